From an optimization exercise on the open Yosys and OpenROAD flow, aimed at small area, a short achievable clock period and few clock cycles per item; shortcuts taken in it are not production practice.
Function was checked by simulation only, so behaviour that the tests miss may differ from the original.
Order is by start time. A run may have started before the one above it ended, and the first run may already hold edits.
The series may have gaps, and a smaller design here may also do less where the tests do not look.

--- flow/run.sh ---
#!/bin/bash
# synth_recipe.tcl (not shown) runs the flow's synth.tcl, then flattens the netlist and writes it again
# the make line also repeats each setting of config.mk as NAME=value (left out here)
make -C /OpenROAD-flow-scripts/flow DESIGN_CONFIG=/design/flow/config.mk WORK_HOME=/design/flow/orfs CLKGATE_MAP_FILE= SYNTH_SCRIPT=/design/flow/synth_recipe.tcl finish
--- flow/config.mk ---
export PLATFORM = sky130hd
export DESIGN_NAME = kepler_orbit_solver
export DESIGN_NICKNAME = kepler_orbit_solver
export VERILOG_FILES = /design/flow/design.v
export SDC_FILE = /design/flow/constraint.sdc
export NUM_CORES = 4
export LEC_CHECK = 0
export CAP_MARGIN = 20
export CORE_MARGIN = 2
export CORE_UTILIZATION = 40
export SLEW_MARGIN = 20
--- flow/constraint.sdc ---
create_clock -name core_clock -period 10.0 [get_ports {clk}]
set_input_delay 2.0000 -clock core_clock [delete_from_list [all_inputs] [get_ports {clk}]]
set_output_delay 2.0000 -clock core_clock [all_outputs]
set_load 0.01 [all_outputs]
--- flow/design.v ---
package kos_pkg;
  localparam int ANG_W        = 27;   
  localparam int EST_W        = 26;   
  localparam int VEC_W        = 36;   
  localparam int MUL_W        = 34;   
  localparam int PROD_W       = 2 * MUL_W;
  localparam int DIVD_W       = 66;   
  localparam int DVSR_W       = 34;   
  localparam int SQ_W         = 61;   
  localparam int SQ_STEPS     = (SQ_W + 1) / 2;
  localparam int CORDIC_STEPS = 19;
  localparam int STEP_W       = 5;
  localparam int CNT_W        = 7;
  typedef logic signed [ANG_W-1:0]  ang_t;
  typedef logic signed [EST_W-1:0]  est_t;
  typedef logic signed [VEC_W-1:0]  vec_t;
  typedef logic signed [MUL_W-1:0]  mop_t;
  typedef logic signed [PROD_W-1:0] prod_t;
  localparam ang_t DEG360 = 27'sd23592960;
  localparam ang_t DEG180 = 27'sd11796480;
  localparam ang_t DEG90  = 27'sd5898240;
  localparam est_t E_LOW  = -26'sd3754937;
  localparam est_t E_HIGH = 26'sd27347897;
  localparam mop_t ONE_Q30     = 34'sd1073741824;
  localparam mop_t RAD_TO_DEG  = 34'sd961263669;
  localparam vec_t CORDIC_GAIN = 36'sd652032874;
  localparam logic [32:0] RADIUS_MAX = 33'h1_FFFF_FFFF;
  localparam logic [3:0]  ITER_RESET = 4'd10;
  localparam logic [15:0] TOL_RESET  = 16'd328;
  localparam logic CFG_ITER_LIMIT = 1'b0;
  localparam logic CFG_TOLERANCE  = 1'b1;
  typedef enum logic [4:0] {
    ST_IDLE, ST_CS_START, ST_CS_WAIT, ST_SC, ST_SC_W,
    ST_EC, ST_EC_W, ST_EC2, ST_EC2_W,
    ST_T2, ST_T2_W, ST_EST,
    ST_F2, ST_DIV_W, ST_CHK,
    ST_SQ, ST_SQ_W, ST_Y2, ST_AT_W,
    ST_RD2, ST_RD2_W, ST_RD3, ST_RD_DIV, ST_DONE
  } state_t;
  typedef enum logic [1:0] {PH_INIT, PH_NEWTON, PH_TRUE, PH_RAD} phase_t;
  typedef struct packed {
    logic start;
    logic vec_mode;    
    vec_t x;
    vec_t y;
    ang_t z;
  } cordic_req_t;
  function automatic ang_t atan_deg(input logic [STEP_W-1:0] i);
    ang_t r;
    unique case (i)
      5'd0:  r = 27'sd2949120;
      5'd1:  r = 27'sd1740967;
      5'd2:  r = 27'sd919879;
      5'd3:  r = 27'sd466945;
      5'd4:  r = 27'sd234379;
      5'd5:  r = 27'sd117304;
      5'd6:  r = 27'sd58666;
      5'd7:  r = 27'sd29335;
      5'd8:  r = 27'sd14668;
      5'd9:  r = 27'sd7334;
      5'd10: r = 27'sd3667;
      5'd11: r = 27'sd1833;
      5'd12: r = 27'sd917;
      5'd13: r = 27'sd458;
      5'd14: r = 27'sd229;
      5'd15: r = 27'sd115;
      5'd16: r = 27'sd57;
      5'd17: r = 27'sd29;
      5'd18: r = 27'sd14;
      default: r = '0;
    endcase
    atan_deg = r;
  endfunction
  function automatic prod_t rnd_sh(input prod_t p, input int unsigned s);
    rnd_sh = (p + (prod_t'(1) <<< (s - 1))) >>> s;
  endfunction
endpackage
module kos_cordic (
  input  logic                clk,
  input  logic                rst_n,
  input  kos_pkg::cordic_req_t req,
  output logic                done,
  output kos_pkg::vec_t       x_out,
  output kos_pkg::vec_t       y_out,
  output kos_pkg::ang_t       z_out
);
  kos_pkg::vec_t x_r, y_r, x_nxt, y_nxt;
  kos_pkg::ang_t z_r, z_nxt;
  logic vec_r;
  logic busy_r, done_r;
  logic [kos_pkg::STEP_W-1:0] step_r;
  logic ccw;
  always_comb begin
    ccw   = vec_r ? y_r[kos_pkg::VEC_W-1] : !z_r[kos_pkg::ANG_W-1];
    if (ccw) begin
      x_nxt = x_r - (y_r >>> step_r);
      y_nxt = y_r + (x_r >>> step_r);
      z_nxt = z_r - kos_pkg::atan_deg(step_r);
    end else begin
      x_nxt = x_r + (y_r >>> step_r);
      y_nxt = y_r - (x_r >>> step_r);
      z_nxt = z_r + kos_pkg::atan_deg(step_r);
    end
  end
  always_ff @(posedge clk) begin
    if (!rst_n) begin
      busy_r <= 1'b0;
      done_r <= 1'b0;
      step_r <= '0;
    end else begin
      done_r <= 1'b0;
      if (req.start) begin
        busy_r <= 1'b1;
        step_r <= '0;
      end else if (busy_r) begin
        step_r <= step_r + 1'b1;
        if (step_r == kos_pkg::STEP_W'(kos_pkg::CORDIC_STEPS - 1)) begin
          busy_r <= 1'b0;
          done_r <= 1'b1;
        end
      end
    end
  end
  always_ff @(posedge clk) begin
    if (req.start) begin
      x_r   <= req.x;
      y_r   <= req.y;
      z_r   <= req.z;
      vec_r <= req.vec_mode;
    end else if (busy_r) begin
      x_r <= x_nxt;
      y_r <= y_nxt;
      z_r <= z_nxt;
    end
  end
  assign done  = done_r;
  assign x_out = x_r;
  assign y_out = y_r;
  assign z_out = z_r;
endmodule
module kos_divider (
  input  logic                         clk,
  input  logic                         rst_n,
  input  logic                         start,
  input  logic [kos_pkg::DIVD_W-1:0]   dividend,
  input  logic [kos_pkg::DVSR_W-1:0]   divisor,
  output logic                         done,
  output logic [kos_pkg::DIVD_W-1:0]   quotient
);
  logic [kos_pkg::DVSR_W-1:0] rem_r, dvs_r;
  logic [kos_pkg::DIVD_W-1:0] quo_r;
  logic [kos_pkg::CNT_W-1:0]  cnt_r;
  logic busy_r, done_r;
  logic [kos_pkg::DVSR_W:0]   rem2;
  logic                       fits;
  always_comb begin
    rem2 = {rem_r, quo_r[kos_pkg::DIVD_W-1]};
    fits = rem2 >= {1'b0, dvs_r};
  end
  always_ff @(posedge clk) begin
    if (!rst_n) begin
      busy_r <= 1'b0;
      done_r <= 1'b0;
      cnt_r  <= '0;
    end else begin
      done_r <= 1'b0;
      if (start) begin
        busy_r <= 1'b1;
        cnt_r  <= '0;
      end else if (busy_r) begin
        cnt_r <= cnt_r + 1'b1;
        if (cnt_r == kos_pkg::CNT_W'(kos_pkg::DIVD_W - 1)) begin
          busy_r <= 1'b0;
          done_r <= 1'b1;
        end
      end
    end
  end
  always_ff @(posedge clk) begin
    if (start) begin
      rem_r <= '0;
      quo_r <= dividend;
      dvs_r <= divisor;
    end else if (busy_r) begin
      rem_r <= fits ? kos_pkg::DVSR_W'(rem2 - {1'b0, dvs_r})
                    : rem2[kos_pkg::DVSR_W-1:0];
      quo_r <= {quo_r[kos_pkg::DIVD_W-2:0], fits};
    end
  end
  assign done     = done_r;
  assign quotient = quo_r;
endmodule
module kos_isqrt (
  input  logic                     clk,
  input  logic                     rst_n,
  input  logic                     start,
  input  logic [kos_pkg::SQ_W-1:0] radicand,
  output logic                     done,
  output logic [kos_pkg::SQ_W-1:0] root
);
  logic [kos_pkg::SQ_W-1:0] n_r, r_r, b;
  logic [kos_pkg::SQ_W:0]   trial;
  logic [kos_pkg::STEP_W-1:0] k_r;
  logic busy_r, done_r;
  always_comb begin
    b     = kos_pkg::SQ_W'(1) << {k_r, 1'b0};
    trial = {1'b0, r_r} + {1'b0, b};
  end
  always_ff @(posedge clk) begin
    if (!rst_n) begin
      busy_r <= 1'b0;
      done_r <= 1'b0;
      k_r    <= '0;
    end else begin
      done_r <= 1'b0;
      if (start) begin
        busy_r <= 1'b1;
        k_r    <= kos_pkg::STEP_W'(kos_pkg::SQ_STEPS - 1);
      end else if (busy_r) begin
        k_r <= k_r - 1'b1;
        if (k_r == '0) begin
          busy_r <= 1'b0;
          done_r <= 1'b1;
        end
      end
    end
  end
  always_ff @(posedge clk) begin
    if (start) begin
      n_r <= radicand;
      r_r <= '0;
    end else if (busy_r) begin
      if ({1'b0, n_r} >= trial) begin
        n_r <= n_r - trial[kos_pkg::SQ_W-1:0];
        r_r <= (r_r >> 1) + b;
      end else begin
        r_r <= r_r >> 1;
      end
    end
  end
  assign done = done_r;
  assign root = r_r;
endmodule
module kepler_orbit_solver (
  input  logic        clk,
  input  logic        rst_n,
  input  logic        in_tvalid,
  output logic        in_tready,
  input  logic [79:0] in_tdata,    
  output logic        out_tvalid,
  input  logic        out_tready,
  output logic [87:0] out_tdata,   
  input  logic        cfg_wr_en,
  input  logic        cfg_index,
  input  logic [15:0] cfg_wdata
);
  kos_pkg::state_t state_r, state_nxt;
  kos_pkg::phase_t phase_r;
  logic [3:0]  iter_limit_r;
  logic [15:0] tol_r;
  logic [24:0] m_r;
  logic [15:0] e_r;
  logic [31:0] a_r;
  logic [32:0] ome2_r;
  logic [3:0]  k_r;
  kos_pkg::ang_t ang_r;
  logic        flip_r;
  kos_pkg::mop_t s_r, c_r, es_r, ec_r, den_r;
  kos_pkg::est_t est_r, nxt_r;
  logic        fneg_r;
  logic [30:0] root_r;
  logic [24:0] v_r;
  logic [32:0] rad_r;
  kos_pkg::mop_t mul_a_r, mul_b_r, mul_a_nxt, mul_b_nxt;
  kos_pkg::prod_t prod_r;
  logic        out_valid_r;
  logic [25:0] o_ecc_r;
  logic [24:0] o_true_r;
  logic [32:0] o_rad_r;
  kos_pkg::cordic_req_t cord_req;
  logic          cord_done;
  kos_pkg::vec_t cord_x, cord_y;
  kos_pkg::ang_t cord_z;
  logic                        div_start, div_done;
  logic [kos_pkg::DIVD_W-1:0]  div_dividend, div_quot;
  logic [kos_pkg::DVSR_W-1:0]  div_divisor;
  logic                        sq_start, sq_done;
  logic [kos_pkg::SQ_W-1:0]    sq_root;
  kos_pkg::ang_t a1, a2, a3;
  logic          flip;
  kos_pkg::prod_t r16, r30, r38;
  kos_pkg::vec_t  f_val, f_abs;
  kos_pkg::mop_t  g_val, den_val;
  kos_pkg::prod_t q_s, diff;
  kos_pkg::est_t  nxt_val;
  logic signed [kos_pkg::EST_W:0] step_d;
  logic [kos_pkg::EST_W:0]        step_abs;
  kos_pkg::vec_t  tx, ty;
  kos_pkg::ang_t  vz;
  logic           can_out, last_step;
  always_comb begin
    if (ang_r < 0)                    a1 = ang_r + kos_pkg::DEG360;
    else if (ang_r >= kos_pkg::DEG360) a1 = ang_r - kos_pkg::DEG360;
    else                              a1 = ang_r;
    a2   = (a1 > kos_pkg::DEG180) ? a1 - kos_pkg::DEG360 : a1;
    flip = 1'b0;
    a3   = a2;
    if (a2 > kos_pkg::DEG90) begin
      a3   = a2 - kos_pkg::DEG180;
      flip = 1'b1;
    end else if (a2 < -kos_pkg::DEG90) begin
      a3   = a2 + kos_pkg::DEG180;
      flip = 1'b1;
    end
    r16 = kos_pkg::rnd_sh(prod_r, 16);
    r30 = kos_pkg::rnd_sh(prod_r, 30);
    r38 = kos_pkg::rnd_sh(prod_r, 38);
    f_val = kos_pkg::VEC_W'(est_r) - kos_pkg::VEC_W'(r38)
            - kos_pkg::VEC_W'({11'b0, m_r});
    f_abs = f_val[kos_pkg::VEC_W-1] ? -f_val : f_val;
    g_val = kos_pkg::ONE_Q30 - ec_r;
    if (g_val < 1) g_val = kos_pkg::mop_t'(1);
    q_s  = kos_pkg::prod_t'({2'b0, div_quot});
    if (fneg_r) q_s = -q_s;
    diff = kos_pkg::prod_t'(est_r) - q_s;
    if (diff < kos_pkg::prod_t'(kos_pkg::E_LOW))       nxt_val = kos_pkg::E_LOW;
    else if (diff > kos_pkg::prod_t'(kos_pkg::E_HIGH)) nxt_val = kos_pkg::E_HIGH;
    else                                               nxt_val = diff[kos_pkg::EST_W-1:0];
    step_d    = (kos_pkg::EST_W+1)'(nxt_r) - (kos_pkg::EST_W+1)'(est_r);
    step_abs  = step_d[kos_pkg::EST_W] ? unsigned'(-step_d) : unsigned'(step_d);
    last_step = ({1'b0, k_r} + 5'd1) == {1'b0, iter_limit_r};
    tx = kos_pkg::VEC_W'(c_r) - kos_pkg::VEC_W'({e_r, 14'b0});
    ty = r30[kos_pkg::VEC_W-1:0];
    if (cord_z < 0)                     vz = cord_z + kos_pkg::DEG360;
    else if (cord_z >= kos_pkg::DEG360) vz = cord_z - kos_pkg::DEG360;
    else                                vz = cord_z;
    den_val = kos_pkg::ONE_Q30 + r16[kos_pkg::MUL_W-1:0];
    if (den_val < 1) den_val = kos_pkg::mop_t'(1);
    can_out = !out_valid_r || out_tready;
  end
  always_comb begin
    state_nxt = state_r;
    unique case (state_r)
      kos_pkg::ST_IDLE:     if (in_tvalid) state_nxt = kos_pkg::ST_CS_START;
      kos_pkg::ST_CS_START: state_nxt = kos_pkg::ST_CS_WAIT;
      kos_pkg::ST_CS_WAIT:  if (cord_done) state_nxt = kos_pkg::ST_SC;
      kos_pkg::ST_SC:       state_nxt = kos_pkg::ST_SC_W;
      kos_pkg::ST_SC_W: begin
        unique case (phase_r)
          kos_pkg::PH_TRUE: state_nxt = kos_pkg::ST_Y2;
          kos_pkg::PH_RAD:  state_nxt = kos_pkg::ST_RD2;
          default:          state_nxt = kos_pkg::ST_EC;
        endcase
      end
      kos_pkg::ST_EC:       state_nxt = kos_pkg::ST_EC_W;
      kos_pkg::ST_EC_W:     state_nxt = kos_pkg::ST_EC2;
      kos_pkg::ST_EC2:      state_nxt = kos_pkg::ST_EC2_W;
      kos_pkg::ST_EC2_W:
        state_nxt = (phase_r == kos_pkg::PH_INIT) ? kos_pkg::ST_T2 : kos_pkg::ST_F2;
      kos_pkg::ST_T2:       state_nxt = kos_pkg::ST_T2_W;
      kos_pkg::ST_T2_W:     state_nxt = kos_pkg::ST_EST;
      kos_pkg::ST_EST:
        state_nxt = (iter_limit_r == '0) ? kos_pkg::ST_SQ : kos_pkg::ST_CS_START;
      kos_pkg::ST_F2:       state_nxt = kos_pkg::ST_DIV_W;
      kos_pkg::ST_DIV_W:    if (div_done) state_nxt = kos_pkg::ST_CHK;
      kos_pkg::ST_CHK: begin
        if (step_abs < {11'b0, tol_r} || last_step) state_nxt = kos_pkg::ST_SQ;
        else                                        state_nxt = kos_pkg::ST_CS_START;
      end
      kos_pkg::ST_SQ:       state_nxt = kos_pkg::ST_SQ_W;
      kos_pkg::ST_SQ_W:     if (sq_done) state_nxt = kos_pkg::ST_CS_START;
      kos_pkg::ST_Y2:
        state_nxt = (tx == '0 && ty == '0) ? kos_pkg::ST_CS_START : kos_pkg::ST_AT_W;
      kos_pkg::ST_AT_W:     if (cord_done) state_nxt = kos_pkg::ST_CS_START;
      kos_pkg::ST_RD2:      state_nxt = kos_pkg::ST_RD2_W;
      kos_pkg::ST_RD2_W:    state_nxt = kos_pkg::ST_RD3;
      kos_pkg::ST_RD3:      state_nxt = kos_pkg::ST_RD_DIV;
      kos_pkg::ST_RD_DIV:   if (div_done) state_nxt = kos_pkg::ST_DONE;
      kos_pkg::ST_DONE:     if (can_out) state_nxt = kos_pkg::ST_IDLE;
      default:              state_nxt = kos_pkg::ST_IDLE;
    endcase
  end
  always_comb begin
    cord_req     = '0;
    div_start    = 1'b0;
    div_dividend = '0;
    div_divisor  = '0;
    sq_start     = 1'b0;
    mul_a_nxt    = mul_a_r;
    mul_b_nxt    = mul_b_r;
    unique case (state_r)
      kos_pkg::ST_CS_START: begin
        cord_req.start = 1'b1;
        cord_req.x     = kos_pkg::CORDIC_GAIN;
        cord_req.z     = a3;
      end
      kos_pkg::ST_SC: begin
        unique case (phase_r)
          kos_pkg::PH_TRUE: begin
            mul_a_nxt = kos_pkg::mop_t'({3'b0, root_r});
            mul_b_nxt = s_r;
          end
          kos_pkg::PH_RAD: begin
            mul_a_nxt = kos_pkg::mop_t'({18'b0, e_r});
            mul_b_nxt = c_r;
          end
          default: begin
            mul_a_nxt = kos_pkg::mop_t'({18'b0, e_r});
            mul_b_nxt = s_r;
          end
        endcase
      end
      kos_pkg::ST_EC: begin
        mul_a_nxt = kos_pkg::mop_t'({18'b0, e_r});
        mul_b_nxt = c_r;
      end
      kos_pkg::ST_EC2: begin
        mul_a_nxt = es_r;
        mul_b_nxt = (phase_r == kos_pkg::PH_INIT)
                    ? kos_pkg::ONE_Q30 + r16[kos_pkg::MUL_W-1:0] : kos_pkg::RAD_TO_DEG;
      end
      kos_pkg::ST_T2: begin
        mul_a_nxt = r30[kos_pkg::MUL_W-1:0];
        mul_b_nxt = kos_pkg::RAD_TO_DEG;
      end
      kos_pkg::ST_F2: begin
        div_start    = 1'b1;
        div_dividend = kos_pkg::DIVD_W'(unsigned'(f_abs)) << 30;
        div_divisor  = unsigned'(g_val);
      end
      kos_pkg::ST_SQ:   sq_start = 1'b1;
      kos_pkg::ST_Y2: begin
        cord_req.start    = !(tx == '0 && ty == '0);
        cord_req.vec_mode = 1'b1;
        cord_req.x        = tx[kos_pkg::VEC_W-1] ? -tx : tx;
        cord_req.y        = tx[kos_pkg::VEC_W-1] ? -ty : ty;
        cord_req.z        = tx[kos_pkg::VEC_W-1] ? kos_pkg::DEG180 : '0;
      end
      kos_pkg::ST_RD2: begin
        mul_a_nxt = kos_pkg::mop_t'({2'b0, a_r});
        mul_b_nxt = kos_pkg::mop_t'({1'b0, ome2_r});
      end
      kos_pkg::ST_RD3: begin
        div_start    = 1'b1;
        div_dividend = prod_r[kos_pkg::DIVD_W-1:0]
                       + (kos_pkg::DIVD_W'(unsigned'(den_r)) << 1);
        div_divisor  = unsigned'(den_r) << 2;
      end
      default: ;
    endcase
  end
  always_ff @(posedge clk) begin
    if (!rst_n) begin
      state_r      <= kos_pkg::ST_IDLE;
      iter_limit_r <= kos_pkg::ITER_RESET;
      tol_r        <= kos_pkg::TOL_RESET;
      out_valid_r  <= 1'b0;
    end else begin
      state_r <= state_nxt;
      if (cfg_wr_en) begin
        unique case (cfg_index)
          kos_pkg::CFG_ITER_LIMIT: iter_limit_r <= cfg_wdata[3:0];
          kos_pkg::CFG_TOLERANCE:  tol_r        <= cfg_wdata;
          default: ;
        endcase
      end
      if (state_r == kos_pkg::ST_DONE && can_out) out_valid_r <= 1'b1;
      else if (out_tready)                        out_valid_r <= 1'b0;
    end
  end
  always_ff @(posedge clk) begin
    mul_a_r <= mul_a_nxt;
    mul_b_r <= mul_b_nxt;
    prod_r  <= mul_a_r * mul_b_r;
    unique case (state_r)
      kos_pkg::ST_IDLE: if (in_tvalid) begin
        m_r     <= in_tdata[24:0];
        e_r     <= in_tdata[40:25];
        a_r     <= in_tdata[72:41];
        ome2_r  <= 33'h1_0000_0000
                   - {1'b0, 32'(in_tdata[40:25]) * 32'(in_tdata[40:25])};
        ang_r   <= kos_pkg::ang_t'({2'b0, in_tdata[24:0]});
        phase_r <= kos_pkg::PH_INIT;
        k_r     <= '0;
      end
      kos_pkg::ST_CS_START: flip_r <= flip;
      kos_pkg::ST_CS_WAIT: if (cord_done) begin
        s_r <= flip_r ? -cord_y[kos_pkg::MUL_W-1:0] : cord_y[kos_pkg::MUL_W-1:0];
        c_r <= flip_r ? -cord_x[kos_pkg::MUL_W-1:0] : cord_x[kos_pkg::MUL_W-1:0];
      end
      kos_pkg::ST_EC:  es_r <= r16[kos_pkg::MUL_W-1:0];
      kos_pkg::ST_EC2: ec_r <= r16[kos_pkg::MUL_W-1:0];
      kos_pkg::ST_EST: begin
        if (kos_pkg::prod_t'($signed({2'b0, m_r})) + r38 < kos_pkg::prod_t'(kos_pkg::E_LOW)) begin
          est_r <= kos_pkg::E_LOW;
          nxt_r <= kos_pkg::E_LOW;
          ang_r <= kos_pkg::ANG_W'(kos_pkg::E_LOW);
        end else if (kos_pkg::prod_t'($signed({2'b0, m_r})) + r38
                     > kos_pkg::prod_t'(kos_pkg::E_HIGH)) begin
          est_r <= kos_pkg::E_HIGH;
          nxt_r <= kos_pkg::E_HIGH;
          ang_r <= kos_pkg::ANG_W'(kos_pkg::E_HIGH);
        end else begin
          est_r <= kos_pkg::EST_W'(kos_pkg::prod_t'($signed({2'b0, m_r})) + r38);
          nxt_r <= kos_pkg::EST_W'(kos_pkg::prod_t'($signed({2'b0, m_r})) + r38);
          ang_r <= kos_pkg::ANG_W'(kos_pkg::prod_t'($signed({2'b0, m_r})) + r38);
        end
        phase_r <= kos_pkg::PH_NEWTON;
      end
      kos_pkg::ST_F2:    fneg_r <= f_val[kos_pkg::VEC_W-1];
      kos_pkg::ST_DIV_W: if (div_done) nxt_r <= nxt_val;
      kos_pkg::ST_CHK: begin
        est_r <= nxt_r;
        ang_r <= kos_pkg::ANG_W'(nxt_r);
        k_r   <= k_r + 1'b1;
      end
      kos_pkg::ST_SQ_W: if (sq_done) begin
        root_r  <= sq_root[30:0];
        ang_r   <= kos_pkg::ANG_W'(nxt_r);
        phase_r <= kos_pkg::PH_TRUE;
      end
      kos_pkg::ST_Y2: begin
        v_r     <= '0;
        ang_r   <= '0;
        phase_r <= kos_pkg::PH_RAD;
      end
      kos_pkg::ST_AT_W: if (cord_done) begin
        v_r   <= vz[24:0];
        ang_r <= vz;
      end
      kos_pkg::ST_RD2: den_r <= den_val;
      kos_pkg::ST_RD_DIV: if (div_done) begin
        rad_r <= (div_quot > kos_pkg::DIVD_W'(kos_pkg::RADIUS_MAX))
                 ? kos_pkg::RADIUS_MAX : div_quot[32:0];
      end
      kos_pkg::ST_DONE: if (can_out) begin
        o_ecc_r  <= unsigned'(nxt_r);
        o_true_r <= v_r;
        o_rad_r  <= rad_r;
      end
      default: ;
    endcase
  end
  kos_cordic u_cordic (
    .clk   (clk),
    .rst_n (rst_n),
    .req   (cord_req),
    .done  (cord_done),
    .x_out (cord_x),
    .y_out (cord_y),
    .z_out (cord_z)
  );
  kos_divider u_divider (
    .clk      (clk),
    .rst_n    (rst_n),
    .start    (div_start),
    .dividend (div_dividend),
    .divisor  (div_divisor),
    .done     (div_done),
    .quotient (div_quot)
  );
  kos_isqrt u_isqrt (
    .clk      (clk),
    .rst_n    (rst_n),
    .start    (sq_start),
    .radicand ({ome2_r, 28'b0}),
    .done     (sq_done),
    .root     (sq_root)
  );
  assign in_tready  = (state_r == kos_pkg::ST_IDLE);
  assign out_tvalid = out_valid_r;
  assign out_tdata  = {4'b0, o_rad_r, o_true_r, o_ecc_r};
endmodule
==> results of run 1 <==
-- state kept, by name, summed over array words and instances (netlist names), 34 cells and up, named ones only --
name and cells:
es_r 34, c_r 34, u_cordic.y_r 36, u_cordic.x_r 36, u_divider.dvs_r 34, u_divider.rem_r 34, mul_b_r 34, prod_r 68
mul_a_r 34, u_divider.quo_r 66, u_isqrt.n_r 61, ec_r 34, u_isqrt.r_r 61, den_r 34, s_r 34
-- layout make-up --
| class | instances | share of cell area |
|---|---|---|
| repair buffers | 445 | 0.02673 |
| diodes | 16 | 0.0002735 |
| well taps | 4515 | 0.03859 |
| clock buffers | 176 | 0.02582 |
| clock inverters | 78 | 0.005812 |
| multi-input cells | 11330 | 0.6471 |
| inverters | 1891 | 0.04848 |
| flip-flops and latches | 1097 | 0.2072 |
-- worst paths after layout --
check / from / end / slack [ns] / cells past startpoint
hold / removal: v_r[3] / o_true_r[3] / 0.41 / 0
setup reg to reg: mul_a_r[12] / prod_r[67] / 0.54 / 27
setup / recovery: mul_a_r[12] / prod_r[67] / 0.54 / 27
hold reg to reg: v_r[3] / o_true_r[3] / 0.41 / 0
-- routing by layer --
layer  wire length (um)  up-vias  track usage
met5                 78        -            0
met4              22690        8       0.1118
met3              44280      841      0.05913
met2             201900     4771       0.4059
met1             189700    55500       0.3592
li1                   -    51000            -
-- logic make-up (layout without fill, tap and decap cells) --
group,after synthesis,in the layout,synth area share
AND/OR/NAND/NOR,4679,4679,0.1662
AO/OA/AOI/OAI,3107,3107,0.1508
buffers and inverters,2603,2590,0.07315
adder cells (fa/ha/maj),2286,2286,0.2922
flip-flops,1097,1097,0.2250
XOR/XNOR,1044,1044,0.06787
multiplexers,209,209,0.02459
other,1,21,0.00002783
-- through the flow --
step	setup WS, ns	instance area [sq um]	cells	hold WS, ns
2_1_floorplan	1.137	134700	15030	0.4003
3_3_place_gp	0.6367	141700	19280	0.4021
3_5_place_dp	0.6728	141700	19280	0.4045
4_1_cts	0.5966	146300	19530	0.4161
5_1_grt	0.2275	146400	19540	0.4213
6_report	0.5373	146400	19550	0.4135
-- cell usage in the layout (no fill, tap or decap), types with 141 or more instances in the layout --
cell type / synthesis / layout
xor2_1: 428 / 428
o21ai_0: 687 / 686
nor2_1: 873 / 865
dfxtp_1: 262 / 256
inv_1: 1882 / 1877
xnor2_1: 616 / 616
edfxtp_1: 835 / 835
ha_1: 851 / 851
nand2_1: 1783 / 1779
clkbuf_16: 0 / 141
nand3_1: 198 / 197
a21o_1: 258 / 257
a31oi_1: 164 / 164
fa_1: 1435 / 1435
nand2b_1: 147 / 147
and2_1: 558 / 556
clkdlybuf4s50_1: 0 / 180
nor3_1: 273 / 269
a21oi_1: 767 / 766
buf_4: 8 / 254
==> metrics.cfg, run 1 <==
[setup_path]
worstSetupEndpointType = flip-flop
critPathRequiredTime_ns = 10.70
critical-path-slowest-cell = edfxtp_1
cpMostUsedCell = fa_1
start_kind = flip-flop
slowest_delay_ns = 1.05
critPathArrivalTime_ns = 10.16
cp_max_fo = 17
critPathKind = flip-flop to flip-flop
path_buf_inv = 5
cp_top_family = adder cells

[yosys]
synth_cell_types = 114
seq_area_frac_synth = 0.2250
synth_edf_count = 835
synthCells = 15030
yosysMostFrequentCell = inv_1
synth_flop_cell = edfxtp_1
yosys_warnings = 4
ys_seq_elements = 1097
synth_largest_area_cell = fa_1
post_synth_instance_area_sq_um = 134700
synthTopCellsByArea = fa_1 (21%), edfxtp_1 (19%), ha_1 (7.9%)
ys_async_sr_fraction = 0
synthTopCellsByCount = inv_1 (1882), nand2_1 (1783), fa_1 (1435), nor2_1 (873), ha_1 (851)
synth_top_area_share = 0.2132
syn_area_per_cell_sq_um = 8.967

[layout]
utilization = 0.4356
multi_input_area_sq_um = 94730
fin_nets = 17290
fill_cells = 33020
seq_area_sq_um = 30330
drive_gt1_frac = 0.05334
layout-area-overhead-vs-synth_pct = 8.659

[place]
dp_hpwl_um = 366300
port_buffers = 180
gp_congestion = 0.9949

[die]
rows = 213
core-area_sq_um = 336100
io_pins = 192
die_h_um = 584.4
start_util = 0.4009
dieArea_sq_um = 341500
die-width_um = 584.4

[detailed_routing]
via_count = 112100
routed_via_density = 5.735
ant_nets = 0
dr.pass1.iters = 10
post-route-drc-count = 0
post_drt_wl_per_cell_um = 23.46
wirelength_um = 458700
drt_iter0_markers = 12240

[sta]
clock.fmax_mhz = 105.7
max_slew_margin = 0.1670
fin_crit_ns = 9.463
skew_ns = 0.06362
rsz0062_at_grt = no
setup_viol = 0
fin_crit_sh = 0.9463
slew_viol_final = 0
worstMarginPinSlew_ns = 1.241
setup_tns_ns = 0
hold_violations = 0

[clocking]
numCtsBuffers = 140
cts_tree = built
insertion_delay_ns = 0.89
clk_root_buffer_cell = clkbuf_16
cts_resized = 0
clock-sinks = 1097
htreeDepth = 4
clock_path_buffers = 4
clk_pin_slew_ns = 0.06
post_cts_buffers = 0
cts_hold_buffers = 0

[global_routing]
track_usage = 0.2647
grt_max_degree = 78
grt-ovfl-total = 0
antenna_found_initial = 36
grt_pass1_wl_um = 687400
first_global_vias = 107700

[flow_run]
drv_cap = 0

[status]
outcome = finished clean

[min_path]
hold_class = flip-flop to flip-flop

Testbench counts, summed over its fixed seeds: cycles 521,480, items 1,200.
Power of run 1 is left out: the tool's default activity adds up to more than one toggle a clock period on the data nets, which glitch-free logic cannot reach.
==> run 2, diff against run 1 <==
==> flow/design.v (replaced) <==
package kos_pkg;
  localparam logic signed [26:0] DEG45  = 27'sd2949120;
  localparam logic signed [26:0] DEG90  = 27'sd5898240;
  localparam logic signed [26:0] DEG135 = 27'sd8847360;
  localparam logic signed [26:0] DEG180 = 27'sd11796480;
  localparam logic signed [26:0] DEG225 = 27'sd14745600;
  localparam logic signed [26:0] DEG270 = 27'sd17694720;
  localparam logic signed [26:0] DEG315 = 27'sd20643840;
  localparam logic signed [26:0] DEG360 = 27'sd23592960;
  localparam logic signed [26:0] DEG405 = 27'sd26542080;
  localparam logic signed [26:0] DEG450 = 27'sd29491200;
  localparam logic signed [26:0] DEG495 = 27'sd32440320;
  localparam logic signed [27:0] E_LOW  = -28'sd3754937;
  localparam logic signed [27:0] E_HIGH = 28'sd27347897;
  localparam logic signed [33:0] GAIN    = 34'sd652032874;
  localparam logic [31:0]        R2D     = 32'd961263669;
  localparam logic [32:0]        RAD_MAX = 33'h1_FFFF_FFFF;
  localparam logic [3:0]  ITER_RESET = 4'd10;
  localparam logic [15:0] TOL_RESET  = 16'd328;
  function automatic logic signed [25:0] atan_deg(input logic [4:0] i);
    logic signed [25:0] r;
    case (i)
      5'd0:  r = 26'sd2949120;
      5'd1:  r = 26'sd1740967;
      5'd2:  r = 26'sd919879;
      5'd3:  r = 26'sd466945;
      5'd4:  r = 26'sd234379;
      5'd5:  r = 26'sd117304;
      5'd6:  r = 26'sd58666;
      5'd7:  r = 26'sd29335;
      5'd8:  r = 26'sd14668;
      5'd9:  r = 26'sd7334;
      5'd10: r = 26'sd3667;
      5'd11: r = 26'sd1833;
      5'd12: r = 26'sd917;
      5'd13: r = 26'sd458;
      5'd14: r = 26'sd229;
      5'd15: r = 26'sd115;
      5'd16: r = 26'sd57;
      5'd17: r = 26'sd29;
      5'd18: r = 26'sd14;
      default: r = '0;
    endcase
    atan_deg = r;
  endfunction
endpackage
module kos_cordic (
  input  logic               clk,
  input  logic               rst_n,
  input  logic               start,
  input  logic               vec_in,
  input  logic               first1,    
  input  logic signed [33:0] x0,
  input  logic signed [33:0] y0,
  input  logic signed [25:0] z0,
  input  logic               ld_x,      
  output logic               busy,
  output logic signed [33:0] x,
  output logic signed [33:0] y,
  output logic signed [25:0] z
);
  logic [4:0] step_r;
  logic       vec_r;
  logic       ccw;
  logic signed [33:0] xs, ys;
  logic signed [25:0] at;
  always_comb begin
    ccw = vec_r ? y[33] : !z[25];
    xs  = x >>> step_r;
    ys  = y >>> step_r;
    at  = kos_pkg::atan_deg(step_r);
  end
  always_ff @(posedge clk) begin
    if (!rst_n) busy <= 1'b0;
    else if (start) busy <= 1'b1;
    else if (busy && step_r == 5'd18) busy <= 1'b0;
  end
  always_ff @(posedge clk) begin
    if (start) begin
      x      <= x0;
      y      <= y0;
      z      <= z0;
      vec_r  <= vec_in;
      step_r <= first1 ? 5'd1 : 5'd0;
    end else if (busy) begin
      x      <= ccw ? x - ys : x + ys;
      y      <= ccw ? y + xs : y - xs;
      z      <= ccw ? z - at : z + at;
      step_r <= step_r + 5'd1;
    end else if (ld_x) begin
      x      <= x0;
    end
  end
endmodule
module kos_divider (
  input  logic        clk,
  input  logic        rst_n,
  input  logic        ld_r,
  input  logic [32:0] r_in,
  input  logic        ld_d,
  input  logic [33:0] d_in,
  input  logic        go,
  input  logic [32:0] q_in,
  input  logic [5:0]  n_in,
  output logic        busy,
  output logic        ovf,
  output logic [32:0] q
);
  logic [32:0] r_r;
  logic [33:0] d_r;
  logic [5:0]  n_r;
  logic        first_r;
  logic [33:0] rem2;
  logic        fits;
  always_comb begin
    rem2 = {r_r, q[32]};
    fits = rem2 >= d_r;
  end
  always_ff @(posedge clk) begin
    if (!rst_n) busy <= 1'b0;
    else if (go) busy <= 1'b1;
    else if (busy && n_r == 6'd1) busy <= 1'b0;
  end
  always_ff @(posedge clk) begin
    if (go) begin
      q       <= q_in;
      n_r     <= n_in;
      first_r <= 1'b1;
    end else if (busy) begin
      q       <= {q[31:0], fits};
      n_r     <= n_r - 6'd1;
      first_r <= 1'b0;
    end
    if (busy && first_r) ovf <= ({1'b0, r_r} >= d_r);
    if (ld_r) r_r <= r_in;
    else if (busy) r_r <= fits ? 33'(rem2 - d_r) : rem2[32:0];
    if (ld_d) d_r <= d_in;
  end
endmodule
module kos_isqrt (
  input  logic        clk,
  input  logic        rst_n,
  input  logic        start,
  input  logic [32:0] ome2,
  output logic        busy,
  output logic [30:0] root
);
  logic [32:0] rem_r;
  logic [4:0]  i_r;      
  logic [1:0]  pair;
  logic [34:0] r4;
  logic [32:0] t;
  logic        fits;
  logic [33:0] o2;
  always_comb begin
    o2   = {1'b0, ome2};
    pair = 2'b00;
    if (i_r >= 5'd14) pair = o2[(i_r - 5'd14) * 2 +: 2];
    r4   = {rem_r, pair};
    t    = {root, 2'b01};
    fits = r4 >= {2'b0, t};
  end
  always_ff @(posedge clk) begin
    if (!rst_n) busy <= 1'b0;
    else if (start) busy <= 1'b1;
    else if (busy && i_r == 5'd0) busy <= 1'b0;
  end
  always_ff @(posedge clk) begin
    if (start) begin
      rem_r <= '0;
      root  <= '0;
      i_r   <= 5'd30;
    end else if (busy) begin
      rem_r <= fits ? 33'(r4 - {2'b0, t}) : r4[32:0];
      root  <= {root[29:0], fits};
      i_r   <= i_r - 5'd1;
    end
  end
endmodule
module kos_mac (
  input  logic               clk,
  input  logic               rst_n,
  input  logic               go,
  input  logic               use_e,
  input  logic               four,
  input  logic               keep_b,
  input  logic signed [33:0] a_in,
  input  logic [31:0]        b_in,
  input  logic [15:0]        e_in,
  input  logic signed [39:0] bias,
  output logic               busy,
  output logic signed [39:0] acc,
  output logic [31:0]        lo
);
  logic signed [33:0] ma_r;
  logic [31:0]        mb_r;
  logic [2:0]         cnt_r;
  logic               ue_r;
  logic [7:0]         d;
  logic signed [42:0] sum;
  assign busy = (cnt_r != 3'd0);
  always_comb begin
    if (ue_r) d = cnt_r[1] ? e_in[7:0] : e_in[15:8];
    else      d = mb_r[7:0];
    sum = 43'(acc) + ma_r * $signed({1'b0, d});
  end
  always_ff @(posedge clk) begin
    if (!rst_n) cnt_r <= 3'd0;
    else if (go) cnt_r <= four ? 3'd4 : 3'd2;
    else if (busy) cnt_r <= cnt_r - 3'd1;
  end
  always_ff @(posedge clk) begin
    if (go) begin
      ma_r <= a_in;
      if (!keep_b) mb_r <= b_in;
      ue_r <= use_e;
      acc  <= bias;
    end else if (busy) begin
      acc  <= 40'(sum >>> 8);
      lo   <= {sum[7:0], lo[31:8]};
      if (!ue_r) mb_r <= mb_r >> 8;
    end
  end
endmodule
module kepler_orbit_solver (
  input  logic        clk,
  input  logic        rst_n,
  input  logic        in_tvalid,
  output logic        in_tready,
  input  logic [79:0] in_tdata,
  output logic        out_tvalid,
  input  logic        out_tready,
  output logic [87:0] out_tdata,
  input  logic        cfg_wr_en,
  input  logic        cfg_index,
  input  logic [15:0] cfg_wdata
);
  typedef enum logic [4:0] {
    S_IDLE, S_START, S_EE, S_SQ, S_C0, S_I1, S_I2, S_I3, S_I4, S_ROT, S_CW,
    S_N1, S_N2, S_N3, S_N4, S_N5, S_F1, S_F2, S_F3, S_F4, S_F5, S_F6
  } st_t;
  st_t st_r;
  logic [3:0]  iter_limit_r;
  logic [15:0] tol_r;
  logic [24:0] m_r;
  logic [15:0] e_r;
  logic [31:0] a_r;
  logic [32:0] ome2_r;
  logic signed [27:0] est_r, nxt_r;
  logic [3:0]  k_r;
  logic [24:0] v_r;
  logic        flip_r, fneg_r, final_r;
  logic        out_valid_r, rad_pend_r;
  logic [25:0] o_ecc_r;
  logic [24:0] o_true_r;
  logic [32:0] o_rad_r;
  logic               c_start, c_vec, c_first1, c_ldx, c_busy;
  logic signed [33:0] c_x0, c_y0, c_x, c_y;
  logic signed [25:0] c_z0, c_z;
  logic               m_go, m_use_e, m_four, m_keep_b, m_busy;
  logic signed [33:0] m_a;
  logic [31:0]        m_b, m_lo;
  logic signed [39:0] m_bias, m_acc;
  logic        d_ld_r, d_ld_d, d_go, d_busy, d_ovf;
  logic [32:0] d_r_in, d_q_in, d_q;
  logic [33:0] d_d_in;
  logic [5:0]  d_n_in;
  logic        s_start, s_busy;
  logic [30:0] s_root;
  logic signed [26:0] ang, rz;
  logic               rflip, rccw;
  always_comb begin
    unique case (st_r)
      S_START: ang = 27'(m_r);
      S_F3:    ang = 27'(v_r);
      default: ang = 27'(nxt_r);
    endcase
    rflip = 1'b0;
    if (ang < 0) begin
      rz = ang + kos_pkg::DEG45;  rccw = 1'b0;
    end else if (ang <= kos_pkg::DEG90) begin
      rz = ang - kos_pkg::DEG45;  rccw = 1'b1;
    end else if (ang < kos_pkg::DEG180) begin
      rz = ang - kos_pkg::DEG135; rccw = 1'b0; rflip = 1'b1;
    end else if (ang < kos_pkg::DEG270) begin
      rz = ang - kos_pkg::DEG225; rccw = 1'b1; rflip = 1'b1;
    end else if (ang < kos_pkg::DEG360) begin
      rz = ang - kos_pkg::DEG315; rccw = 1'b0;
    end else if (ang <= kos_pkg::DEG450) begin
      rz = ang - kos_pkg::DEG405; rccw = 1'b1;
    end else begin
      rz = ang - kos_pkg::DEG495; rccw = 1'b0; rflip = 1'b1;
    end
  end
  logic signed [33:0] cval, sval, tx, ty, r16;
  logic signed [33:0] g_val, den_val;
  logic signed [28:0] r38;
  logic signed [29:0] e0_sum;
  logic signed [27:0] e0_val, f_val, q_s, nxt_val;
  logic [26:0]        f_abs;
  logic signed [28:0] step_d;
  logic [27:0]        step_abs;
  logic               last_step, stop;
  logic signed [25:0] vz;
  logic               tx_neg, vzero;
  always_comb begin
    cval = flip_r ? -c_x : c_x;
    sval = flip_r ? -c_y : c_y;
    r16  = m_acc[33:0];
    r38  = 29'(m_acc >>> 6);
    ty   = {m_acc[31:0], m_lo[31:30]};
    e0_sum = 30'(m_r) + 30'(r38);
    if (e0_sum < 30'(kos_pkg::E_LOW))       e0_val = kos_pkg::E_LOW;
    else if (e0_sum > 30'(kos_pkg::E_HIGH)) e0_val = kos_pkg::E_HIGH;
    else                                    e0_val = 28'(e0_sum);
    f_val = est_r - 28'(r38) - 28'(m_r);
    f_abs = f_val[27] ? 27'(-f_val) : 27'(f_val);
    g_val = 34'sd1073741824 - r16;
    if (g_val < 1) g_val = 34'sd1;
    den_val = 34'sd1073741824 + r16;
    if (den_val < 1) den_val = 34'sd1;
    q_s = fneg_r ? 28'(d_q[25:0]) : -(28'(d_q[25:0]));
    nxt_val = est_r + q_s;
    if (d_ovf)                          nxt_val = fneg_r ? kos_pkg::E_HIGH : kos_pkg::E_LOW;
    else if (nxt_val < kos_pkg::E_LOW)  nxt_val = kos_pkg::E_LOW;
    else if (nxt_val > kos_pkg::E_HIGH) nxt_val = kos_pkg::E_HIGH;
    step_d    = 29'(nxt_r) - 29'(est_r);
    step_abs  = step_d[28] ? 28'(-step_d) : 28'(step_d);
    last_step = ({1'b0, k_r} + 5'd1) == {1'b0, iter_limit_r};
    stop      = (step_abs < {12'b0, tol_r}) || last_step;
    tx     = c_x;
    tx_neg = tx[33];
    vzero  = (tx == 0) && (ty == 0);
    if (c_z < 0)                         vz = c_z + 26'(kos_pkg::DEG360);
    else if (c_z >= 26'(kos_pkg::DEG360)) vz = c_z - 26'(kos_pkg::DEG360);
    else                                 vz = c_z;
  end
  always_comb begin
    c_start = 1'b0; c_vec = 1'b0; c_first1 = 1'b1; c_ldx = 1'b0;
    c_x0 = kos_pkg::GAIN;
    c_y0 = rccw ? kos_pkg::GAIN : -kos_pkg::GAIN;
    c_z0 = 26'(rz);
    m_go = 1'b0; m_use_e = 1'b1; m_four = 1'b0; m_keep_b = 1'b0;
    m_a = cval; m_b = '0; m_bias = 40'sd32768;
    d_ld_r = 1'b0; d_ld_d = 1'b0; d_go = 1'b0;
    d_r_in = 33'({f_abs, 4'b0}); d_d_in = g_val; d_q_in = '0; d_n_in = 6'd26;
    s_start = 1'b0;
    unique case (st_r)
      S_START: begin
        c_start = 1'b1;
        m_go = 1'b1; m_a = 34'(e_r); m_bias = '0;
      end
      S_SQ: s_start = 1'b1;
      S_C0: if (!c_busy) m_go = 1'b1;                  
      S_I1: if (!m_busy) begin                          
        m_go = 1'b1; m_a = sval; m_b = 32'(34'sd1073741824 + r16);
      end
      S_I2: if (!m_busy) begin                          
        m_go = 1'b1; m_use_e = 1'b0; m_four = 1'b1; m_keep_b = 1'b1;
        m_a = r16; m_bias = 40'sd536870912;
      end
      S_I3: if (!m_busy) begin                          
        m_go = 1'b1; m_use_e = 1'b0; m_four = 1'b1;
        m_a = ty; m_b = kos_pkg::R2D; m_bias = 40'sd137438953472;
      end
      S_ROT, S_N5, S_F3: c_start = 1'b1;
      S_CW: if (!c_busy && !(final_r && s_busy)) begin
        m_go = 1'b1; m_a = sval;
        if (final_r) begin                              
          m_use_e = 1'b0; m_four = 1'b1; m_b = 32'(s_root); m_bias = 40'sd536870912;
          c_ldx = 1'b1; c_x0 = cval - 34'({e_r, 14'b0});
        end
      end
      S_N1: if (!m_busy) begin                          
        m_go = 1'b1; m_use_e = 1'b0; m_four = 1'b1;
        m_a = r16; m_b = kos_pkg::R2D; m_bias = 40'sd137438953472;
      end
      S_N2: if (!m_busy && !d_busy) begin               
        d_ld_r = 1'b1;
        m_go = 1'b1;
      end
      S_N3: if (!m_busy) begin
        d_ld_d = 1'b1; d_go = 1'b1;
      end
      S_F1: if (!m_busy && !s_busy && !vzero) begin
        c_start = 1'b1; c_vec = 1'b1; c_first1 = 1'b0;
        c_x0 = tx_neg ? -tx : tx;
        c_y0 = tx_neg ? -ty : ty;
        c_z0 = tx_neg ? 26'(kos_pkg::DEG180) : 26'sd0;
      end
      S_F4: if (!c_busy) m_go = 1'b1;                  
      S_F5: if (!m_busy && !d_busy) begin               
        d_ld_d = 1'b1; d_d_in = 34'(den_val <<< 2);
        m_go = 1'b1; m_use_e = 1'b0; m_four = 1'b1;
        m_a = 34'(ome2_r); m_b = a_r; m_bias = 40'(den_val) <<< 1;
      end
      S_F6: if (!m_busy && !d_busy && !out_valid_r) begin
        d_ld_r = 1'b1; d_r_in = 33'(m_acc[32:1]);
        d_go = 1'b1; d_q_in = {m_acc[0], m_lo}; d_n_in = 6'd33;
      end
      default: ;
    endcase
  end
  always_ff @(posedge clk) begin
    if (!rst_n) begin
      st_r         <= S_IDLE;
      iter_limit_r <= kos_pkg::ITER_RESET;
      tol_r        <= kos_pkg::TOL_RESET;
      out_valid_r  <= 1'b0;
      rad_pend_r   <= 1'b0;
    end else begin
      if (cfg_wr_en) begin
        if (cfg_index) tol_r <= cfg_wdata;
        else           iter_limit_r <= cfg_wdata[3:0];
      end
      if (out_valid_r && out_tready) out_valid_r <= 1'b0;
      if (rad_pend_r && !d_busy) begin
        out_valid_r <= 1'b1;
        rad_pend_r  <= 1'b0;
      end
      unique case (st_r)
        S_IDLE:  if (in_tvalid) st_r <= S_START;
        S_START: st_r <= S_EE;
        S_EE:    if (!m_busy) st_r <= S_SQ;
        S_SQ:    st_r <= S_C0;
        S_C0:    if (!c_busy) st_r <= S_I1;
        S_I1:    if (!m_busy) st_r <= S_I2;
        S_I2:    if (!m_busy) st_r <= S_I3;
        S_I3:    if (!m_busy) st_r <= S_I4;
        S_I4:    if (!m_busy) st_r <= S_ROT;
        S_ROT:   st_r <= S_CW;
        S_CW:    if (!c_busy && !(final_r && s_busy)) st_r <= final_r ? S_F1 : S_N1;
        S_N1:    if (!m_busy) st_r <= S_N2;
        S_N2:    if (!m_busy && !d_busy) st_r <= S_N3;
        S_N3:    if (!m_busy) st_r <= S_N4;
        S_N4:    if (!d_busy) st_r <= S_N5;
        S_N5:    st_r <= S_CW;
        S_F1:    if (!m_busy && !s_busy) st_r <= vzero ? S_F3 : S_F2;
        S_F2:    if (!c_busy) st_r <= S_F3;
        S_F3:    st_r <= S_F4;
        S_F4:    if (!c_busy) st_r <= S_F5;
        S_F5:    if (!m_busy && !d_busy) st_r <= S_F6;
        S_F6:    if (!m_busy && !d_busy && !out_valid_r) begin
          st_r       <= S_IDLE;
          rad_pend_r <= 1'b1;
        end
        default: st_r <= S_IDLE;
      endcase
    end
  end
  always_ff @(posedge clk) begin
    unique case (st_r)
      S_IDLE: if (in_tvalid) begin
        m_r <= in_tdata[24:0];
        e_r <= in_tdata[40:25];
        a_r <= in_tdata[72:41];
        k_r <= '0;
      end
      S_EE: if (!m_busy) ome2_r <= 33'h1_0000_0000 - 33'({m_acc[15:0], m_lo[31:16]});
      S_I4: if (!m_busy) begin
        est_r   <= e0_val;
        nxt_r   <= e0_val;
        final_r <= (iter_limit_r == 4'd0);
      end
      S_N2: if (!m_busy && !d_busy) fneg_r <= f_val[27];
      S_N4: if (!d_busy) nxt_r <= nxt_val;
      S_N5: begin
        est_r   <= nxt_r;
        k_r     <= k_r + 4'd1;
        final_r <= stop;
      end
      S_F1: if (!m_busy && !s_busy && vzero) v_r <= '0;
      S_F2: if (!c_busy) v_r <= vz[24:0];
      S_F6: if (!m_busy && !d_busy && !out_valid_r) begin
        o_ecc_r  <= nxt_r[25:0];
        o_true_r <= v_r;
      end
      default: ;
    endcase
    if (S_START == st_r || S_ROT == st_r || S_N5 == st_r || S_F3 == st_r) flip_r <= rflip;
    if (rad_pend_r && !d_busy) o_rad_r <= d_ovf ? kos_pkg::RAD_MAX : d_q;
  end
  kos_cordic u_cordic (
    .clk(clk), .rst_n(rst_n), .start(c_start), .vec_in(c_vec), .first1(c_first1),
    .x0(c_x0), .y0(c_y0), .z0(c_z0), .ld_x(c_ldx), .busy(c_busy),
    .x(c_x), .y(c_y), .z(c_z)
  );
  kos_mac u_mac (
    .clk(clk), .rst_n(rst_n), .go(m_go), .use_e(m_use_e), .four(m_four),
    .keep_b(m_keep_b), .a_in(m_a), .b_in(m_b), .e_in(e_r), .bias(m_bias),
    .busy(m_busy), .acc(m_acc), .lo(m_lo)
  );
  kos_divider u_divider (
    .clk(clk), .rst_n(rst_n), .ld_r(d_ld_r), .r_in(d_r_in), .ld_d(d_ld_d),
    .d_in(d_d_in), .go(d_go), .q_in(d_q_in), .n_in(d_n_in), .busy(d_busy),
    .ovf(d_ovf), .q(d_q)
  );
  kos_isqrt u_isqrt (
    .clk(clk), .rst_n(rst_n), .start(s_start), .ome2(ome2_r), .busy(s_busy),
    .root(s_root)
  );
  assign in_tready  = (st_r == S_IDLE);
  assign out_tvalid = out_valid_r;
  assign out_tdata  = {4'b0, o_rad_r, o_true_r, o_ecc_r};
endmodule
==> run 2 against run 1 <==
Design area down 47%. Highest routed layer unchanged. Synthesized cell count shrank 49%. Clock skew down 0.020 ns. Routed wire length is 39% lower. Die area decreased by 47%. Worst hold slack better by 0.036 ns. Count of clock-buffer cells in the layout fell by 72. Sequential share of layout area rose by 5.7 points. Largest cell class unchanged. Setup slack improved by 1.0 ns. Final cell count fell by 48%. Area after synthesis shrank 47%.
==> metrics.cfg, run 2 <==
[sta]
setup_tns_ns = 0  ; unchanged
skew_ns = 0.04384  ; -0.01977 ns
hold_violations = 0  ; unchanged
rsz0062_at_grt = no
max_slew_margin = 0.2080  ; +0.04096
fin_crit_ns = 8.443  ; -1.020 ns
setup_viol = 0  ; unchanged
slew_viol_final = 0  ; unchanged
fin_crit_sh = 0.8443  ; -0.1020
worstMarginPinSlew_ns = 1.178  ; -0.06259 ns
clock.fmax_mhz = 118.4  ; +12%

[global_routing]
grt_util_met3 = 0.04979  ; -0.009349
grt_use_met1 = 0.4156  ; +0.05643
track_usage = 0.3009  ; +0.03613
met2_usage = 0.4639  ; +0.05793
first_global_vias = 58330  ; -46%
grt-ovfl-total = 0  ; unchanged
antenna_found_initial = 14  ; -61%
grt_max_degree = 94  ; +21%
grt_pass1_wl_um = 402800  ; -41%
busiest_layer = met2

[setup_path]
worstSetupEndpointType = flip-flop
critPathArrivalTime_ns = 8.92  ; -1.24 ns
critPathRequiredTime_ns = 10.48  ; -0.22 ns
cp_max_fo = 25  ; +8
critPathKind = flip-flop to flip-flop
start_kind = flip-flop

[die]
core-area_sq_um = 175900  ; -48%
start_util = 0.4024  ; +0.001480
die-width_um = 424.7  ; -27%
dieArea_sq_um = 180400  ; -47%
io_pins = 192  ; unchanged
die_h_um = 424.7  ; -27%
rows = 154  ; -28%

[place]
dp_hpwl_um = 217800  ; -41%
port_buffers = 180  ; unchanged
gp_congestion = 0.9913  ; -0.36%

[clocking]
post_cts_buffers = 0  ; unchanged
clock-sinks = 723  ; -34%
numCtsBuffers = 89  ; -36%
insertion_delay_ns = 0.76  ; -0.13 ns
htreeDepth = 3  ; -1
cts_resized = 0  ; unchanged
cts_tree = built
clk_root_buffer_cell = clkbuf_16
clock_path_buffers = 3  ; -1
cts_hold_buffers = 0  ; unchanged
clk_pin_slew_ns = 0.06  ; about the same

[yosys]
ys_async_sr_fraction = 0  ; unchanged
yosys_warnings = 5  ; +1
synth_flop_cell = edfxtp_1
yosysMostFrequentCell = nand2_1
synth_largest_area_cell = edfxtp_1
post_synth_instance_area_sq_um = 70790  ; -47%
synthTopCellsByCount = nand2_1 (708), edfxtp_1 (620), inv_1 (618), a21oi_1 (514), ha_1 (493)
synthCells = 7738  ; -49%
synth_top_area_share = 0.2630  ; +0.04978
syn_area_per_cell_sq_um = 9.148  ; +2.0%
synth_cell_types = 119  ; +4.4%
seq_area_frac_synth = 0.2921  ; +0.06710
synthTopCellsByArea = edfxtp_1 (26%), ha_1 (8.7%), fa_1 (8.0%)
ys_seq_elements = 723  ; -34%
synth_edf_count = 620  ; -26%

[layout]
layout-area-overhead-vs-synth_pct = 10.44
multi_input_area_sq_um = 46320  ; -51%
drive_gt1_frac = 0.07662  ; +0.02328
largest-register = u_mac.acc
largest_reg_flops = 36  ; -47%
fill_cells = 16950  ; -49%
seq_area_sq_um = 20680  ; -32%
layout_commonest_cell = nand2_1
layout_common_cells = nand2_1 (706), edfxtp_1 (620), inv_1 (617)
fin_nets = 8638  ; -50%

[min_path]
hold_class = flip-flop to flip-flop

[detailed_routing]
wirelength_um = 278800  ; -39%
via_count = 62700  ; -44%
post_drt_wl_per_cell_um = 27.39  ; +17%
ant_nets = 0  ; unchanged
dr.pass1.iters = 9  ; -1
post-route-drc-count = 0  ; unchanged
drt_iter0_markers = 7727  ; -37%
routed_via_density = 6.160  ; +7.4%

[status]
outcome = finished clean

[flow_run]
drv_cap = 0  ; unchanged

## run 2: worst max-delay path: stages (launching register included)
cell and delay (ns):
edfxtp_1 0.82, nor2_1 0.14, a21oi_2 0.49, buf_4 0.41, nand2_1 0.13, fa_1 0.56
inv_1 0.06, fa_1 0.52, fa_1 0.45, fa_1 0.55, inv_1 0.05, fa_1 0.49
inv_1 0.04, ha_1 0.39, nand3_1 0.14, or2_2 0.36, o41ai_1 0.72, a221o_1 0.44
a2111oi_0 0.17, buf_4 0.19, a2111oi_0 0.43, or3_1 0.19, xor2_1 0.09, a221o_1 0.32
## run 2: kinds of logic (layout without fill, tap and decap cells)
kind of cell,count (synthesis),count (layout),share of synthesized area
other,1,11,0.00005297
xor gates and xnor gates,617,617,0.07634
buffers and inverters,1022,1112,0.05693
adders and majority gates,777,777,0.1672
muxes,247,247,0.05564
AOI/OAI and AO/OA,2101,2101,0.1954
DFF,723,723,0.2921
and+or+nand+nor,2250,2250,0.1563
## run 2: final cells by class
class / count / share of cell area
antenna: 7 / 0.0002241
tap: 2340 / 0.03745
clock inverter: 57 / 0.008162
timing repair buffer: 324 / 0.03738
multi-input combinational: 5996 / 0.5925
sequential: 723 / 0.2646
clock buffer: 104 / 0.02961
inverter: 627 / 0.03010
## run 2: final timing paths
path / from / to / slack, ns / cells after the start
setup / recovery: u_mac.ue_r / u_mac.acc[37] / 1.56 / 23
hold / removal: v_r[13] / o_true_r[13] / 0.45 / 0
setup reg to reg: u_mac.ue_r / u_mac.acc[37] / 1.56 / 23
hold reg to reg: v_r[13] / o_true_r[13] / 0.45 / 0
## run 2: routing by layer
metal	wire (um)	up-vias
met5	181	-
met1	116500	31080
li1	-	28130
met3	24610	505
met2	123800	2979
met4	13690	10
## run 2: stage by stage
stage | utilization | setup WS (ns) | area, sq um | hold WS [ns] | instances
6_report | 0.4444 | 1.557 | 78180 | 0.4497 | 10180
3_3_place_gp | 0.4273 | 1.668 | 75170 | 0.4329 | 10010
3_5_place_dp | 0.4273 | 1.708 | 75170 | 0.4366 | 10010
4_1_cts | 0.4441 | 1.601 | 78130 | 0.4482 | 10170
2_1_floorplan | - | 2.317 | 70800 | 0.4174 | 7741
5_1_grt | 0.4443 | 1.108 | 78160 | 0.4561 | 10170
Testbench counts for the RTL of run 2, summed over its fixed seeds: cycles 300,886, items 1,200.
Power of run 2 is left out for the same reason.
==> run 3, diff against run 2 <==
==> flow/design.v (replaced) <==
package kos_pkg;
  localparam logic signed [26:0] DEG45  = 27'sd2949120;
  localparam logic signed [26:0] DEG90  = 27'sd5898240;
  localparam logic signed [26:0] DEG135 = 27'sd8847360;
  localparam logic signed [26:0] DEG180 = 27'sd11796480;
  localparam logic signed [26:0] DEG225 = 27'sd14745600;
  localparam logic signed [26:0] DEG270 = 27'sd17694720;
  localparam logic signed [26:0] DEG315 = 27'sd20643840;
  localparam logic signed [26:0] DEG360 = 27'sd23592960;
  localparam logic signed [26:0] DEG405 = 27'sd26542080;
  localparam logic signed [26:0] DEG450 = 27'sd29491200;
  localparam logic signed [26:0] DEG495 = 27'sd32440320;
  localparam logic signed [26:0] AT1    = 27'sd1740967;    
  localparam logic signed [33:0] GAIN_H = 34'sd326016437;  
  localparam logic signed [25:0] E_LOW  = -26'sd3754937;
  localparam logic signed [25:0] E_HIGH = 26'sd27347897;
  localparam logic signed [33:0] GAIN    = 34'sd652032874;
  localparam logic [31:0]        R2D     = 32'd961263669;
  localparam logic [32:0]        RAD_MAX = 33'h1_FFFF_FFFF;
  localparam logic [3:0]  ITER_RESET = 4'd10;
  localparam logic [15:0] TOL_RESET  = 16'd328;
  function automatic logic signed [25:0] atan_deg(input logic [4:0] i);
    logic signed [25:0] r;
    case (i)
      5'd0:  r = 26'sd2949120;
      5'd1:  r = 26'sd1740967;
      5'd2:  r = 26'sd919879;
      5'd3:  r = 26'sd466945;
      5'd4:  r = 26'sd234379;
      5'd5:  r = 26'sd117304;
      5'd6:  r = 26'sd58666;
      5'd7:  r = 26'sd29335;
      5'd8:  r = 26'sd14668;
      5'd9:  r = 26'sd7334;
      5'd10: r = 26'sd3667;
      5'd11: r = 26'sd1833;
      5'd12: r = 26'sd917;
      5'd13: r = 26'sd458;
      5'd14: r = 26'sd229;
      5'd15: r = 26'sd115;
      5'd16: r = 26'sd57;
      5'd17: r = 26'sd29;
      5'd18: r = 26'sd14;
      default: r = '0;
    endcase
    atan_deg = r;
  endfunction
endpackage
module kos_cordic (
  input  logic               clk,
  input  logic               rst_n,
  input  logic               start,
  input  logic               vec_in,
  input  logic signed [33:0] x0,
  input  logic signed [33:0] y0,
  input  logic signed [26:0] z0,      
  input  logic               ld_x,    
  output logic               busy,
  output logic               prep,    
  output logic               flip,
  output logic signed [33:0] x,
  output logic signed [33:0] y,
  output logic signed [26:0] z
);
  logic [4:0] step_r;
  logic       vec_r, prep_r;
  logic       ccw;
  logic signed [33:0] xs, ys;
  logic signed [26:0] at_r;
  logic signed [26:0] kz;
  logic               rd0, rd1;
  logic signed [33:0] rx, ry;
  always_comb begin
    if (z < 0) begin
      rd0 = 1'b0; flip = 1'b0; rd1 = (z >= -kos_pkg::DEG45);
      kz = rd1 ? 27'sd1208153 : 27'sd4690087;
    end else if (z <= kos_pkg::DEG90) begin
      rd0 = 1'b1; flip = 1'b0; rd1 = (z >= kos_pkg::DEG45);
      kz = rd1 ? -27'sd4690087 : -27'sd1208153;
    end else if (z < kos_pkg::DEG180) begin
      rd0 = 1'b0; flip = 1'b1; rd1 = (z >= kos_pkg::DEG135);
      kz = rd1 ? -27'sd10588327 : -27'sd7106393;
    end else if (z < kos_pkg::DEG270) begin
      rd0 = 1'b1; flip = 1'b1; rd1 = (z >= kos_pkg::DEG225);
      kz = rd1 ? -27'sd16486567 : -27'sd13004633;
    end else if (z < kos_pkg::DEG360) begin
      rd0 = 1'b0; flip = 1'b0; rd1 = (z >= kos_pkg::DEG315);
      kz = rd1 ? -27'sd22384807 : -27'sd18902873;
    end else if (z <= kos_pkg::DEG450) begin
      rd0 = 1'b1; flip = 1'b0; rd1 = (z >= kos_pkg::DEG405);
      kz = rd1 ? -27'sd28283047 : -27'sd24801113;
    end else begin
      rd0 = 1'b0; flip = 1'b1; rd1 = (z >= kos_pkg::DEG495);
      kz = rd1 ? -27'sd34181287 : -27'sd30699353;
    end
    rx = (rd0 == rd1) ? kos_pkg::GAIN - kos_pkg::GAIN_H : kos_pkg::GAIN + kos_pkg::GAIN_H;
    ry = (rd0 ? kos_pkg::GAIN : -kos_pkg::GAIN) + (rd1 ? kos_pkg::GAIN_H : -kos_pkg::GAIN_H);
    prep = prep_r;
    ccw = vec_r ? y[33] : !z[26];
    xs  = x >>> step_r;
    ys  = y >>> step_r;
  end
  always_ff @(posedge clk) begin
    if (!rst_n) busy <= 1'b0;
    else if (start) busy <= 1'b1;
    else if (busy && !prep_r && step_r == 5'd18) busy <= 1'b0;
  end
  always_ff @(posedge clk) begin
    if (start) begin
      x      <= x0;
      y      <= y0;
      z      <= z0;
      vec_r  <= vec_in;
      prep_r <= !vec_in;
      step_r <= 5'd0;
      at_r   <= 27'(kos_pkg::atan_deg(5'd0));
    end else if (prep_r) begin
      x      <= rx;
      y      <= ry;
      z      <= z + kz;
      prep_r <= 1'b0;
      step_r <= 5'd2;
      at_r   <= 27'(kos_pkg::atan_deg(5'd2));
    end else if (busy) begin
      x      <= ccw ? x - ys : x + ys;
      y      <= ccw ? y + xs : y - xs;
      z      <= ccw ? z - at_r : z + at_r;
      step_r <= step_r + 5'd1;
      at_r   <= 27'(kos_pkg::atan_deg(step_r + 5'd1));
    end else if (ld_x) begin
      x      <= x0;
    end
  end
endmodule
module kos_divider (
  input  logic        clk,
  input  logic        rst_n,
  input  logic        ld_r,
  input  logic [32:0] r_in,
  input  logic        ld_d,
  input  logic [33:0] d_in,
  input  logic        ld_g,
  input  logic [33:0] g_in,
  input  logic        go,
  input  logic [33:0] q_in,
  input  logic [4:0]  n_in,      
  input  logic        shift_b,
  input  logic [7:0]  b_in,
  output logic        busy,
  output logic        ovf,
  output logic [33:0] q
);
  logic [32:0] r_r;
  logic [33:0] d_r;
  logic [34:0] d3_r;
  logic [4:0]  n_r;
  logic        first_r;
  logic [34:0] r4;
  logic [35:0] t1, t2, t3;
  logic [1:0]  qd;
  logic [32:0] r_nxt;
  always_comb begin
    r4 = {r_r[32:0], q[33:32]};
    t1 = {1'b0, r4} - {2'b0, d_r};
    t2 = {1'b0, r4} - {1'b0, d_r, 1'b0};
    t3 = {1'b0, r4} - {1'b0, d3_r};
    if (!t3[35])      begin qd = 2'd3; r_nxt = t3[32:0]; end
    else if (!t2[35]) begin qd = 2'd2; r_nxt = t2[32:0]; end
    else if (!t1[35]) begin qd = 2'd1; r_nxt = t1[32:0]; end
    else              begin qd = 2'd0; r_nxt = r4[32:0]; end
  end
  always_ff @(posedge clk) begin
    if (!rst_n) busy <= 1'b0;
    else if (go) busy <= 1'b1;
    else if (busy && n_r == 5'd1) busy <= 1'b0;
  end
  always_ff @(posedge clk) begin
    if (ld_g) d3_r <= {1'b0, g_in} + {g_in, 1'b0};
    else      d3_r <= {1'b0, d_r} + {d_r, 1'b0};
    if (go) begin
      q       <= q_in;
      n_r     <= n_in;
      first_r <= 1'b1;
    end else if (busy) begin
      q       <= {q[31:0], qd};
      n_r     <= n_r - 5'd1;
      first_r <= 1'b0;
    end else if (shift_b) begin
      q[31:0] <= {b_in, q[31:8]};
    end
    if (busy && first_r) ovf <= ({1'b0, r_r} >= d_r);
    if (ld_r) r_r <= r_in;
    else if (busy) r_r <= r_nxt;
    if (ld_g)      d_r <= g_in;
    else if (ld_d) d_r <= d_in;
  end
endmodule
module kos_isqrt (
  input  logic        clk,
  input  logic        rst_n,
  input  logic        start,
  input  logic [32:0] ome2,
  output logic        busy,
  output logic [30:0] root
);
  logic [32:0] rem_r;
  logic [4:0]  i_r;      
  logic [1:0]  pair;
  logic [34:0] r4;
  logic [32:0] t;
  logic        fits;
  logic [33:0] o2;
  always_comb begin
    o2   = {1'b0, ome2};
    pair = 2'b00;
    if (i_r >= 5'd14) pair = o2[(i_r - 5'd14) * 2 +: 2];
    r4   = {rem_r, pair};
    t    = {root, 2'b01};
    fits = r4 >= {2'b0, t};
  end
  always_ff @(posedge clk) begin
    if (!rst_n) busy <= 1'b0;
    else if (start) busy <= 1'b1;
    else if (busy && i_r == 5'd0) busy <= 1'b0;
  end
  always_ff @(posedge clk) begin
    if (start) begin
      rem_r <= '0;
      root  <= '0;
      i_r   <= 5'd30;
    end else if (busy) begin
      rem_r <= fits ? 33'(r4 - {2'b0, t}) : r4[32:0];
      root  <= {root[29:0], fits};
      i_r   <= i_r - 5'd1;
    end
  end
endmodule
module kos_mac (
  input  logic               clk,
  input  logic               rst_n,
  input  logic               go,
  input  logic               res,
  input  logic               use_e,
  input  logic               four,
  input  logic               keep_b,
  input  logic               to_q,
  input  logic               neg,
  input  logic signed [33:0] a_in,
  input  logic               ld_a2,
  input  logic signed [33:0] a2_in,
  input  logic               use_a2,
  input  logic [31:0]        b_in,
  input  logic [15:0]        e_in,
  input  logic [37:0]        bias,
  output logic               busy,
  output logic [37:0]        ws,
  output logic [34:0]        wc,
  output logic               wci,
  output logic signed [39:0] acc,
  output logic signed [33:0] ma2,
  output logic [1:0]         lo2,
  output logic               byte_v,
  output logic [7:0]         byte_o
);
  logic [33:0] mau_r;
  logic signed [33:0] ma2_r, a_src;
  logic [31:0] mb_r;
  logic [7:0]  d_r;
  logic [2:0]  cnt_r;
  logic        ue_r, toq_r, neg_r;
  logic [7:0]  d_nxt;
  logic [42:0] rows [0:11];
  logic [42:0] l1 [0:7];
  logic [42:0] l2 [0:5];
  logic [42:0] l3 [0:3];
  logic [42:0] l4 [0:2];
  logic [42:0] fs, fc;
  logic [8:0]  lsum;
  function automatic logic [85:0] csa(input logic [42:0] a, input logic [42:0] b,
                                      input logic [42:0] c);
    logic [42:0] s, m;
    s = a ^ b ^ c;
    m = (a & b) | (a & c) | (b & c);
    csa = {s, m[41:0], 1'b0};
  endfunction
  assign busy = (cnt_r != 3'd0);
  always_comb begin
    rows[0]  = 43'(ws);
    rows[1]  = 43'(wc);
    rows[2]  = {2'b0, ~d_r, 32'b0, wci};
    for (int j = 0; j < 8; j++) rows[3 + j] = d_r[j] ? (43'(mau_r) << j) : 43'd0;
    rows[11] = neg_r ? {35'b0, d_r} : 43'd0;
    {l1[0], l1[1]} = csa(rows[0], rows[1], rows[2]);
    {l1[2], l1[3]} = csa(rows[3], rows[4], rows[5]);
    {l1[4], l1[5]} = csa(rows[6], rows[7], rows[8]);
    {l1[6], l1[7]} = csa(rows[9], rows[10], rows[11]);
    {l2[0], l2[1]} = csa(l1[0], l1[1], l1[2]);
    {l2[2], l2[3]} = csa(l1[3], l1[4], l1[5]);
    l2[4] = l1[6];
    l2[5] = l1[7];
    {l3[0], l3[1]} = csa(l2[0], l2[1], l2[2]);
    {l3[2], l3[3]} = csa(l2[3], l2[4], l2[5]);
    {l4[0], l4[1]} = csa(l3[0], l3[1], l3[2]);
    l4[2] = l3[3];
    {fs, fc} = csa(l4[0], l4[1], l4[2]);
    lsum   = {1'b0, fs[7:0]} + {1'b0, fc[7:0]};
    byte_o = lsum[7:0];
    byte_v = busy && toq_r;
    acc    = $signed(40'(ws) + 40'(wc) + 40'(wci)) - 40'sd8589934592;
    a_src  = use_a2 ? ma2_r : a_in;
    ma2    = ma2_r;
    if (ue_r) d_nxt = e_in[15:8];
    else      d_nxt = mb_r[7:0];
  end
  always_ff @(posedge clk) begin
    if (!rst_n) cnt_r <= 3'd0;
    else if (go) cnt_r <= four ? 3'd4 : 3'd2;
    else if (busy) cnt_r <= cnt_r - 3'd1;
  end
  always_ff @(posedge clk) begin
    if (go) begin
      mau_r <= neg ? {a_src[33], ~a_src[32:0]} : {~a_src[33], a_src[32:0]};
      if (ld_a2) ma2_r <= a2_in;
      neg_r <= neg;
      ue_r  <= use_e;
      toq_r <= to_q;
      ws    <= bias | 38'h2_0000_0000;
      wc    <= '0;
      wci   <= 1'b0;
      if (use_e) begin
        d_r <= e_in[7:0];
        if (!keep_b) mb_r <= b_in;
      end else if (keep_b) begin
        d_r  <= mb_r[7:0];
        mb_r <= mb_r >> 8;
      end else begin
        d_r  <= b_in[7:0];
        mb_r <= b_in >> 8;
      end
    end else if (res) begin
      ws  <= 38'(acc + 40'sd8589934592);
      wc  <= '0;
      wci <= 1'b0;
    end else if (busy) begin
      ws  <= 38'(fs[42:8]);
      wc  <= fc[42:8];
      wci <= lsum[8];
      lo2 <= lsum[7:6];
      d_r <= d_nxt;
      if (!ue_r) mb_r <= mb_r >> 8;
    end
  end
endmodule
module kepler_orbit_solver (
  input  logic        clk,
  input  logic        rst_n,
  input  logic        in_tvalid,
  output logic        in_tready,
  input  logic [79:0] in_tdata,
  output logic        out_tvalid,
  input  logic        out_tready,
  output logic [87:0] out_tdata,
  input  logic        cfg_wr_en,
  input  logic        cfg_index,
  input  logic [15:0] cfg_wdata
);
  typedef enum logic [4:0] {
    S_IDLE, S_START, S_E0, S_EE, S_C0, S_I1, S_I2, S_I3, S_I4, S_I5, S_ROT, S_CW,
    S_N1, S_N1B, S_N1R, S_N2, S_N4, S_N5,
    S_F0, S_F1, S_F2, S_F3, S_F4, S_F5, S_F6, S_F7, S_OUT
  } st_t;
  logic [3:0]  iter_limit_r;
  logic [15:0] tol_r;
  st_t         st_r    [2];
  logic [24:0] m_r     [2];
  logic [15:0] e_r     [2];
  logic [31:0] a_r     [2];
  logic [32:0] ome2_r  [2];
  logic signed [25:0] est_r [2];
  logic signed [25:0] nxt_r [2];
  logic [3:0]  k_r     [2];
  logic [24:0] v_r     [2];
  logic [30:0] root_r  [2];
  logic [32:0] rad_r   [2];
  logic        flip_r  [2];
  logic        fneg_r  [2];
  logic        final_r [2];
  logic        rok_r   [2];
  logic        sqp_r   [2];
  logic        done_r  [2];
  logic        in_id_r, out_id_r;
  logic        c_lk, c_ow, m_lk, m_ow, d_lk, d_ow, s_run, s_ow;
  logic               c_start, c_vec, c_ldx, c_busy, c_prep, c_flip;
  logic signed [33:0] c_x0, c_y0, c_x, c_y;
  logic signed [26:0] c_z0, c_z;
  logic               m_go, m_res, m_use_e, m_four, m_keep_b, m_toq, m_neg, m_busy, m_bv, m_wci;
  logic               m_ld_a2, m_use_a2;
  logic signed [33:0] m_a2, m_ma2;
  logic signed [33:0] m_a;
  logic [31:0]        m_b;
  logic [1:0]         m_lo2;
  logic [7:0]         m_byte;
  logic [37:0]        m_bias, m_ws;
  logic [34:0]        m_wc;
  logic signed [39:0] m_acc;
  logic        d_ld_r, d_ld_d, d_ld_g, d_go, d_busy, d_ovf;
  logic [32:0] d_r_in;
  logic [33:0] d_d_in, d_q_in, d_q;
  logic [4:0]  d_n_in;
  logic        s_start, s_busy;
  logic [30:0] s_root;
  logic        s_pick;
  logic want_c [2], want_m [2], want_d [2], rel_c [2];
  logic c_rel;
  logic gnt_c [2], gnt_m [2], gnt_d [2];
  logic ok_c [2], ok_m [2], ok_d [2];
  logic adv [2];
  logic c_sel, m_sel, d_sel;
  always_comb begin
    for (int b = 0; b < 2; b++) begin
      rel_c[b]  = (st_r[b] == S_C0) || (st_r[b] == S_F4) || (st_r[b] == S_CW && !final_r[b]);
      want_c[b] = 1'b0; want_m[b] = 1'b0; want_d[b] = 1'b0;
      unique case (st_r[b])
        S_START: want_c[b] = 1'b1;
        S_E0:    want_m[b] = 1'b1;
        S_C0:    want_m[b] = !c_busy;
        S_ROT:   want_c[b] = 1'b1;
        S_CW:    want_m[b] = !c_busy && (!final_r[b] || rok_r[b]);
        S_N2:    want_d[b] = 1'b1;
        S_F4:    want_m[b] = !c_busy;
        S_F5:    want_d[b] = !m_busy;
        default: ;
      endcase
    end
    for (int b = 0; b < 2; b++) begin
      gnt_m[b] = want_m[b] && !m_lk && (!want_m[1-b] || out_id_r == b[0]);
      gnt_d[b] = want_d[b] && !d_lk && (!want_d[1-b] || out_id_r == b[0]);
      ok_m[b]  = gnt_m[b] || (m_lk && m_ow == b[0]);
      ok_d[b]  = gnt_d[b] || (d_lk && d_ow == b[0]);
    end
    for (int b = 0; b < 2; b++) begin
      unique case (st_r[b])
        S_START, S_ROT: adv[b] = 1'b0;
        S_EE, S_I1, S_I2, S_I3, S_I4, S_N1B, S_N1R, S_F0, S_F6:
                 adv[b] = !m_busy;
        S_C0:    adv[b] = !c_busy && ok_m[b];
        S_I5, S_N5, S_F1, S_F3:
                 adv[b] = 1'b1;
        S_E0:    adv[b] = ok_m[b];
        S_N2:    adv[b] = ok_d[b];
        S_CW:    adv[b] = !c_busy && ok_m[b] && (!final_r[b] || rok_r[b]);
        S_N1:    adv[b] = !m_busy;
        S_N4, S_F7: adv[b] = !d_busy;
        S_F2:    adv[b] = !c_busy;
        S_F4:    adv[b] = !c_busy && ok_m[b];
        S_F5:    adv[b] = !m_busy && ok_d[b];
        default: adv[b] = 1'b0;
      endcase
    end
    c_rel = c_lk && rel_c[c_ow] && adv[c_ow];
    for (int b = 0; b < 2; b++) begin
      gnt_c[b] = want_c[b] && (!want_c[1-b] || out_id_r == b[0]) &&
                 (!c_lk || (c_rel && c_ow != b[0] && st_r[b] == S_ROT));
      ok_c[b]  = gnt_c[b] || (c_lk && c_ow == b[0]);
      if (st_r[b] == S_START) adv[b] = gnt_c[b];
      if (st_r[b] == S_ROT)   adv[b] = gnt_c[b];
    end
    c_sel = (c_lk && !rel_c[c_ow]) ? c_ow :
            c_lk ? !c_ow : (want_c[out_id_r] ? out_id_r : !out_id_r);
    m_sel = m_lk ? m_ow : (want_m[out_id_r] ? out_id_r : !out_id_r);
    d_sel = d_lk ? d_ow : (want_d[out_id_r] ? out_id_r : !out_id_r);
  end
  logic signed [26:0] ang;
  always_comb begin
    unique case (st_r[c_sel])
      S_START: ang = 27'(m_r[c_sel]);
      S_F3:    ang = 27'(v_r[c_sel]);
      default: ang = 27'(nxt_r[c_sel]);
    endcase
  end
  logic signed [33:0] r16, vres, ty, tyr;
  logic signed [33:0] den_val, ob_val;
  logic signed [27:0] r38;
  logic signed [27:0] e0_sum, fa, fb;
  logic signed [25:0] e0_val, nxt_val;
  logic signed [27:0] q_s, nxt_sum;
  logic [26:0]        f_abs;
  logic signed [28:0] sa, sb;
  logic               last_step, stop;
  logic signed [25:0] vz;
  logic               cflip, tx_neg, vzero;
  logic [32:0]        rad_o;
  logic [24:0]        mm;
  logic signed [25:0] mest, dest, dnxt;
  always_comb begin
    r16  = m_acc[33:0];
    ty   = {m_acc[31:0], m_lo2};
    vres = {~m_ws[33], m_ws[32:0]};
    tyr  = {vres[31:0], m_lo2};
    r38  = 28'(vres >>> 6);
    ob_val  = 34'(m_acc) + 34'sd1073741824;
    den_val = ob_val;
    if (den_val < 1) den_val = 34'sd1;
    mm     = m_r[m_ow];
    mest   = est_r[m_ow];
    e0_sum = 28'(mm) + r38;
    if (e0_sum < 28'(kos_pkg::E_LOW))       e0_val = kos_pkg::E_LOW;
    else if (e0_sum > 28'(kos_pkg::E_HIGH)) e0_val = kos_pkg::E_HIGH;
    else                                    e0_val = 26'(e0_sum);
    fa    = 28'(mest) - r38 - 28'(mm);
    fb    = r38 + 28'(mm) - 28'(mest);
    f_abs = fa[27] ? 27'(fb) : 27'(fa);
    dest    = est_r[d_ow];
    dnxt    = nxt_r[d_ow];
    q_s     = fneg_r[d_ow] ? 28'(d_q[25:0]) : -(28'(d_q[25:0]));
    nxt_sum = 28'(dest) + q_s;
    if (d_ovf)                               nxt_val = fneg_r[d_ow] ? kos_pkg::E_HIGH : kos_pkg::E_LOW;
    else if (nxt_sum < 28'(kos_pkg::E_LOW))  nxt_val = kos_pkg::E_LOW;
    else if (nxt_sum > 28'(kos_pkg::E_HIGH)) nxt_val = kos_pkg::E_HIGH;
    else                                     nxt_val = 26'(nxt_sum);
    sa        = 29'(dnxt) - 29'(dest) - 29'(tol_r);
    sb        = 29'(dest) - 29'(dnxt) - 29'(tol_r);
    last_step = ({1'b0, k_r[d_ow]} + 5'd1) == {1'b0, iter_limit_r};
    stop      = (sa[28] && sb[28]) || last_step;
    cflip  = flip_r[c_ow];
    tx_neg = cflip ? (c_x > 0) : c_x[33];
    vzero  = (c_x == 0) && (tyr == 0);
    if (c_z < 0)                     vz = 26'(c_z + kos_pkg::DEG360);
    else if (c_z >= kos_pkg::DEG360) vz = 26'(c_z - kos_pkg::DEG360);
    else                             vz = 26'(c_z);
    rad_o = (d_ovf | d_q[33]) ? kos_pkg::RAD_MAX : d_q[32:0];
  end
  always_comb begin
    c_start = 1'b0; c_vec = 1'b0; c_ldx = 1'b0;
    c_x0 = c_x;
    c_y0 = c_y;
    c_z0 = ang;
    if (adv[c_sel]) begin
      unique case (st_r[c_sel])
        S_START, S_ROT, S_F3: c_start = 1'b1;
        S_CW: if (final_r[c_sel]) begin                 
          c_ldx = 1'b1;
          c_x0  = cflip ? c_x + 34'({e_r[c_ow], 14'b0}) : c_x - 34'({e_r[c_ow], 14'b0});
        end
        S_F1: if (!vzero) begin
          c_start = 1'b1; c_vec = 1'b1;
          c_x0 = c_x[33] ? -c_x : c_x;
          c_y0 = tx_neg ? -tyr : tyr;
          c_z0 = tx_neg ? kos_pkg::DEG180 : 27'sd0;
        end
        default: ;
      endcase
    end
  end
  always_comb begin
    m_go = 1'b0; m_res = 1'b0; m_use_e = 1'b1; m_four = 1'b0; m_keep_b = 1'b0; m_toq = 1'b0;
    m_ld_a2 = 1'b0; m_use_a2 = 1'b0; m_a2 = c_y;
    m_neg = flip_r[m_sel]; m_a = c_x; m_b = '0; m_bias = 38'd32768;
    if (adv[m_sel]) begin
      unique case (st_r[m_sel])
        S_E0: begin                                     
          m_go = 1'b1; m_neg = 1'b1; m_a = 34'({e_r[m_sel], 16'b0}); m_bias = '0;
        end
        S_C0: begin                                     
          m_go = 1'b1; m_ld_a2 = 1'b1;
        end
        S_I1: begin                                     
          m_go = 1'b1; m_use_a2 = 1'b1; m_b = 32'(ob_val);
        end
        S_I2: begin                                     
          m_go = 1'b1; m_use_e = 1'b0; m_four = 1'b1; m_keep_b = 1'b1; m_neg = 1'b0;
          m_a = r16; m_bias = 38'd536870912;
        end
        S_I3: begin                                     
          m_go = 1'b1; m_use_e = 1'b0; m_four = 1'b1; m_neg = 1'b0;
          m_a = ty; m_b = kos_pkg::R2D; m_bias = 38'd137438953472;
        end
        S_I4, S_N1R, S_F0: m_res = 1'b1;
        S_CW: begin
          m_go = 1'b1;
          if (final_r[m_sel]) begin                     
            m_a = c_y; m_use_e = 1'b0; m_four = 1'b1; m_b = 32'(root_r[m_sel]);
            m_bias = 38'd536870912;
          end else begin                                
            m_neg = !flip_r[m_sel]; m_bias = 38'd32767; m_ld_a2 = 1'b1;
          end
        end
        S_N1: begin                                     
          m_go = 1'b1; m_use_a2 = 1'b1; m_ld_a2 = 1'b1; m_a2 = den_val;
        end
        S_N1B: begin                                    
          m_go = 1'b1; m_use_e = 1'b0; m_four = 1'b1; m_neg = 1'b0;
          m_a = r16; m_b = kos_pkg::R2D; m_bias = 38'd137438953472;
        end
        S_F4: m_go = 1'b1;                              
        S_F5: begin                                     
          m_go = 1'b1; m_use_e = 1'b0; m_four = 1'b1; m_toq = 1'b1; m_neg = 1'b0;
          m_a = 34'(ome2_r[m_ow]); m_b = a_r[m_ow]; m_bias = 38'(den_val) << 1;
        end
        default: ;
      endcase
    end
  end
  always_comb begin
    d_ld_r = 1'b0; d_ld_d = 1'b0; d_ld_g = 1'b0; d_go = 1'b0;
    d_r_in = 33'({f_abs, 4'b0}); d_d_in = den_val; d_q_in = '0; d_n_in = 5'd13;
    if (adv[d_sel]) begin
      unique case (st_r[d_sel])
        S_N2: begin d_ld_g = 1'b1; d_ld_r = 1'b1; d_go = 1'b1; end   
        S_F5: begin d_ld_d = 1'b1; d_d_in = 34'(den_val <<< 2); end
        S_F6: begin
          d_ld_r = 1'b1; d_r_in = 33'(m_acc[32:2]);
          d_go = 1'b1; d_q_in = {m_acc[1:0], d_q[31:0]}; d_n_in = 5'd17;
        end
        default: ;
      endcase
    end
  end
  assign s_pick  = sqp_r[out_id_r] ? out_id_r : !out_id_r;
  assign s_start = !s_run && (sqp_r[0] || sqp_r[1]);
  always_ff @(posedge clk) begin
    if (!rst_n) begin
      iter_limit_r <= kos_pkg::ITER_RESET;
      tol_r        <= kos_pkg::TOL_RESET;
      in_id_r      <= 1'b0;
      out_id_r     <= 1'b0;
      c_lk <= 1'b0; m_lk <= 1'b0; d_lk <= 1'b0; s_run <= 1'b0;
      for (int b = 0; b < 2; b++) begin
        st_r[b]   <= S_IDLE;
        done_r[b] <= 1'b0;
        sqp_r[b]  <= 1'b0;
        rok_r[b]  <= 1'b0;
      end
    end else begin
      if (cfg_wr_en) begin
        if (cfg_index) tol_r <= cfg_wdata;
        else           iter_limit_r <= cfg_wdata[3:0];
      end
      if (s_start) begin
        s_run <= 1'b1;
        s_ow  <= s_pick;
        sqp_r[s_pick] <= 1'b0;
      end else if (s_run && !s_busy) begin
        s_run <= 1'b0;
        rok_r[s_ow] <= 1'b1;
      end
      if (c_rel) c_lk <= 1'b0;
      if (adv[c_sel] && (st_r[c_sel] == S_START || st_r[c_sel] == S_ROT)) begin
        c_lk <= 1'b1;
        c_ow <= c_sel;
      end
      if (adv[m_sel]) begin
        unique case (st_r[m_sel])
          S_E0, S_C0, S_CW, S_F4: begin m_lk <= 1'b1; m_ow <= m_sel; end
          S_EE, S_I5, S_N2, S_F1, S_F6: m_lk <= 1'b0;
          default: ;
        endcase
      end
      if (adv[d_sel]) begin
        unique case (st_r[d_sel])
          S_N2, S_F5: begin d_lk <= 1'b1; d_ow <= d_sel; end
          S_N4, S_F7: d_lk <= 1'b0;
          default: ;
        endcase
      end
      if (in_tvalid && st_r[in_id_r] == S_IDLE) begin
        st_r[in_id_r]  <= S_START;
        rok_r[in_id_r] <= 1'b0;
        in_id_r        <= !in_id_r;
      end
      if (done_r[out_id_r] && out_tready) begin
        done_r[out_id_r] <= 1'b0;
        st_r[out_id_r]   <= S_IDLE;
        out_id_r         <= !out_id_r;
      end
      for (int b = 0; b < 2; b++) begin
        if (adv[b]) begin
          unique case (st_r[b])
            S_START: st_r[b] <= S_E0;
            S_E0:    st_r[b] <= S_EE;
            S_EE:    begin st_r[b] <= S_C0; sqp_r[b] <= 1'b1; end
            S_C0:    st_r[b] <= S_I1;
            S_I1:    st_r[b] <= S_I2;
            S_I2:    st_r[b] <= S_I3;
            S_I3:    st_r[b] <= S_I4;
            S_I4:    st_r[b] <= S_I5;
            S_I5:    st_r[b] <= S_ROT;
            S_ROT:   st_r[b] <= S_CW;
            S_CW:    st_r[b] <= final_r[b] ? S_F0 : S_N1;
            S_N1:    st_r[b] <= S_N1B;
            S_N1B:   st_r[b] <= S_N1R;
            S_N1R:   st_r[b] <= S_N2;
            S_N2:    st_r[b] <= S_N4;
            S_N4:    st_r[b] <= S_N5;
            S_N5:    st_r[b] <= S_ROT;
            S_F0:    st_r[b] <= S_F1;
            S_F1:    st_r[b] <= vzero ? S_F3 : S_F2;
            S_F2:    st_r[b] <= S_F3;
            S_F3:    st_r[b] <= S_F4;
            S_F4:    st_r[b] <= S_F5;
            S_F5:    st_r[b] <= S_F6;
            S_F6:    st_r[b] <= S_F7;
            S_F7:    begin st_r[b] <= S_OUT; done_r[b] <= 1'b1; end
            default: ;
          endcase
        end
      end
    end
  end
  always_ff @(posedge clk) begin
    if (in_tvalid && st_r[in_id_r] == S_IDLE) begin
      m_r[in_id_r] <= in_tdata[24:0];
      e_r[in_id_r] <= in_tdata[40:25];
      a_r[in_id_r] <= in_tdata[72:41];
      k_r[in_id_r] <= '0;
    end
    if (s_run && !s_busy) root_r[s_ow] <= s_root;
    if (c_prep) flip_r[c_ow] <= c_flip;
    for (int b = 0; b < 2; b++) begin
      if (adv[b]) begin
        unique case (st_r[b])
          S_EE: ome2_r[b] <= 33'(m_acc + 40'sd4294967296);
          S_I5: begin
            est_r[b]   <= e0_val;
            nxt_r[b]   <= e0_val;
            final_r[b] <= (iter_limit_r == 4'd0);
          end
          S_N2: fneg_r[b] <= fa[27];
          S_N4: nxt_r[b] <= nxt_val;
          S_N5: begin
            est_r[b]   <= nxt_r[b];
            k_r[b]     <= k_r[b] + 4'd1;
            final_r[b] <= stop;
          end
          S_F1: if (vzero) v_r[b] <= '0;
          S_F2: v_r[b] <= vz[24:0];
          S_F7: rad_r[b] <= rad_o;
          default: ;
        endcase
      end
    end
  end
  kos_cordic u_cordic (
    .clk(clk), .rst_n(rst_n), .start(c_start), .vec_in(c_vec),
    .x0(c_x0), .y0(c_y0), .z0(c_z0), .ld_x(c_ldx), .busy(c_busy), .prep(c_prep), .flip(c_flip),
    .x(c_x), .y(c_y), .z(c_z)
  );
  kos_mac u_mac (
    .clk(clk), .rst_n(rst_n), .go(m_go), .res(m_res), .use_e(m_use_e), .four(m_four),
    .keep_b(m_keep_b), .to_q(m_toq), .neg(m_neg), .a_in(m_a), .ld_a2(m_ld_a2), .a2_in(m_a2),
    .use_a2(m_use_a2), .b_in(m_b), .e_in(e_r[m_sel]),
    .bias(m_bias), .busy(m_busy), .ws(m_ws), .wc(m_wc), .wci(m_wci), .acc(m_acc), .ma2(m_ma2),
    .lo2(m_lo2), .byte_v(m_bv), .byte_o(m_byte)
  );
  kos_divider u_divider (
    .clk(clk), .rst_n(rst_n), .ld_r(d_ld_r), .r_in(d_r_in), .ld_d(d_ld_d),
    .d_in(d_d_in), .ld_g(d_ld_g), .g_in(m_ma2), .go(d_go), .q_in(d_q_in), .n_in(d_n_in), .shift_b(m_bv),
    .b_in(m_byte), .busy(d_busy), .ovf(d_ovf), .q(d_q)
  );
  kos_isqrt u_isqrt (
    .clk(clk), .rst_n(rst_n), .start(s_start), .ome2(ome2_r[s_ow]),
    .busy(s_busy), .root(s_root)
  );
  assign in_tready  = (st_r[in_id_r] == S_IDLE);
  assign out_tvalid = done_r[out_id_r];
  assign out_tdata  = {4'b0, rad_r[out_id_r], v_r[out_id_r], nxt_r[out_id_r]};
endmodule
--- a/flow/config.mk
+++ b/flow/config.mk
@@ -7,5 +7,6 @@
 export LEC_CHECK = 0
 export CAP_MARGIN = 20
 export CORE_MARGIN = 2
-export CORE_UTILIZATION = 40
+export CORE_UTILIZATION = 50
+export SETUP_SLACK_MARGIN = 5
 export SLEW_MARGIN = 20
==> run 3 against run 2 <==
Worst hold slack better by 0.0056 ns. Area after synthesis up 40%. Non-clock buffer count up 718. Largest cell class unchanged. Highest routed layer unchanged. Fmax up 43%.
==> metrics.cfg, run 3 <==
[status]
outcome = finished clean

[yosys]
ys_seq_elements = 1088  ; +50%
synth_largest_area_cell = edfxtp_1
synthTopCellsByArea = edfxtp_1 (26%), ha_1 (9.2%), fa_1 (7.0%)
seq_area_frac_synth = 0.3077  ; +0.01559
synthCells = 10710  ; +38%
yosysMostFrequentCell = edfxtp_1
synth_cell_types = 105  ; -12%
synth_edf_count = 870  ; +40%
ys_async_sr_fraction = 0  ; unchanged
synth_flop_cell = edfxtp_1
synthTopCellsByCount = edfxtp_1 (870), inv_1 (863), nand2_1 (841), nor2_1 (735), ha_1 (729)
synth_top_area_share = 0.2637  ; +0.0006686
yosys_warnings = 46  ; +41
post_synth_instance_area_sq_um = 99080  ; +40%
syn_area_per_cell_sq_um = 9.250  ; +1.1%

[clocking]
clock_path_buffers = 3  ; unchanged
htreeDepth = 4  ; +1
cts_tree = built
numCtsBuffers = 136  ; +53%
insertion_delay_ns = 0.85  ; +0.09 ns
clk_pin_slew_ns = 0.06  ; about the same
clock-sinks = 1088  ; +50%
cts_hold_buffers = 0  ; unchanged
clk_root_buffer_cell = clkbuf_16

[sta]
skew_ns = 0.06594  ; +0.02210 ns
worstMarginPinSlew_ns = 1.151  ; -0.02651 ns
rsz0062_at_grt = yes
clock.fmax_mhz = 168.9  ; +43%
fin_crit_ns = 5.919  ; -2.523 ns
hold_violations = 0  ; unchanged
max_slew_margin = 0.2272  ; +0.01924
setup_tns_ns = 0  ; unchanged
fin_crit_sh = 0.5919  ; -0.2523
slew_viol_final = 0  ; unchanged
setup_viol = 0  ; unchanged

[setup_path]
cp_max_fo = 7  ; -72%
cpMostUsedCell = a21oi_1
path_buf_inv = 3  ; -2
critical-path-slowest-cell = edfxtp_1
slowest_delay_ns = 0.69  ; -0.13 ns
r2r_setup_slack_ns = 4.08  ; +2.52 ns
worstSetupEndpointType = flip-flop
start_kind = flip-flop
critPathKind = flip-flop to flip-flop
critPathRequiredTime_ns = 10.59  ; +0.11 ns
critPathArrivalTime_ns = 6.51  ; -2.41 ns
worstPathCellList = mux4_2, mux4_2, nor2_1, a21oi_1, nor4_4, and3_4, nand2_2, o21ai_2, xor2_1, ha_1, o21a_1, o21ai_1, or4b_4, a31oi_4, o22ai_4, buf_4, buf_6, buf_6, o21bai_1, a21oi_2, o21ai_1, a21oi_1, xor2_1, a21oi_1
cp_top_family = compound AO/OA/AOI/OAI gates

[detailed_routing]
dr.pass1.iters = 12  ; +3
post-route-drc-count = 0  ; unchanged
post_drt_wl_per_cell_um = 30.64  ; +12%
routed_via_density = 6.482  ; +5.2%
via_count = 91690  ; +46%
drt_iter0_markers = 10760  ; +39%
ant_nets = 0  ; unchanged
wirelength_um = 433500  ; +55%

[layout]
largestRegisters = ome2_r x66, rad_r x66, a_r x64
fin_area_sq_um = 121300  ; +55%
drive_gt1_frac = 0.2091  ; +0.1325
layout_commonest_cell = edfxtp_1
fin_nets = 12540  ; +45%
layout_common_cells = edfxtp_1 (870), inv_1 (818), nand2_1 (811)
fill_cells = 16590  ; -2.2%
layout-area-overhead-vs-synth_pct = 22.45

[die]
rows = 163  ; +5.8%
io_pins = 192  ; unchanged
dieArea_sq_um = 201700  ; +12%
start_util = 0.5024  ; +0.1000
core-area_sq_um = 197200  ; +12%
die_h_um = 449.2  ; +5.8%
die-width_um = 449.2  ; +5.8%

[place]
dp_hpwl_um = 317900  ; +46%
placed_area_sq_um = 104400  ; +39%
gp_congestion = 1.040  ; +5.0%
port_buffers = 180  ; unchanged

[global_routing]
first_global_vias = 86710  ; +49%
track_usage = 0.4128  ; +0.1119
antenna_found_initial = 53  ; +39
grt-ovfl-total = 0  ; unchanged
grt_max_degree = 96  ; +2.1%
grt_pass1_wl_um = 610300  ; +52%

[flow_run]
drv_cap = 0  ; unchanged

[min_path]
hold_class = flip-flop to flip-flop

## run 3: cell types whose count changed in the layout (fill, tap and decap cells not counted), sizes merged, moves of 185 or more
cell / before / now
mux2i: 114 / 404
edfxtp: 620 / 870
inv: 633 / 865
buf: 142 / 849
ha: 493 / 729
a21oi: 514 / 699
nor2: 473 / 741
## run 3: cells by family (layout without fill, tap and decap cells)
group / count (synthesis) / count (layout) / synth area share
other cells: 1 / 37 / 0.00003785
mux: 706 / 711 / 0.08713
compound gates: 2852 / 2853 / 0.1896
xor+xnor: 633 / 633 / 0.05595
buf+inv: 1420 / 2165 / 0.05473
simple gates: 2937 / 2943 / 0.1429
flops: 1088 / 1088 / 0.3077
fa+ha+maj: 1075 / 1075 / 0.1620
## run 3: repair_timing
action	4_1_cts	5_1_grt
setup buffers	453	182
gates resized for setup	921	480
gates cloned	29	9
pin swaps	356	255
endpoints found under the setup margin	908	664
## run 3: cell type report
class	count	area, sq um	share of cell area
inverters	874	3367	0.02775
clock inverters	77	905.9	0.007467
repair buffers	1042	9938	0.08192
clock buffers	170	3692	0.03043
multi-input cells	8219	69490	0.5728
well taps	2640	3303	0.02723
flip-flops and latches	1088	30530	0.2516
repair inverters	2	16.27	0.0001341
diodes	33	82.58	0.0006807
## run 3: final timing paths
kind	from	end	cells past startpoint
worst max register to register	u_cordic.y[5]	u_cordic.x[22]	24
worst max-delay path	u_cordic.y[5]	u_cordic.x[22]	24
worst min register to register	u_divider.first_r	u_divider.first_r	2
worst min-delay path	u_divider.first_r	u_divider.first_r	2
## run 3: metrics by stage
stage	hold WS, ns	utilization	worst slack [ns]	instances
2_1_floorplan	0.4255	-	4.157	10720
3_3_place_gp	0.4359	0.5291	2.635	13190
3_5_place_dp	0.4459	0.5291	2.693	13190
4_1_cts	0.4563	0.5951	4.256	13920
5_1_grt	0.4753	0.6150	3.950	14130
6_report	0.4553	0.6152	4.081	14150
## run 3: routing by layer
layer / track usage / routed length [um] / vias to the layer above
met5: 0 / 199 / -
met4: 0.2778 / 35900 / 28
met3: 0.1035 / 44820 / 1292
met2: 0.6265 / 188400 / 5002
met1: 0.5191 / 164100 / 45020
li1: - / - / 40350
## run 3: tightest hold or removal path, stage by stage, from the launching register on
cell     delay (ns)
dfxtp_1        0.30
inv_1          0.04
o21ai_0        0.06
Testbench counts for the RTL of run 3, summed over its fixed seeds: cycles 178,372, items 1,200.
Power of run 3 is left out for the same reason.
==> run 4, diff against run 3 <==
--- a/flow/config.mk
+++ b/flow/config.mk
@@ -10,3 +10,4 @@
 export CORE_UTILIZATION = 50
 export SETUP_SLACK_MARGIN = 5
 export SLEW_MARGIN = 20
+export SYNTH_HIERARCHICAL = 1
==> run 4 against run 3 <==
Clock skew shrank 0.030 ns. Core utilization shrank 0.82 points. Fmax shrank 4.0%. Setup slack lost 0.25 ns. Final cell count grew 6.4%. Synthesized cell count grew 8.4%. Area after synthesis grew 6.0%. Via count grew 6.8%. Global-route usage shrank 2.0 points. Still clean on timing, DRC and antenna. Register-to-register slack lost 0.25 ns.
==> metrics.cfg, run 4 <==
[global_routing]
grt-ovfl-total = 0  ; unchanged
grt_pass1_wl_um = 627800  ; +2.9%
grt_max_degree = 68  ; -29%
antenna_found_initial = 26  ; -51%
track_usage = 0.3932  ; -0.01954
first_global_vias = 93600  ; +7.9%

[detailed_routing]
ant_nets = 0  ; unchanged
via_count = 97890  ; +6.8%
routed_via_density = 6.503  ; +0.32%
dr.pass1.iters = 8  ; -4
wirelength_um = 443000  ; +2.2%
drt_iter0_markers = 11080  ; +3.0%
post_drt_wl_per_cell_um = 29.43  ; -4.0%
post-route-drc-count = 0  ; unchanged

[sta]
worstMarginPinSlew_ns = 1.188  ; +0.03685 ns
clock.fmax_mhz = 162.2  ; -4.0%
slew_viol_final = 0  ; unchanged
fin_crit_sh = 0.6165  ; +0.02458
setup_tns_ns = 0  ; unchanged
rsz0062_at_grt = yes
hold_violations = 0  ; unchanged
setup_viol = 0  ; unchanged
skew_ns = 0.03628  ; -0.02967 ns
max_slew_margin = 0.2021  ; -0.02511
fin_crit_ns = 6.165  ; +0.2458 ns

[clocking]
htreeDepth = 4  ; unchanged
clock_path_buffers = 3  ; unchanged
clk_pin_slew_ns = 0.06  ; about the same
numCtsBuffers = 134  ; -1.5%
clock-sinks = 1088  ; unchanged
cts_hold_buffers = 0  ; unchanged
cts_tree = built
insertion_delay_ns = 0.83  ; -0.02 ns
clk_root_buffer_cell = clkbuf_16

[die]
io_pins = 192  ; unchanged
rows = 168  ; +3.1%
start_util = 0.5022  ; about the same
dieArea_sq_um = 213700  ; +5.9%
core-area_sq_um = 209200  ; +6.1%
die-width_um = 462.3  ; +2.9%
die_h_um = 462.3  ; +2.9%

[layout]
largestRegisters = ome2_r x66, rad_r x66, a_r x64
fin_nets = 13300  ; +6.1%
layout-area-overhead-vs-synth_pct = 20.89
fin_area_sq_um = 127000  ; +4.6%
layout_common_cells = nand2_1 (1202), edfxtp_1 (870), inv_1 (833)
drive_gt1_frac = 0.2011  ; -0.007990
layout_commonest_cell = nand2_1

[place]
dp_hpwl_um = 311600  ; -2.0%
gp_congestion = 0.9889  ; -5.0%
port_buffers = 180  ; unchanged
placed_area_sq_um = 110200  ; +5.6%

[setup_path]
critPathArrivalTime_ns = 6.72  ; +0.21 ns
critPathRequiredTime_ns = 10.56  ; -0.03 ns
critPathKind = flip-flop to flip-flop
start_kind = flip-flop
worstSetupEndpointType = flip-flop
cp_max_fo = 29  ; +22

[yosys]
synthCells = 11620  ; +8.4%
post_synth_instance_area_sq_um = 105000  ; +6.0%
yosys_warnings = 52  ; +13%
syn_area_per_cell_sq_um = 9.041  ; -2.2%

[flow_run]
drv_cap = 0  ; unchanged

[status]
outcome = finished clean

[min_path]
hold_class = flip-flop to flip-flop

==> run 4: what timing repair did <==
| item | 4_1_cts | 5_1_grt |
|---|---|---|
| cloned | 39 | 18 |
| setup buffers | 378 | 198 |
| gates resized for setup | 818 | 605 |
| pin swaps | 210 | 254 |
| setup endpoints to repair | 1093 | 754 |
==> run 4: critical path, stage by stage, from the launching register on <==
cell,delay [ns]
dfxtp_4,0.44
buf_4,0.18
buf_16,0.24
mux4_2,0.52
and2_1,0.17
a31oi_1,0.35
a211oi_1,0.34
or3_1,0.51
nor4_1,0.27
and4b_2,0.36
nor2_1,0.07
xnor2_1,0.20
ha_1,0.32
o21a_1,0.21
nor2_2,0.11
nor2b_2,0.07
or3_1,0.39
o21ai_2,0.11
a21oi_1,0.09
a21oi_1,0.23
xor2_1,0.31
o21ai_1,0.10
mux2_4,0.29
==> run 4: worst paths after layout <==
kind / cells after the start / slack [ns] / startpoint / to
setup / recovery: 22 / 3.83 / u_cordic.step_r[0] / u_cordic.y[28]
hold / removal: 1 / 0.45 / u_divider.first_r / u_divider.first_r
setup reg to reg: 22 / 3.83 / u_cordic.step_r[0] / u_cordic.y[28]
hold reg to reg: 1 / 0.45 / u_divider.first_r / u_divider.first_r
==> run 4: per-stage QoR <==
| stage | instances | utilization | setup slack (ns) | hold slack [ns] |
|---|---|---|---|---|
| after floorplan | 11620 | - | 4.001 | 0.4181 |
| after CTS | 14830 | 0.5858 | 3.576 | 0.4502 |
| final | 15050 | 0.6070 | 3.835 | 0.4474 |
| after detailed placement | 14160 | 0.5267 | 2.427 | 0.4370 |
| after global routing | 15050 | 0.6070 | 3.676 | 0.4836 |
| after global placement | 14160 | 0.5263 | 2.513 | 0.4315 |
==> run 4: layer usage <==
metal,GRT usage,vias to the layer above,wire (um)
li1,-,43230,-
met1,0.4997,48070,169700
met2,0.6049,5346,194300
met3,0.1068,1212,48330
met4,0.2189,24,30470
met5,0,-,166
==> run 4: area by class of cell <==
type	instances	area (sq um)
fill	18000	82190
multi-input combinational	9041	74990
sequential	1088	30540
timing repair buffer	996	9992
clock buffer	162	3583
tap	2805	3510
inverter	868	3308
clock inverter	86	1025
antenna	6	15.01
Power of run 4 is left out for the same reason.
==> run 5, diff against run 4 <==
--- a/flow/config.mk
+++ b/flow/config.mk
@@ -7,7 +7,7 @@
 export LEC_CHECK = 0
 export CAP_MARGIN = 20
 export CORE_MARGIN = 2
-export CORE_UTILIZATION = 50
+export CORE_UTILIZATION = 55
 export SETUP_SLACK_MARGIN = 5
 export SLEW_MARGIN = 20
-export SYNTH_HIERARCHICAL = 1
+export TNS_END_PERCENT = 0
==> run 5 against run 4 <==
Still clean. Clock skew down 0.0012 ns. Via count down 7.4%. Core utilization grew 1.4 points. Critical path depth shrank 7. Count of clock-buffer cells in the layout rose by 1. Largest cell class unchanged.
==> metrics.cfg, run 5 <==
[status]
outcome = finished clean

[global_routing]
track_usage = 0.4396  ; +0.04643
grt-ovfl-total = 0  ; unchanged
grt_max_degree = 102  ; +50%
antenna_found_initial = 37  ; +42%
first_global_vias = 86930  ; -7.1%
grt_pass1_wl_um = 592300  ; -5.7%

[setup_path]
r2r_setup_slack_ns = 3.80  ; -0.03 ns
critPathKind = flip-flop to flip-flop
critPathLaunch = st_r[1][3]
reg2reg_depth = 15  ; -32%
worstSetupEndpointType = flip-flop
critPathRequiredTime_ns = 10.51  ; -0.05 ns
critPathArrivalTime_ns = 6.71  ; about the same
crit_end = u_mac.mau_r[10]
start_kind = flip-flop
r2r_end = u_mac.mau_r[10]
r2r_start = st_r[1][3]
cp_max_fo = 33  ; +14%

[clocking]
numCtsBuffers = 131  ; -2.2%
clk_pin_slew_ns = 0.06  ; about the same
cts_hold_buffers = 0  ; unchanged
cts_tree = built
clock-sinks = 1088  ; unchanged
clock_path_buffers = 3  ; unchanged
clk_root_buffer_cell = clkbuf_16
insertion_delay_ns = 0.84  ; about the same
htreeDepth = 4  ; unchanged

[layout]
seq_area_sq_um = 30510  ; about the same
largestRegisters = ome2_r x66, rad_r x66, a_r x64
fin_nets = 12040  ; -9.5%
multi_input_area_sq_um = 64900  ; -13%
drive_gt1_frac = 0.1151  ; -0.08604
layout-area-overhead-vs-synth_pct = 12.15
fill_cells = 15200  ; -16%
layout_commonest_cell = edfxtp_1
layout_common_cells = edfxtp_1 (870), inv_1 (854), nand2_1 (834)

[sta]
fin_crit_sh = 0.6196  ; +0.003090
rsz0062_at_grt = yes
fin_crit_ns = 6.196  ; +0.03090 ns
setup_tns_ns = 0  ; unchanged
slew_viol_final = 0  ; unchanged
skew_ns = 0.03512  ; -0.001155 ns
worstMarginPinSlew_ns = 1.302  ; +0.1140 ns
setup_viol = 0  ; unchanged
clock.fmax_mhz = 161.4  ; -0.50%
max_slew_margin = 0.1226  ; -0.07951
hold_violations = 0  ; unchanged

[die]
dieArea_sq_um = 183600  ; -14%
rows = 155  ; -7.7%
die-width_um = 428.4  ; -7.3%
die_h_um = 428.4  ; -7.3%
start_util = 0.5541  ; +0.05196
core-area_sq_um = 178800  ; -15%
io_pins = 192  ; unchanged

[min_path]
hold_class = flip-flop to flip-flop
min-delay-start = u_mac.wc[4]

[place]
dp_hpwl_um = 315000  ; +1.1%
port_buffers = 180  ; unchanged
gp_congestion = 1.077  ; +8.9%

[yosys]
synth_edf_count = 870
synth_largest_area_cell = edfxtp_1
synth_cell_types = 105
ys_seq_elements = 1088
yosysMostFrequentCell = edfxtp_1
synth_flop_cell = edfxtp_1
ys_async_sr_fraction = 0
synth_top_area_share = 0.2637
synthTopCellsByCount = edfxtp_1 (870), inv_1 (863), nand2_1 (841), nor2_1 (735), ha_1 (729)
synthTopCellsByArea = edfxtp_1 (26%), ha_1 (9.2%), fa_1 (7.0%)
yosys_warnings = 46  ; -12%
synthCells = 10710  ; -7.8%
post_synth_instance_area_sq_um = 99080  ; -5.7%
seq_area_frac_synth = 0.3077
syn_area_per_cell_sq_um = 9.250  ; +2.3%

[detailed_routing]
wirelength_um = 415000  ; -6.3%
routed_via_density = 6.798  ; +4.5%
via_count = 90650  ; -7.4%
post-route-drc-count = 0  ; unchanged
drt_iter0_markers = 11580  ; +4.4%
ant_nets = 0  ; unchanged
post_drt_wl_per_cell_um = 31.12  ; +5.7%
dr.pass1.iters = 9  ; +1

[flow_run]
drv_cap = 0  ; unchanged

==> run 5: worst min-delay path by stage <==
stage,end,slack (ns),cells after the start
4_1_cts,u_divider.first_r,0.45,2
3_3_place_gp,u_divider.first_r,0.44,2
6_report,u_mac.wc[4],0.46,2
3_5_place_dp,u_divider.first_r,0.44,2
2_1_floorplan,u_divider.first_r,0.43,2
5_1_grt,u_mac.wc[13],0.47,2
==> run 5: cell type report <==
| type | count | share of cell area |
|---|---|---|
| tap | 2355 | 0.02652 |
| multi-input combinational | 8209 | 0.5841 |
| sequential | 1088 | 0.2746 |
| inverter | 874 | 0.02977 |
| clock buffer | 163 | 0.03133 |
| antenna | 14 | 0.0003153 |
| clock inverter | 74 | 0.008625 |
| timing repair buffer | 557 | 0.04470 |
| timing repair inverter | 1 | 0.00006756 |
==> run 5: what timing repair did <==
action	in CTS	in global routing
resized for setup	266	64
pin swaps	77	44
gates cloned	8	0
endpoints found under the setup margin	924	917
setup buffers	145	19
==> run 5: stage by stage <==
step           utilization  cells  hold slack (ns)  instance area, sq um  setup WS [ns]
4_1_cts             0.6184  13300           0.4532                110600          4.078
3_3_place_gp        0.5798  12910           0.4369                103700          2.611
3_5_place_dp        0.5799  12910           0.4446                103700          2.480
5_1_grt             0.6212  13320           0.4748                111100          3.746
2_1_floorplan            -  10720           0.4255                 99130          4.076
6_report            0.6214  13340           0.4578                111100          3.804
==> run 5: logic make-up (layout without fill, tap and decap cells) <==
logic type / after synthesis / in the layout / synth area share
xor gates and xnor gates: 633 / 633 / 0.05595
other: 1 / 18 / 0.00003785
muxes: 706 / 706 / 0.08713
adders and majority gates: 1075 / 1075 / 0.1620
buffers and inverters: 1420 / 1669 / 0.05473
and+or+nand+nor: 2937 / 2939 / 0.1429
AOI/OAI and AO/OA: 2852 / 2852 / 0.1896
DFF: 1088 / 1088 / 0.3077
==> run 5: per-layer routing <==
metal | share of wire | wire, um | track usage
met1 | 0.36 | 147600 | 0.5212
met2 | 0.44 | 181100 | 0.6743
met3 | 0.11 | 46510 | 0.1232
met4 | 0.095 | 39590 | 0.3437
met5 | 0.00049 | 203 | 0
==> run 5: critical path, stage by stage, from the launching register on <==
cell	delay, ns
edfxtp_1	0.62
buf_4	0.31
nand2b_1	0.38
nor2_1	0.40
nand2_1	0.16
a21o_1	0.25
a311oi_4	0.61
nor2_4	0.06
clkinv_2	0.26
buf_4	0.41
mux2_2	0.50
a41oi_2	0.22
buf_4	0.46
o21ai_0	0.16
a31oi_1	0.82
xnor2_1	0.22
Power of run 5 is left out for the same reason.
==> run 6, diff against run 5 <==
--- a/flow/config.mk
+++ b/flow/config.mk
@@ -7,7 +7,7 @@
 export LEC_CHECK = 0
 export CAP_MARGIN = 20
 export CORE_MARGIN = 2
-export CORE_UTILIZATION = 55
+export CORE_UTILIZATION = 50
 export SETUP_SLACK_MARGIN = 5
 export SLEW_MARGIN = 20
-export TNS_END_PERCENT = 0
+export TNS_END_PERCENT = 5
==> run 6 against run 5 <==
Still clean on timing, DRC and antenna. Core utilization is 3.3 points lower. Global-route usage is 3.2 points lower. Setup slack better by 0.25 ns. Count of clock-buffer cells in the layout is 10 higher. Die area is 9.9% higher. Worst hold slack worse by 0.0018 ns. Routed wire length is 2.8% higher.
==> metrics.cfg, run 6 <==
[layout]
seq_area_sq_um = 30520  ; about the same
layout_common_cells = edfxtp_1 (870), inv_1 (833), nand2_1 (829)
fin_nets = 12310  ; +2.2%
drive_gt1_frac = 0.1604  ; +0.04535
multi_input_area_sq_um = 66890  ; +3.1%
fin_area_sq_um = 116100  ; +4.5%
largestRegisters = ome2_r x66, rad_r x66, a_r x64
fill_cells = 17120  ; +13%
layout_commonest_cell = edfxtp_1
layout-area-overhead-vs-synth_pct = 17.14

[yosys]
post_synth_instance_area_sq_um = 99080  ; unchanged
synth_flop_cell = edfxtp_1
yosys_warnings = 46  ; unchanged
synth_top_area_share = 0.2637  ; unchanged
synth-compound-area-share = 0.1896  ; unchanged
synthTopCellsByCount = edfxtp_1 (870), inv_1 (863), nand2_1 (841), nor2_1 (735), ha_1 (729)
syn_area_per_cell_sq_um = 9.250  ; unchanged
synthTopCellsByArea = edfxtp_1 (26%), ha_1 (9.2%), fa_1 (7.0%)
synth_adder_area_share = 0.1620  ; unchanged
synthCells = 10710  ; unchanged
synth.mux.area_fraction = 0.08713  ; unchanged
post_synth_xor_area_fraction = 0.05595  ; unchanged
synth_cell_types = 105  ; unchanged
synthSimpleGateAreaFrac = 0.1429  ; unchanged
synth_comb_area_leader = compound AO/OA/AOI/OAI gates
ys_async_sr_fraction = 0  ; unchanged
seq_area_frac_synth = 0.3077  ; unchanged
ys_seq_elements = 1088  ; unchanged
synth_largest_area_cell = edfxtp_1
synth_edf_count = 870  ; unchanged
yosysMostFrequentCell = edfxtp_1

[status]
outcome = finished clean

[place]
gp_congestion = 1.044  ; -3.0%
dp_hpwl_um = 315100  ; about the same
port_buffers = 180  ; unchanged
dp_worst_setup_slack_ns = 2.642  ; +0.1620 ns
placed_area_sq_um = 104200  ; +0.48%

[sta]
max_slew_margin = 0.1523  ; +0.02972
worstMarginPinSlew_ns = 1.266  ; -0.03639 ns
slew_viol_final = 0  ; unchanged
hold_violations = 0  ; unchanged
setup_tns_ns = 0  ; unchanged
clock.fmax_mhz = 168.2  ; +4.2%
setup_ws_ns = 4.056  ; +0.2522 ns
rsz0062_at_grt = yes
skew_ns = 0.04319  ; +0.008068 ns
fin_crit_sh = 0.5944  ; -0.02522
setup_viol = 0  ; unchanged
fin_crit_ns = 5.944  ; -0.2522 ns

[detailed_routing]
post-route-drc-count = 0  ; unchanged
post_drt_wl_per_cell_um = 30.68  ; -1.4%
routed_via_density = 6.567  ; -3.4%
via_count = 91310  ; +0.73%
dr.pass1.iters = 9  ; unchanged
ant_nets = 0  ; unchanged
drt_iter0_markers = 11230  ; -3.0%
wirelength_um = 426600  ; +2.8%

[setup_path]
worstSetupEndpointType = flip-flop
reg2reg_depth = 21  ; +6
critPathArrivalTime_ns = 6.58  ; -0.13 ns
critical-path-slowest-cell = edfxtp_1
slowest_delay_ns = 0.63  ; -0.19 ns
crit_end = u_cordic.y[33]
start_kind = flip-flop
critPathKind = flip-flop to flip-flop
cp_max_fo = 11  ; -67%
r2r_end = u_cordic.y[33]
critPathRequiredTime_ns = 10.64  ; +0.13 ns
r2r_start = u_cordic.x[11]
r2r_setup_slack_ns = 4.06  ; +0.25 ns
critPathLaunch = u_cordic.x[11]
worstPathCellList = mux4_2, mux4_2, nor3_2, a31oi_1, nor3_2, nand3_2, buf_6, o31ai_2, xnor2_1, ha_1, buf_4, a21o_1, a221o_1, a31oi_4, o31a_1, o211ai_1, a31o_2, a211oi_2, xnor2_2, nand2_1, a22oi_1

[die]
dieArea_sq_um = 201700  ; +9.9%
core-area_sq_um = 197200  ; +10%
io_pins = 192  ; unchanged
die_h_um = 449.2  ; +4.8%
start_util = 0.5024  ; -0.05172
rows = 163  ; +5.2%
die-width_um = 449.2  ; +4.8%

[min_path]
hold_class = flip-flop to flip-flop

[clocking]
clk_root_buffer_cell = clkbuf_16
numCtsBuffers = 133  ; +1.5%
clock-sinks = 1088  ; unchanged
clk_pin_slew_ns = 0.06  ; about the same
insertion_delay_ns = 0.82  ; -0.02 ns
clock_path_buffers = 3  ; unchanged
cts_tree = built
htreeDepth = 4  ; unchanged

[flow_run]
drv_cap = 0  ; unchanged

[global_routing]
grt_pass1_wl_um = 602800  ; +1.8%
grt-ovfl-total = 0  ; unchanged
first_global_vias = 87120  ; +0.22%
grt_max_degree = 96  ; -5.9%
antenna_found_initial = 37  ; unchanged
track_usage = 0.4076  ; -0.03206

-- run 6: cell count changes in the layout (fill, tap and decap cells not counted), sizes merged, moves of 4 or more --
cell and change:
buf +256, bufinv -4, clkbuf +14, clkinv -4, clkinvlp +10, diode +13
inv -6
-- run 6: how the worst min path moves through the flow --
stage          cells past startpoint         startpoint           endpoint  slack, ns
4_1_cts                            2        u_mac.wc[0]        u_mac.wc[0]       0.46
3_3_place_gp                       2  u_divider.first_r  u_divider.first_r       0.44
6_report                           2        u_mac.wc[0]        u_mac.wc[0]       0.46
2_1_floorplan                      2  u_divider.first_r  u_divider.first_r       0.43
3_5_place_dp                       2        u_mac.wc[0]        u_mac.wc[0]       0.45
5_1_grt                            2       u_mac.wc[17]       u_mac.wc[17]       0.48
-- run 6: repair_timing --
item / in CTS / in global routing
gates resized for setup: 358 / 422
pin swaps: 134 / 134
setup buffers: 245 / 170
endpoints found under the setup margin: 924 / 869
gates cloned: 13 / 9
hold buffers: 0 / 0
-- run 6: area by class of cell --
class / instances / area share
Timing Repair Buffer: 818 / 0.06406
Tap cell: 2640 / 0.02846
Clock buffer: 173 / 0.03212
Inverter: 874 / 0.02913
Antenna cell: 27 / 0.0005821
Sequential cell: 1088 / 0.2629
Timing Repair inverter: 3 / 0.0002156
Clock inverter: 68 / 0.006177
Multi-Input combinational cell: 8214 / 0.5763
-- run 6: per-stage QoR --
| step | utilization | std cells | hold slack (ns) |
|---|---|---|---|
| 6_report | 0.5885 | 13910 | 0.4560 |
| 5_1_grt | 0.5883 | 13890 | 0.4784 |
| 4_1_cts | 0.5702 | 13700 | 0.4554 |
| 3_5_place_dp | 0.5283 | 13200 | 0.4470 |
| 3_3_place_gp | 0.5281 | 13200 | 0.4351 |
| 2_1_floorplan | - | 10720 | 0.4255 |
-- run 6: critical path: cells and delay by family (launching register included) --
kind / cells / cell delay, ns
DFF: 1 / 0.63
AOI/OAI and AO/OA: 10 / 2.31
buffers and inverters: 2 / 0.32
xor gates and xnor gates: 2 / 0.31
adders and majority gates: 1 / 0.35
and+or+nand+nor: 4 / 0.71
muxes: 2 / 1.13
-- run 6: cells by family after synthesis --
family	Yosys count
AOI/OAI and AO/OA	2852
and+or+nand+nor	2937
xor gates and xnor gates	633
adders and majority gates	1075
buffers and inverters	1420
muxes	706
DFF	1088
other	1
-- run 6: metal layers --
| layer | up-vias | global-route usage | routed length (um) |
|---|---|---|---|
| met3 | 1362 | 0.1063 | 47760 |
| met4 | 20 | 0.2854 | 37390 |
| met1 | 44680 | 0.4923 | 153500 |
| li1 | 39880 | - | - |
| met2 | 5367 | 0.6344 | 187800 |
| met5 | - | 0 | 124 |
Power of run 6 is left out for the same reason.

-- re-timing with driven ports --
Ports are ideal in the flow. The routed layouts listed here were re-timed in OpenROAD. Step 1 assumes that a clkbuf_16 drives the clock port and a buf_2 every other input. Step 2 times the ports against the registers' clock, not the clock port: input delays grow and output delays shrink by t, the midpoint of the rising clock arrivals with the driver on. Three values: ideal, step 1, step 2; two values: the first two.
run	shift t [ns]	setup slack, ns	worst setup path after step 2	latest minus earliest clock arrival (ns)	cell pins on the clock port's net
run 1	0.957	0.537 / 0.537 / 0.537	register to register	0.071 / 0.071	1
run 2	0.816	1.557 / 1.557 / 1.557	register to register	0.044 / 0.044	1
run 3	0.922	4.081 / 4.081 / 4.081	register to register	0.068 / 0.067	1
run 4	0.910	3.835 / 3.835 / 3.835	register to register	0.038 / 0.038	1
run 5	0.917	3.804 / 3.804 / 3.804	register to register	0.036 / 0.035	1
run 6	0.897	4.056 / 4.056 / 4.056	register to register	0.044 / 0.043	1
After both steps setup and hold are still met in every run listed.
